This is an optimization exercise on Yosys and OpenROAD, whose aim is small area, a short achievable clock period and few clock cycles per item, not a production implementation.
At most, simulation tests tie the RTL to the original design; equivalence was not proved.
The runs stand in the order in which they began. Some may have run side by side, so a run need not build on the results above it, and the first need not be the original design.
The series may have gaps, and a smaller design here may also do less where the tests do not look.
Function not checked in runs 2, 3, 6 and 7: the RTL went through the layout flow alone.
Power figures rest on the tool's default switching activity, not on a simulated workload. The flow treats the clock pin as an ideal source, which a real chip does not have.

--- flow/design.v ---
`default_nettype none
package lpd_pkg;
    localparam int DEF_MAX_PIXELS = 256;
    localparam int CFG_IDX_W  = 3;
    localparam int CFG_DATA_W = 16;
    localparam logic [CFG_IDX_W-1:0] CFG_NUM_PIXELS = 3'd0;
    localparam logic [CFG_IDX_W-1:0] CFG_ZERO_HIGH  = 3'd1;
    localparam logic [CFG_IDX_W-1:0] CFG_ONE_HIGH   = 3'd2;
    localparam logic [CFG_IDX_W-1:0] CFG_BIT_TICKS  = 3'd3;
    localparam logic [CFG_IDX_W-1:0] CFG_LATCH      = 3'd4;
    localparam logic [CFG_IDX_W-1:0] CFG_RED_SLOT   = 3'd5;
    localparam logic [CFG_IDX_W-1:0] CFG_GREEN_SLOT = 3'd6;
    localparam logic [CFG_IDX_W-1:0] CFG_BLUE_SLOT  = 3'd7;
    localparam logic [8:0]  RST_NUM_PIXELS = 9'd64;
    localparam logic [7:0]  RST_ZERO_HIGH  = 8'd5;
    localparam logic [7:0]  RST_ONE_HIGH   = 8'd13;
    localparam logic [7:0]  RST_BIT_TICKS  = 8'd20;
    localparam logic [15:0] RST_LATCH      = 16'd960;
    localparam logic [1:0]  RST_RED_SLOT   = 2'd1;
    localparam logic [1:0]  RST_GREEN_SLOT = 2'd0;
    localparam logic [1:0]  RST_BLUE_SLOT  = 2'd2;
    localparam int ROW_BYTES = 3;
    localparam int ROW_W     = 8 * ROW_BYTES;
    typedef enum logic [1:0] {
        OP_TICK  = 2'd0,
        OP_SET   = 2'd1,
        OP_CLEAR = 2'd2,
        OP_SHOW  = 2'd3
    } t_op;
    typedef enum logic [1:0] {
        PH_IDLE  = 2'd0,
        PH_SEND  = 2'd1,
        PH_LATCH = 2'd2
    } t_phase;
    typedef struct packed {
        logic [8:0]  num_pixels;
        logic [7:0]  zero_high;
        logic [7:0]  one_high;
        logic [7:0]  bit_ticks;
        logic [15:0] latch_ticks;
        logic [1:0]  red_slot;
        logic [1:0]  green_slot;
        logic [1:0]  blue_slot;
    } t_cfg;
    typedef struct packed {
        logic                 wr;
        logic                 clr;
        logic [ROW_BYTES-1:0] be;
        logic [ROW_W-1:0]     data;
    } t_store_req;
endpackage
`default_nettype wire
`default_nettype none
module lpd_store #(
    parameter int MAX_PIXELS = lpd_pkg::DEF_MAX_PIXELS,
    parameter int AW = (MAX_PIXELS > 1) ? $clog2(MAX_PIXELS) : 1
) (
    input  wire logic                      i_clk,
    input  wire logic                      i_rst_n,
    input  wire lpd_pkg::t_store_req       i_req,
    input  wire logic [AW-1:0]             i_wr_addr,
    input  wire logic [AW-1:0]             i_rd_addr,
    output logic [lpd_pkg::ROW_W-1:0]      o_rd_row,
    output logic                           o_rd_vld,
    output logic [lpd_pkg::ROW_W-1:0]      o_row0
);
    logic [lpd_pkg::ROW_W-1:0]      mem [MAX_PIXELS];
    logic [MAX_PIXELS-1:0] r_valid;
    logic [lpd_pkg::ROW_W-1:0]      r_rd_row;
    logic                  r_rd_vld;
    logic [lpd_pkg::ROW_W-1:0]      r_row0;
    logic [lpd_pkg::ROW_BYTES-1:0]  eff_be;
    assign eff_be = r_valid[i_wr_addr] ? i_req.be : {lpd_pkg::ROW_BYTES{1'b1}};
    always_ff @(posedge i_clk) begin
        if (i_req.wr) begin
            for (int s = 0; s < lpd_pkg::ROW_BYTES; s++) begin
                if (eff_be[s]) begin
                    mem[i_wr_addr][8*s +: 8] <= i_req.data[8*s +: 8];
                end
            end
        end
        r_rd_row <= mem[i_rd_addr];
    end
    always_ff @(posedge i_clk) begin
        if (!i_rst_n) begin
            r_valid  <= '0;
            r_rd_vld <= 1'b0;
            r_row0   <= '0;
        end else begin
            r_rd_vld <= r_valid[i_rd_addr];
            if (i_req.clr) begin
                r_valid <= '0;
                r_row0  <= '0;
            end else if (i_req.wr) begin
                r_valid[i_wr_addr] <= 1'b1;
                if (i_wr_addr == '0) begin
                    for (int s = 0; s < lpd_pkg::ROW_BYTES; s++) begin
                        if (eff_be[s]) begin
                            r_row0[8*s +: 8] <= i_req.data[8*s +: 8];
                        end
                    end
                end
            end
        end
    end
    assign o_rd_row = r_rd_row;
    assign o_rd_vld = r_rd_vld;
    assign o_row0   = r_row0;
endmodule
`default_nettype wire
`default_nettype none
module lpd_engine #(
    parameter int MAX_PIXELS = lpd_pkg::DEF_MAX_PIXELS,
    parameter int AW = (MAX_PIXELS > 1) ? $clog2(MAX_PIXELS) : 1
) (
    input  wire logic                      i_clk,
    input  wire logic                      i_rst_n,
    input  wire logic                      i_step,
    input  wire logic [1:0]                i_op,
    input  wire logic [7:0]                i_pixel_index,
    input  wire logic [7:0]                i_red,
    input  wire logic [7:0]                i_green,
    input  wire logic [7:0]                i_blue,
    input  wire lpd_pkg::t_cfg             i_cfg,
    input  wire logic [lpd_pkg::ROW_W-1:0] i_rd_row,
    input  wire logic                      i_rd_vld,
    input  wire logic [lpd_pkg::ROW_W-1:0] i_row0,
    output lpd_pkg::t_store_req            o_req,
    output logic [AW-1:0]                  o_wr_addr,
    output logic [AW-1:0]                  o_rd_addr,
    output logic                           o_line_level,
    output logic                           o_busy
);
    localparam int CW = $clog2(MAX_PIXELS + 1);
    lpd_pkg::t_phase           r_phase;
    lpd_pkg::t_phase           n_phase;
    logic [7:0]       r_tick, n_tick;
    logic [2:0]       r_bit, n_bit;
    logic [1:0]       r_slot, n_slot;
    logic [AW-1:0]    r_pix, n_pix;
    logic [lpd_pkg::ROW_W-1:0] r_row, n_row;
    logic [7:0]       r_shift, n_shift;
    logic [15:0]      r_latch, n_latch;
    lpd_pkg::t_op              op;
    logic [CW-1:0]    n_eff;
    logic             bit_end;
    logic             last_byte;
    logic             idle;
    logic [lpd_pkg::ROW_W-1:0] next_row;
    logic [lpd_pkg::ROW_W-1:0] set_data;
    logic [2:0]       set_be;
    logic [15:0]      latch_dec;
    logic [7:0]       high_ticks;
    logic [31:0]      idx_w;
    assign op   = lpd_pkg::t_op'(i_op);
    assign idle = (r_phase == lpd_pkg::PH_IDLE);
    always_comb begin
        if (32'(i_cfg.num_pixels) > 32'(MAX_PIXELS)) begin
            n_eff = CW'(MAX_PIXELS);
        end else begin
            n_eff = CW'(i_cfg.num_pixels);
        end
    end
    assign bit_end   = ({1'b0, r_tick} + 9'd1) >= {1'b0, i_cfg.bit_ticks};
    assign last_byte = (r_slot == 2'd2) && ((32'(r_pix) + 32'd1) == 32'(n_eff));
    assign next_row  = i_rd_vld ? i_rd_row : '0;
    assign latch_dec = r_latch - 16'd1;
    assign idx_w     = 32'(i_pixel_index);
    always_comb begin
        for (int s = 0; s < lpd_pkg::ROW_BYTES; s++) begin
            set_be[s] = (32'(i_cfg.red_slot) == s) || (32'(i_cfg.green_slot) == s)
                     || (32'(i_cfg.blue_slot) == s);
            if (32'(i_cfg.blue_slot) == s) begin
                set_data[8*s +: 8] = i_blue;
            end else if (32'(i_cfg.green_slot) == s) begin
                set_data[8*s +: 8] = i_green;
            end else if (32'(i_cfg.red_slot) == s) begin
                set_data[8*s +: 8] = i_red;
            end else begin
                set_data[8*s +: 8] = 8'h00;
            end
        end
    end
    always_comb begin
        o_req.wr   = i_step && idle && (op == lpd_pkg::OP_SET) && (idx_w < 32'(n_eff));
        o_req.clr  = i_step && idle && (op == lpd_pkg::OP_CLEAR);
        o_req.be   = set_be;
        o_req.data = set_data;
    end
    assign o_wr_addr = idx_w[AW-1:0];
    assign o_rd_addr = r_pix + AW'(1);
    always_comb begin
        n_phase = r_phase;
        n_tick  = r_tick;
        n_bit   = r_bit;
        n_slot  = r_slot;
        n_pix   = r_pix;
        n_row   = r_row;
        n_shift = r_shift;
        n_latch = r_latch;
        if (op == lpd_pkg::OP_TICK) begin
            unique case (r_phase)
                lpd_pkg::PH_SEND: begin
                    if (bit_end) begin
                        n_tick = 8'd0;
                        if (r_bit == 3'd7) begin
                            n_bit = 3'd0;
                            if (last_byte) begin
                                n_shift = 8'd0;
                                if (i_cfg.latch_ticks == 16'd0) begin
                                    n_phase = lpd_pkg::PH_IDLE;
                                    n_latch = 16'd0;
                                end else begin
                                    n_phase = lpd_pkg::PH_LATCH;
                                    n_latch = i_cfg.latch_ticks;
                                end
                            end else if (r_slot == 2'd2) begin
                                n_pix   = r_pix + AW'(1);
                                n_slot  = 2'd0;
                                n_row   = next_row;
                                n_shift = next_row[7:0];
                            end else begin
                                n_slot  = r_slot + 2'd1;
                                n_shift = r_row[8*(r_slot + 2'd1) +: 8];
                            end
                        end else begin
                            n_bit   = r_bit + 3'd1;
                            n_shift = {r_shift[6:0], 1'b0};
                        end
                    end else begin
                        n_tick = r_tick + 8'd1;
                    end
                end
                lpd_pkg::PH_LATCH: begin
                    n_latch = latch_dec;
                    if (latch_dec == 16'd0) begin
                        n_phase = lpd_pkg::PH_IDLE;
                    end
                end
                lpd_pkg::PH_IDLE: begin
                end
                default: begin
                end
            endcase
        end else if (idle && (op == lpd_pkg::OP_SHOW)) begin
            n_tick = 8'd0;
            n_pix  = '0;
            n_slot = 2'd0;
            n_bit  = 3'd0;
            if (n_eff == '0) begin
                n_shift = 8'd0;
                if (i_cfg.latch_ticks == 16'd0) begin
                    n_phase = lpd_pkg::PH_IDLE;
                    n_latch = 16'd0;
                end else begin
                    n_phase = lpd_pkg::PH_LATCH;
                    n_latch = i_cfg.latch_ticks;
                end
            end else begin
                n_row   = i_row0;
                n_shift = i_row0[7:0];
                n_phase = lpd_pkg::PH_SEND;
            end
        end
    end
    always_comb begin
        high_ticks   = n_shift[7] ? i_cfg.one_high : i_cfg.zero_high;
        o_line_level = (n_phase == lpd_pkg::PH_SEND) && (n_tick < high_ticks);
        o_busy       = (n_phase != lpd_pkg::PH_IDLE);
    end
    always_ff @(posedge i_clk) begin
        if (!i_rst_n) begin
            r_phase <= lpd_pkg::PH_IDLE;
            r_tick  <= 8'd0;
            r_bit   <= 3'd0;
            r_slot  <= 2'd0;
            r_pix   <= '0;
            r_shift <= 8'd0;
            r_latch <= 16'd0;
        end else if (i_step) begin
            r_phase <= n_phase;
            r_tick  <= n_tick;
            r_bit   <= n_bit;
            r_slot  <= n_slot;
            r_pix   <= n_pix;
            r_shift <= n_shift;
            r_latch <= n_latch;
        end
    end
    always_ff @(posedge i_clk) begin
        if (i_step) begin
            r_row <= n_row;
        end
    end
endmodule
`default_nettype wire
`default_nettype none
module addressable_led_pixel_driver_top #(
    parameter int MAX_PIXELS = lpd_pkg::DEF_MAX_PIXELS
) (
    input  wire logic                           i_clk,
    input  wire logic                           i_rst_n,
    input  wire logic                           i_cfg_we,
    input  wire logic [lpd_pkg::CFG_IDX_W-1:0]  i_cfg_idx,
    input  wire logic [lpd_pkg::CFG_DATA_W-1:0] i_cfg_data,
    input  wire logic                           i_item_valid,
    output logic                                o_item_ready,
    input  wire logic [1:0]                     i_item_op,
    input  wire logic [7:0]                     i_item_pixel_index,
    input  wire logic [7:0]                     i_item_red,
    input  wire logic [7:0]                     i_item_green,
    input  wire logic [7:0]                     i_item_blue,
    output logic                                o_res_valid,
    input  wire logic                           i_res_ready,
    output logic                                o_res_line_level,
    output logic                                o_res_busy
);
    localparam int AW = (MAX_PIXELS > 1) ? $clog2(MAX_PIXELS) : 1;
    lpd_pkg::t_cfg        r_cfg;
    logic        r_in_vld;
    logic [1:0]  r_op;
    logic [7:0]  r_idx;
    logic [7:0]  r_red;
    logic [7:0]  r_green;
    logic [7:0]  r_blue;
    logic        r_out_vld;
    logic        r_line;
    logic        r_busy;
    logic             step;
    logic             in_xfer;
    lpd_pkg::t_store_req       req;
    logic [AW-1:0]    wr_addr;
    logic [AW-1:0]    rd_addr;
    logic [lpd_pkg::ROW_W-1:0] rd_row;
    logic             rd_vld;
    logic [lpd_pkg::ROW_W-1:0] row0;
    logic             line_nx;
    logic             busy_nx;
    assign step          = r_in_vld && (!r_out_vld || i_res_ready);
    assign o_item_ready = !r_in_vld || step;
    assign in_xfer       = i_item_valid && o_item_ready;
    always_ff @(posedge i_clk) begin
        if (!i_rst_n) begin
            r_cfg.num_pixels  <= lpd_pkg::RST_NUM_PIXELS;
            r_cfg.zero_high   <= lpd_pkg::RST_ZERO_HIGH;
            r_cfg.one_high    <= lpd_pkg::RST_ONE_HIGH;
            r_cfg.bit_ticks   <= lpd_pkg::RST_BIT_TICKS;
            r_cfg.latch_ticks <= lpd_pkg::RST_LATCH;
            r_cfg.red_slot    <= lpd_pkg::RST_RED_SLOT;
            r_cfg.green_slot  <= lpd_pkg::RST_GREEN_SLOT;
            r_cfg.blue_slot   <= lpd_pkg::RST_BLUE_SLOT;
        end else if (i_cfg_we) begin
            unique case (i_cfg_idx)
                lpd_pkg::CFG_NUM_PIXELS: r_cfg.num_pixels  <= i_cfg_data[8:0];
                lpd_pkg::CFG_ZERO_HIGH:  r_cfg.zero_high   <= i_cfg_data[7:0];
                lpd_pkg::CFG_ONE_HIGH:   r_cfg.one_high    <= i_cfg_data[7:0];
                lpd_pkg::CFG_BIT_TICKS:  r_cfg.bit_ticks   <= i_cfg_data[7:0];
                lpd_pkg::CFG_LATCH:      r_cfg.latch_ticks <= i_cfg_data[15:0];
                lpd_pkg::CFG_RED_SLOT:   r_cfg.red_slot    <= i_cfg_data[1:0];
                lpd_pkg::CFG_GREEN_SLOT: r_cfg.green_slot  <= i_cfg_data[1:0];
                lpd_pkg::CFG_BLUE_SLOT:  r_cfg.blue_slot   <= i_cfg_data[1:0];
                default: begin
                end
            endcase
        end
    end
    always_ff @(posedge i_clk) begin
        if (!i_rst_n) begin
            r_in_vld <= 1'b0;
        end else if (in_xfer) begin
            r_in_vld <= 1'b1;
        end else if (step) begin
            r_in_vld <= 1'b0;
        end
    end
    always_ff @(posedge i_clk) begin
        if (in_xfer) begin
            r_op    <= i_item_op;
            r_idx   <= i_item_pixel_index;
            r_red   <= i_item_red;
            r_green <= i_item_green;
            r_blue  <= i_item_blue;
        end
    end
    always_ff @(posedge i_clk) begin
        if (!i_rst_n) begin
            r_out_vld <= 1'b0;
        end else if (step) begin
            r_out_vld <= 1'b1;
        end else if (i_res_ready) begin
            r_out_vld <= 1'b0;
        end
    end
    always_ff @(posedge i_clk) begin
        if (step) begin
            r_line <= line_nx;
            r_busy <= busy_nx;
        end
    end
    assign o_res_valid      = r_out_vld;
    assign o_res_line_level = r_line;
    assign o_res_busy   = r_busy;
    lpd_engine #(
        .MAX_PIXELS (MAX_PIXELS),
        .AW         (AW)
    ) u_engine (
        .i_clk         (i_clk),
        .i_rst_n       (i_rst_n),
        .i_step        (step),
        .i_op          (r_op),
        .i_pixel_index (r_idx),
        .i_red         (r_red),
        .i_green       (r_green),
        .i_blue        (r_blue),
        .i_cfg         (r_cfg),
        .i_rd_row      (rd_row),
        .i_rd_vld      (rd_vld),
        .i_row0        (row0),
        .o_req         (req),
        .o_wr_addr     (wr_addr),
        .o_rd_addr     (rd_addr),
        .o_line_level  (line_nx),
        .o_busy        (busy_nx)
    );
    lpd_store #(
        .MAX_PIXELS (MAX_PIXELS),
        .AW         (AW)
    ) u_store (
        .i_clk     (i_clk),
        .i_rst_n   (i_rst_n),
        .i_req     (req),
        .i_wr_addr (wr_addr),
        .i_rd_addr (rd_addr),
        .o_rd_row  (rd_row),
        .o_rd_vld  (rd_vld),
        .o_row0    (row0)
    );
endmodule
`default_nettype wire
--- flow/run.sh ---
#!/bin/bash
# synth_recipe.tcl (not shown) runs the flow's synth.tcl, then flattens the netlist and writes it again
# the make line also repeats each setting of config.mk as NAME=value (left out here)
make -C /OpenROAD-flow-scripts/flow DESIGN_CONFIG=/design/flow/config.mk WORK_HOME=/design/flow/orfs CLKGATE_MAP_FILE= SYNTH_SCRIPT=/design/flow/synth_recipe.tcl finish
--- flow/config.mk ---
export PLATFORM = sky130hd
export DESIGN_NAME = addressable_led_pixel_driver_top
export DESIGN_NICKNAME = addressable_led_pixel_driver_top
export VERILOG_FILES = /design/flow/design.v
export SDC_FILE = /design/flow/constraint.sdc
export NUM_CORES = 4
export LEC_CHECK = 0
export CAP_MARGIN = 20
export CORE_MARGIN = 2
export CORE_UTILIZATION = 45
export SLEW_MARGIN = 20
export SYNTH_MEMORY_MAX_BITS = 8192
--- flow/constraint.sdc ---
create_clock -name core_clock -period 6.0 [get_ports {i_clk}]
set_input_delay 1.2000 -clock core_clock [delete_from_list [all_inputs] [get_ports {i_clk}]]
set_output_delay 1.2000 -clock core_clock [all_outputs]
set_load 0.01 [all_outputs]
==> impl_metrics.json, run 1 <==
{
  "synth_edf_count": 6196,
  "htreeDepth": 6,
  "fillers": 44400,
  "cts_tree": "done",
  "yosysWarnings": 3,
  "vias": 130000,
  "syn_inst": 12300,
  "synth_top_cell_area_share": 0.716,
  "required_ns": 6.90,
  "setup_viol": 0,
  "synthFlopType": "edfxtp_1",
  "fmax_mhz": 174,
  "dr.pass1.iters": 7,
  "arrival_ns": 6.65,
  "coreArea_um2": 576000,
  "tns_ns": 0,
  "die_area_um2": 584000,
  "p_leak_nw": 89.2,
  "ys_ff_latch": 6605,
  "die_h_um": 764,
  "rsz0062_at_grt": "no",
  "track_usage": 0.235,
  "synth_nets": 12400,
  "met1_usage": 0.335,
  "antenna_found_initial": 52,
  "routed_wl_mm": 696,
  "route.detailed.drc": 0,
  "grt_pass1_vias": 130000,
  "grt_pass1_wl_mm": 988,
  "power.share.combinational": 0.022,
  "slowest_stage": "buf_4",
  "power_frac_clock": 0.437,
  "layout.cells.non_filler": 21000,
  "synthTopCellsByArea": "edfxtp_1, mux4_2, dfxtp_1, nor2_1, clkbuf_1",
  "fp-row-count": 279,
  "crit_chain": "ha_4 > buf_12 > buf_12 > buf_4 > mux4_2 > mux4_2 > mux4_2 > a22oi_1 > nand2_1",
  "switching_share": 0.206,
  "synth_cell_types": 89,
  "slew_headroom": 0.182,
  "grt_max_degree": 218,
  "start_util": 0.451,
  "ff_latch_area_um2": 194000,
  "wl_per_cell_um": 33.2,
  "syn_area_um2": 260000,
  "seq_power_share": 0.540,
  "globalplace.congestion": 0.866,
  "dieWidth_um": 764,
  "ios": 62,
  "async_flop_share": 0,
  "cts_root_buffer": "clkbuf_16",
  "multiInputGateArea_um2": 63700,
  "portBuffers": 61,
  "finalHoldViolCount": 0,
  "use_met2": 0.367,
  "critPathLaunchType": "flip-flop",
  "clock_sinks": 6605,
  "hp-class": "flip-flop to flip-flop",
  "cts.clk_slew.worst_paths_ns": 0.06,
  "clk_path_buf_depth": 4,
  "worstMarginPinSlew_ns": 1.23,
  "grt_overflow": 0,
  "detail_route.vias_per_cell": 6.21,
  "yosysTopAreaCell": "edfxtp_1",
  "intPower_mw": 74.7,
  "met3_usage": 0.0483,
  "fin_skew_ns": 0.0667,
  "drive_above_1_share": 0.296,
  "area.growth.synth_to_final_pct": 13.6,
  "crit_buf_inv": 3,
  "post_cts_resized": 0,
  "status": "timing/DRC/antenna clean",
  "place_inst": 19700,
  "path_max_fanout": 120,
  "drv_cap": 0,
  "critPathKind": "flip-flop to flip-flop",
  "cpMostUsedCell": "mux4_2",
  "cts_hold_buf": 0,
  "fin_nets": 12800,
  "p_per_area_nw_per_um2": 319,
  "finalCriticalPeriod_ns": 5.75,
  "insertion_delay_ns": 1.10,
  "cts_setup_buffers": 0,
  "grt-busiest-layer": "met2",
  "peakVddDrop_v": 0.000317,
  "postRouteAntennaNets": 0,
  "syn_avg_cell_area_um2": 21.2,
  "mostFrequentLayoutCell": "edfxtp_1",
  "layout_common_cells": "edfxtp_1, mux4_2, nor2_1",
  "fin_crit_sh": 0.959,
  "end_kind": "flip-flop",
  "crit_family": "multiplexers",
  "drtIter0Drc": 17400,
  "p_switching_mw": 19.4,
  "timing.final.max_slew_violations": 0,
  "dp.final_hpwl_mm": 428,
  "cts_made_buffers": 661,
  "critPathMaxStageDelay_ns": 0.79,
  "ys_seq_area_frac": 0.747
}
==> worst paths after layout <==
| kind | cells after the start | slack [ns] | to | from |
|---|---|---|---|---|
| max | 9 | 0.25 | u_store.r_rd_row[18] | u_engine.r_pix[0] |
| min | 2 | 0.46 | r_cfg[44] | r_cfg[44] |
| max reg2reg | 9 | 0.25 | u_store.r_rd_row[18] | u_engine.r_pix[0] |
| min reg2reg | 2 | 0.46 | r_cfg[44] | r_cfg[44] |
==> logic make-up (layout without fill, tap and decap cells) <==
logic type / after synthesis / after routing / synth area share
DFF: 6605 / 6605 / 0.747
AOI/OAI and AO/OA: 696 / 696 / 0.0170
muxes: 2216 / 2216 / 0.189
other: 0 / 19 / 0
adders and majority gates: 36 / 36 / 0.00173
and+or+nand+nor: 1785 / 1785 / 0.0305
xor gates and xnor gates: 30 / 30 / 0.00117
buffers and inverters: 892 / 1841 / 0.0135
==> layout make-up <==
| class | instances | share of cell area |
|---|---|---|
| Antenna cell | 19 | 0.000161 |
| Multi-Input combinational cell | 4763 | 0.216 |
| Tap cell | 7727 | 0.0327 |
| Sequential cell | 6605 | 0.658 |
| Timing Repair Buffer | 609 | 0.0202 |
| Clock inverter | 380 | 0.0130 |
| Inverter | 33 | 0.000420 |
| Clock buffer | 819 | 0.0597 |
==> metrics by stage <==
stage                     cell area, um2  setup slack, ns  power (mW)  hold WS (ns)  utilization
after global routing              295000           0.0932        96.5         0.488        0.512
final                             295000            0.246        94.0         0.459        0.512
after global placement            273000            0.231        53.8         0.445        0.473
after floorplan                   260000            -2.82        52.9         0.436            -
after CTS                         294000            0.349        94.6         0.463        0.511
after detailed placement          273000            0.355        53.9         0.454        0.474
==> tightest hold or removal path: cells and delay by family (launching register included) <==
kind	cells	cell delay [ns]
DFF	1	0.31
and+or+nand+nor	1	0.05
AOI/OAI and AO/OA	1	0.05
==> state kept, by name (all words and copies together) (netlist names), 3 cells and up <==
register	cells
r_blue	8
u_engine.r_pix	8
u_store.r_row0	24
u_engine.r_row	16
r_cfg	55
u_engine.r_latch	16
u_engine.r_bit	3
u_store.r_rd_row	24
r_red	8
r_idx	8
r_green	8
u_store.r_valid	256
u_engine.r_shift	8
u_engine.r_tick	8
u_store.mem	6144
==> synth_stat cells (all sizes together) (9+ instances only) <==
cell,number
and3,27
a211oi,17
mux4,2144
nor3,323
a2111oi,10
nand3,78
and2,25
o211ai,14
edfxtp,6196
or3b,25
or2,16
nor2b,29
xor2,15
o21ai,77
nand2b,59
a21oi,256
nand2,318
dfxtp,409
a31oi,135
nor4,12
mux2i,67
clkbuf,610
xnor2,12
nor2,823
o22ai,16
nand4,17
ha,36
buf,249
inv,30
a22oi,89
or3,9
==> layer usage <==
layer / up-vias / wire length (um) / share of wire
met5: - / 17 / 0.000024
met4: 2 / 24300 / 0.035
met3: 1048 / 64300 / 0.092
met2: 6643 / 328000 / 0.47
met1: 70300 / 280000 / 0.40
li1: 52200 / - / -
==> power by group through the flow <==
| stage | clock [mW] | sequential (mW) | combinational, mW |
|---|---|---|---|
| 6_report | 41.1 | 50.8 | 2.11 |
| 2_1_floorplan | 0 | 52.1 | 0.852 |
| 5_1_grt | 43.5 | 50.8 | 2.24 |
| 3_5_place_dp | 0 | 51.8 | 2.09 |
| 4_1_cts | 41.7 | 50.8 | 2.09 |
| 3_3_place_gp | 0 | 51.8 | 1.98 |
Testbench counts, summed over its fixed seeds: cycles 128,399, items 128,383.
==> run 2, diff against run 1 <==
==> flow/design.v (replaced) <==
`default_nettype none
package lpd_pkg;
    localparam int DEF_MAX_PIXELS = 256;
    localparam int CFG_IDX_W  = 3;
    localparam int CFG_DATA_W = 16;
    localparam logic [CFG_IDX_W-1:0] CFG_NUM_PIXELS = 3'd0;
    localparam logic [CFG_IDX_W-1:0] CFG_ZERO_HIGH  = 3'd1;
    localparam logic [CFG_IDX_W-1:0] CFG_ONE_HIGH   = 3'd2;
    localparam logic [CFG_IDX_W-1:0] CFG_BIT_TICKS  = 3'd3;
    localparam logic [CFG_IDX_W-1:0] CFG_LATCH      = 3'd4;
    localparam logic [CFG_IDX_W-1:0] CFG_RED_SLOT   = 3'd5;
    localparam logic [CFG_IDX_W-1:0] CFG_GREEN_SLOT = 3'd6;
    localparam logic [CFG_IDX_W-1:0] CFG_BLUE_SLOT  = 3'd7;
    localparam logic [8:0]  RST_NUM_PIXELS = 9'd64;
    localparam logic [7:0]  RST_ZERO_HIGH  = 8'd5;
    localparam logic [7:0]  RST_ONE_HIGH   = 8'd13;
    localparam logic [7:0]  RST_BIT_TICKS  = 8'd20;
    localparam logic [15:0] RST_LATCH      = 16'd960;
    localparam logic [1:0]  RST_RED_SLOT   = 2'd1;
    localparam logic [1:0]  RST_GREEN_SLOT = 2'd0;
    localparam logic [1:0]  RST_BLUE_SLOT  = 2'd2;
    localparam int ROW_BYTES = 3;
    localparam int ROW_W     = 8 * ROW_BYTES;
    typedef enum logic [1:0] {
        OP_TICK  = 2'd0,
        OP_SET   = 2'd1,
        OP_CLEAR = 2'd2,
        OP_SHOW  = 2'd3
    } t_op;
    typedef enum logic [1:0] {
        PH_IDLE  = 2'd0,
        PH_SEND  = 2'd1,
        PH_LATCH = 2'd2
    } t_phase;
    typedef struct packed {
        logic [8:0]  num_pixels;
        logic [7:0]  zero_high;
        logic [7:0]  one_high;
        logic [7:0]  bit_ticks;
        logic [15:0] latch_ticks;
        logic [1:0]  red_slot;
        logic [1:0]  green_slot;
        logic [1:0]  blue_slot;
    } t_cfg;
    typedef struct packed {
        logic                 wr;
        logic                 clr;
        logic [ROW_BYTES-1:0] be;
        logic [ROW_W-1:0]     data;
    } t_store_req;
endpackage
`default_nettype wire
`default_nettype none
module lpd_store #(
    parameter int R = 16,
    parameter int L = 16
) (
    input  wire logic                                  i_clk,
    input  wire logic [R-1:0][lpd_pkg::ROW_BYTES-1:0]  i_wsel,
    input  wire logic [lpd_pkg::ROW_W-1:0]             i_wdata,
    input  wire logic [$clog2(R)-1:0]                  i_rsel,
    output logic [lpd_pkg::ROW_W-1:0]                  o_rd_row
);
    logic [R-1:0][L-1:0][lpd_pkg::ROW_W-1:0] mem;
    logic [R-1:0][lpd_pkg::ROW_W-1:0]        tail;
    always_comb begin
        for (int r = 0; r < R; r++) begin
            for (int s = 0; s < lpd_pkg::ROW_BYTES; s++) begin
                tail[r][8*s +: 8] = i_wsel[r][s] ? i_wdata[8*s +: 8] : mem[r][0][8*s +: 8];
            end
        end
    end
    always_ff @(posedge i_clk) begin
        for (int r = 0; r < R; r++) begin
            mem[r] <= {tail[r], mem[r][L-1:1]};
        end
    end
    assign o_rd_row = tail[i_rsel];
endmodule
`default_nettype wire
`default_nettype none
module lpd_engine #(
    parameter int R = 16,
    parameter int L = 16
) (
    input  wire logic                      i_clk,
    input  wire logic                      i_rst_n,
    input  wire logic                      i_vld,
    input  wire logic                      i_room,
    input  wire logic [1:0]                i_op,
    input  wire logic [7:0]                i_pixel_index,
    input  wire logic [7:0]                i_red,
    input  wire logic [7:0]                i_green,
    input  wire logic [7:0]                i_blue,
    input  wire lpd_pkg::t_cfg             i_cfg,
    output logic                           o_fire,
    output logic                           o_line_level,
    output logic                           o_busy,
    output logic                           o_hold_fires,
    output logic                           o_blocked_nx,
    output logic [R-1:0][lpd_pkg::ROW_BYTES-1:0] o_wsel,
    output logic [lpd_pkg::ROW_W-1:0]      o_wdata,
    output logic [$clog2(R)-1:0]           o_rsel,
    input  wire logic [lpd_pkg::ROW_W-1:0] i_rd_row
);
    localparam int PW = $clog2(L);
    localparam int RW = $clog2(R);
    logic [PW-1:0]    r_ph;
    logic             r_rclr;      
    logic             r_zarm;      
    logic             zact;
    logic             zdone;
    logic             r_send;
    logic             r_latch_ph;
    logic [23:0]      r_sh;        
    logic [2:0]       r_bit;
    logic [1:0]       r_slot;
    logic [7:0]       r_bcnt;
    logic             r_bz;
    logic [7:0]       r_hcnt;
    logic [8:0]       r_tgt;       
    logic             r_plast;
    logic [23:0]      r_nxt;
    logic             r_nxt_ok;
    logic [15:0]      r_latch;
    logic             r_line;
    logic             n_send, n_latch_ph;
    logic [23:0]      n_sh;
    logic [2:0]       n_bit;
    logic [1:0]       n_slot;
    logic [7:0]       n_bcnt;
    logic             n_bz;
    logic [7:0]       n_hcnt;
    logic [8:0]       n_tgt;
    logic             n_nxt_ok;
    logic [15:0]      n_latch;
    logic             n_line;
    logic             idle;
    logic [8:0]       n_eff;
    logic             n_zero;
    logic             in_range;
    logic             op_tick, op_set, op_clear, op_show;
    logic             set_wr;
    logic [2:0]       set_be;
    logic [23:0]      set_data;
    logic [7:0]       bt_m1;
    logic             oh_nz, zh_nz;
    logic             lt_zero;
    logic             cap;
    logic             nb;
    logic [23:0]      nxt_sh;
    assign idle     = !r_send && !r_latch_ph;
    assign n_eff    = i_cfg.num_pixels[8] ? 9'd256 : i_cfg.num_pixels;
    assign n_zero   = (i_cfg.num_pixels == 9'd0);
    assign in_range = i_cfg.num_pixels[8] || (i_pixel_index < i_cfg.num_pixels[7:0]);
    assign bt_m1    = (i_cfg.bit_ticks == 8'd0) ? 8'd0 : i_cfg.bit_ticks - 8'd1;
    assign oh_nz    = (i_cfg.one_high != 8'd0);
    assign zh_nz    = (i_cfg.zero_high != 8'd0);
    assign lt_zero  = (i_cfg.latch_ticks == 16'd0);
    assign op_tick  = (i_op == 2'd0);
    assign op_set   = (i_op == 2'd1);
    assign op_clear = (i_op == 2'd2);
    assign op_show  = (i_op == 2'd3);
    always_comb begin
        for (int s = 0; s < lpd_pkg::ROW_BYTES; s++) begin
            set_be[s] = (32'(i_cfg.red_slot) == s) || (32'(i_cfg.green_slot) == s)
                     || (32'(i_cfg.blue_slot) == s);
            if (32'(i_cfg.blue_slot) == s) begin
                set_data[8*s +: 8] = i_blue;
            end else if (32'(i_cfg.green_slot) == s) begin
                set_data[8*s +: 8] = i_green;
            end else begin
                set_data[8*s +: 8] = i_red;
            end
        end
    end
    assign zact  = r_rclr || (i_vld && op_clear && idle);
    assign zdone = zact && r_zarm && (r_ph == PW'(L - 1));
    always_comb begin
        o_fire = 1'b0;
        if (i_vld && i_room && !r_rclr) begin
            if (!idle || op_tick) begin
                o_fire = 1'b1;
            end else if (op_set) begin
                o_fire = !in_range || (r_ph == i_pixel_index[PW-1:0]);
            end else if (op_clear) begin
                o_fire = zdone;
            end else begin
                o_fire = n_zero || r_nxt_ok;
            end
        end
    end
    assign set_wr = o_fire && op_set && idle && in_range;
    always_comb begin
        for (int r = 0; r < R; r++) begin
            for (int s = 0; s < lpd_pkg::ROW_BYTES; s++) begin
                o_wsel[r][s] = zact
                    || (set_wr && (i_pixel_index[7:PW] == RW'(r)) && set_be[s]);
            end
        end
    end
    assign o_wdata = zact ? 24'd0 : set_data;
    assign o_rsel  = r_tgt[PW +: RW];
    assign o_hold_fires = (op_set && (PW'(r_ph + PW'(1)) == i_pixel_index[PW-1:0]))
                       || (op_clear && r_zarm && (r_ph == PW'(L - 2)))
                       || (op_show && (r_ph == '0));
    assign o_blocked_nx = r_rclr && !zdone;
    assign cap = (r_ph == r_tgt[PW-1:0]) && (!r_nxt_ok || idle);
    assign nxt_sh = {r_nxt[7:0], r_nxt[15:8], r_nxt[23:16]};
    always_comb begin
        n_send     = r_send;
        n_latch_ph = r_latch_ph;
        n_sh       = r_sh;
        n_bit      = r_bit;
        n_slot     = r_slot;
        n_bcnt     = r_bcnt;
        n_bz       = r_bz;
        n_hcnt     = r_hcnt;
        n_tgt      = r_tgt;
        n_nxt_ok   = r_nxt_ok || cap;
        n_latch    = r_latch;
        n_line     = r_line;
        nb         = 1'b0;
        if (op_tick && r_send) begin
            if (r_bz) begin
                n_bcnt = bt_m1;
                n_bz   = (bt_m1 == 8'd0);
                if (r_bit == 3'd7 && r_slot == 2'd2) begin
                    if (r_plast) begin
                        n_send     = 1'b0;
                        n_latch_ph = !lt_zero;
                        n_latch    = i_cfg.latch_ticks;
                        n_tgt      = 9'd0;
                        n_nxt_ok   = 1'b0;
                    end else begin
                        n_sh     = nxt_sh;
                        n_tgt    = r_tgt + 9'd1;
                        n_nxt_ok = 1'b0;
                    end
                    n_bit  = 3'd0;
                    n_slot = 2'd0;
                    nb     = r_nxt[7];
                end else begin
                    n_sh  = {r_sh[22:0], 1'b0};
                    n_bit = r_bit + 3'd1;
                    if (r_bit == 3'd7) begin
                        n_slot = r_slot + 2'd1;
                    end
                    nb = r_sh[22];
                end
                n_hcnt = nb ? i_cfg.one_high : i_cfg.zero_high;
                n_line = n_send && (nb ? oh_nz : zh_nz);
            end else begin
                n_bcnt = r_bcnt - 8'd1;
                n_bz   = (r_bcnt == 8'd1);
                n_hcnt = r_hcnt - {7'd0, (r_hcnt != 8'd0)};
                n_line = (r_hcnt[7:1] != 7'd0);
            end
        end else if (op_tick && r_latch_ph) begin
            n_latch = r_latch - 16'd1;
            if (r_latch == 16'd1) begin
                n_latch_ph = 1'b0;
            end
        end else if (idle && op_show) begin
            if (n_zero) begin
                n_latch_ph = !lt_zero;
                n_latch    = i_cfg.latch_ticks;
            end else begin
                n_send   = 1'b1;
                n_sh     = nxt_sh;
                n_bit    = 3'd0;
                n_slot   = 2'd0;
                n_bcnt   = bt_m1;
                n_bz     = (bt_m1 == 8'd0);
                n_tgt    = 9'd1;
                n_nxt_ok = 1'b0;
                nb       = r_nxt[7];
                n_hcnt   = nb ? i_cfg.one_high : i_cfg.zero_high;
                n_line   = nb ? oh_nz : zh_nz;
            end
        end
    end
    assign o_line_level = n_line;
    assign o_busy       = n_send || n_latch_ph;
    always_ff @(posedge i_clk) begin
        if (!i_rst_n) begin
            r_ph     <= '0;
            r_rclr   <= 1'b1;
            r_zarm   <= 1'b0;
            r_send   <= 1'b0;
            r_latch_ph <= 1'b0;
            r_tgt    <= 9'd0;
            r_nxt_ok <= 1'b0;
            r_line   <= 1'b0;
        end else begin
            r_ph   <= r_ph + PW'(1);
            r_rclr <= r_rclr && !zdone;
            r_zarm <= zact && !zdone && (r_zarm || (r_ph == '0));
            if (o_fire) begin
                r_send     <= n_send;
                r_latch_ph <= n_latch_ph;
                r_tgt      <= n_tgt;
                r_nxt_ok   <= n_nxt_ok;
                r_line     <= n_line;
            end else begin
                r_nxt_ok   <= r_nxt_ok || cap;
            end
        end
    end
    always_ff @(posedge i_clk) begin
        if (o_fire) begin
            r_sh    <= n_sh;
            r_bit   <= n_bit;
            r_slot  <= n_slot;
            r_bcnt  <= n_bcnt;
            r_bz    <= n_bz;
            r_hcnt  <= n_hcnt;
            r_latch <= n_latch;
        end
        if (cap) begin
            r_nxt <= i_rd_row;
        end
        r_plast <= (r_tgt == n_eff);
    end
endmodule
`default_nettype wire
`default_nettype none
module addressable_led_pixel_driver_top #(
    parameter int MAX_PIXELS = lpd_pkg::DEF_MAX_PIXELS
) (
    input  wire logic                           i_clk,
    input  wire logic                           i_rst_n,
    input  wire logic                           i_cfg_we,
    input  wire logic [lpd_pkg::CFG_IDX_W-1:0]  i_cfg_idx,
    input  wire logic [lpd_pkg::CFG_DATA_W-1:0] i_cfg_data,
    input  wire logic                           i_item_valid,
    output logic                                o_item_ready,
    input  wire logic [1:0]                     i_item_op,
    input  wire logic [7:0]                     i_item_pixel_index,
    input  wire logic [7:0]                     i_item_red,
    input  wire logic [7:0]                     i_item_green,
    input  wire logic [7:0]                     i_item_blue,
    output logic                                o_res_valid,
    input  wire logic                           i_res_ready,
    output logic                                o_res_line_level,
    output logic                                o_res_busy
);
    localparam int L = 16;
    localparam int R = MAX_PIXELS / L;
    lpd_pkg::t_cfg        r_cfg;
    logic        r_rdy;
    logic        r_in_vld;
    logic [1:0]  r_op;
    logic [7:0]  r_idx;
    logic [7:0]  r_red;
    logic [7:0]  r_green;
    logic [7:0]  r_blue;
    logic        r_q0_vld, r_q0_line, r_q0_busy;
    logic        r_q1_vld, r_q1_line, r_q1_busy;
    logic        fire;
    logic        line_nx;
    logic        busy_nx;
    logic        hold_fires;
    logic        blocked_nx;
    logic        pop;
    logic        q1_vld_nx;
    logic        in_vld_nx;
    logic        tick_nx;
    logic        held;
    logic [R-1:0][lpd_pkg::ROW_BYTES-1:0] wsel;
    logic [lpd_pkg::ROW_W-1:0] wdata;
    logic [$clog2(R)-1:0]      rsel;
    logic [lpd_pkg::ROW_W-1:0] rd_row;
    always_ff @(posedge i_clk) begin
        if (!i_rst_n) begin
            r_cfg.num_pixels  <= lpd_pkg::RST_NUM_PIXELS;
            r_cfg.zero_high   <= lpd_pkg::RST_ZERO_HIGH;
            r_cfg.one_high    <= lpd_pkg::RST_ONE_HIGH;
            r_cfg.bit_ticks   <= lpd_pkg::RST_BIT_TICKS;
            r_cfg.latch_ticks <= lpd_pkg::RST_LATCH;
            r_cfg.red_slot    <= lpd_pkg::RST_RED_SLOT;
            r_cfg.green_slot  <= lpd_pkg::RST_GREEN_SLOT;
            r_cfg.blue_slot   <= lpd_pkg::RST_BLUE_SLOT;
        end else if (i_cfg_we) begin
            unique case (i_cfg_idx)
                lpd_pkg::CFG_NUM_PIXELS: r_cfg.num_pixels  <= i_cfg_data[8:0];
                lpd_pkg::CFG_ZERO_HIGH:  r_cfg.zero_high   <= i_cfg_data[7:0];
                lpd_pkg::CFG_ONE_HIGH:   r_cfg.one_high    <= i_cfg_data[7:0];
                lpd_pkg::CFG_BIT_TICKS:  r_cfg.bit_ticks   <= i_cfg_data[7:0];
                lpd_pkg::CFG_LATCH:      r_cfg.latch_ticks <= i_cfg_data[15:0];
                lpd_pkg::CFG_RED_SLOT:   r_cfg.red_slot    <= i_cfg_data[1:0];
                lpd_pkg::CFG_GREEN_SLOT: r_cfg.green_slot  <= i_cfg_data[1:0];
                lpd_pkg::CFG_BLUE_SLOT:  r_cfg.blue_slot   <= i_cfg_data[1:0];
                default: begin
                end
            endcase
        end
    end
    assign pop = r_q0_vld && i_res_ready;
    always_ff @(posedge i_clk) begin
        if (!i_rst_n) begin
            r_q0_vld <= 1'b0;
            r_q1_vld <= 1'b0;
        end else if (!r_q0_vld || pop) begin
            r_q0_vld <= r_q1_vld || fire;
            r_q1_vld <= 1'b0;
        end else begin
            r_q1_vld <= r_q1_vld || fire;
        end
    end
    always_ff @(posedge i_clk) begin
        if (!r_q0_vld || pop) begin
            r_q0_line <= r_q1_vld ? r_q1_line : line_nx;
            r_q0_busy <= r_q1_vld ? r_q1_busy : busy_nx;
        end
        if (!r_q1_vld) begin
            r_q1_line <= line_nx;
            r_q1_busy <= busy_nx;
        end
    end
    assign q1_vld_nx = !(!r_q0_vld || pop) && (r_q1_vld || fire);
    assign held      = r_in_vld && !r_rdy && !fire;
    assign in_vld_nx = r_rdy ? i_item_valid : (r_in_vld && !fire);
    assign tick_nx   = r_rdy ? (i_item_op == 2'd0) : ((r_op == 2'd0) || (held && hold_fires));
    always_ff @(posedge i_clk) begin
        if (!i_rst_n) begin
            r_in_vld <= 1'b0;
            r_rdy    <= 1'b0;
        end else begin
            r_in_vld <= in_vld_nx;
            r_rdy    <= !in_vld_nx || (!blocked_nx && !q1_vld_nx && tick_nx);
        end
    end
    always_ff @(posedge i_clk) begin
        if (r_rdy) begin
            r_op    <= i_item_op;
            r_idx   <= i_item_pixel_index;
            r_red   <= i_item_red;
            r_green <= i_item_green;
            r_blue  <= i_item_blue;
        end
    end
    assign o_item_ready     = r_rdy;
    assign o_res_valid      = r_q0_vld;
    assign o_res_line_level = r_q0_line;
    assign o_res_busy       = r_q0_busy;
    lpd_engine #(
        .R (R),
        .L (L)
    ) u_engine (
        .i_clk         (i_clk),
        .i_rst_n       (i_rst_n),
        .i_vld         (r_in_vld),
        .i_room        (!r_q1_vld),
        .i_op          (r_op),
        .i_pixel_index (r_idx),
        .i_red         (r_red),
        .i_green       (r_green),
        .i_blue        (r_blue),
        .i_cfg         (r_cfg),
        .o_fire        (fire),
        .o_line_level  (line_nx),
        .o_busy        (busy_nx),
        .o_hold_fires  (hold_fires),
        .o_blocked_nx  (blocked_nx),
        .o_wsel        (wsel),
        .o_wdata       (wdata),
        .o_rsel        (rsel),
        .i_rd_row      (rd_row)
    );
    lpd_store #(
        .R (R),
        .L (L)
    ) u_store (
        .i_clk    (i_clk),
        .i_wsel   (wsel),
        .i_wdata  (wdata),
        .i_rsel   (rsel),
        .o_rd_row (rd_row)
    );
endmodule
`default_nettype wire
==> run 2 against run 1 <==
  * Clock skew increased by 0.0060 ns
  * Final area decreased by 43%
  * Power decreased by 17%
  * Highest routed layer unchanged
==> impl_metrics.json, run 2 <==
{
  "status": "timing/DRC/antenna clean",
  "min-delay-start": "u_store.mem[1592]",
  "cts.clk_slew.worst_paths_ns": 0.06,
  "layout_common_cells": "dfxtp_1, clkbuf_16, nand2_1",
  "p_per_area_nw_per_um2": 466,
  "wl_per_cell_um": 18.1,
  "largest-register": "u_store.mem",
  "switching_share": 0.198,
  "track_usage": 0.152,
  "insertion_delay_ns": 1.01,
  "timing.final.max_slew_violations": 0,
  "p_leak_nw": 66.9,
  "peakVddDrop_v": 0.000382,
  "drtIter0Drc": 3811,
  "ff_latch_area_um2": 128000,
  "slew_headroom": 0.188,
  "r2r.worst_path.cells": 8,
  "r2r_start": "r_idx[6]",
  "seq_power_share": 0.540,
  "end_kind": "flip-flop",
  "synth_edf_count": 121,
  "htreeDepth": 6,
  "cts_root_buffer": "clkbuf_16",
  "fmax_mhz": 235,
  "path_max_fanout": 15,
  "ys_seq_area_frac": 0.894,
  "ys_ff_latch": 6346,
  "dr.pass1.iters": 6,
  "worstHoldEndpoint": "u_store.mem[1568]",
  "synthTopCellsByArea": "dfxtp_1, edfxtp_1, mux2i_1, nand2_1, nand3_1",
  "power.share.combinational": 0.004,
  "drive_above_1_share": 0.122,
  "die_h_um": 569,
  "coreArea_um2": 318000,
  "grt_pass1_vias": 61000,
  "post_cts_resized": 0,
  "largestRegisters": "u_store.mem x6144, r_cfg x55, u_engine.r_nxt x24",
  "fin_total_pwr_mw": 78.5,
  "antenna_found_initial": 17,
  "syn_avg_cell_area_um2": 16.4,
  "fin_hold_ws_ns": 0.271,
  "critPathLaunchType": "flip-flop",
  "synth_commonest_cells": "dfxtp_1, nand2_1, mux2i_1, nand3_1, o21ai_0",
  "vias": 60800,
  "grt_max_degree": 120,
  "yosysMostFrequentCell": "dfxtp_1",
  "yosysWarnings": 3,
  "finalCriticalPeriod_ns": 4.25,
  "critPathLaunch": "r_idx[6]",
  "portBuffers": 61,
  "critPathKind": "flip-flop to flip-flop",
  "synth_cell_types": 83,
  "grt_overflow": 0,
  "fin_nets": 9281,
  "fp-row-count": 207,
  "multiInputGateArea_um2": 14200,
  "route.detailed.drc": 0,
  "preCtsSetupSlack_ns": 1.72,
  "synthFlopType": "dfxtp_1",
  "dp.final_hpwl_mm": 158,
  "die_area_um2": 323000,
  "synth_nets": 8810,
  "dieWidth_um": 569,
  "start_util": 0.452,
  "grt_pass1_wl_mm": 373,
  "min_path_cells": 0,
  "reg2reg_to": "u_engine.r_sh[5]",
  "cts_setup_buffers": 0,
  "ios": 62,
  "drv_cap": 0,
  "syn_inst": 8731,
  "rsz0062_at_grt": "no",
  "required_ns": 6.67,
  "yosysTopAreaCell": "dfxtp_1",
  "postRouteAntennaNets": 0,
  "mostFrequentLayoutCell": "dfxtp_1",
  "clock_sinks": 6346,
  "detail_route.vias_per_cell": 4.39,
  "power_frac_clock": 0.456,
  "cts_hold_buf": 0,
  "rrSetupSlack_ns": 1.75,
  "finalHoldViolCount": 0,
  "worstMarginPinSlew_ns": 1.22,
  "synth_top_cell_area_share": 0.868,
  "fin_ws_ns": 1.75,
  "area.growth.synth_to_final_pct": 17.3,
  "syn_area_um2": 144000,
  "largest_register_ffs": 6144,
  "fin_skew_ns": 0.0726,
  "cts_tree": "done",
  "setup_viol": 0,
  "arrival_ns": 4.92,
  "intPower_mw": 63.0,
  "hp-class": "flip-flop to flip-flop",
  "fin_crit_sh": 0.709,
  "fillers": 25100,
  "async_flop_share": 0,
  "p_switching_mw": 15.5,
  "tns_ns": 0,
  "routed_wl_mm": 250,
  "clk_path_buf_depth": 4,
  "cts_made_buffers": 565,
  "globalplace.congestion": 0.859
}
==> run 2: cell count changes in the layout (fill, tap and decap cells not counted), sizes merged, moves of 130 or more <==
cell    before   now
buf        547    93
nand3       78   235
edfxtp    6196   121
clkinv     272   133
mux2i       67   284
nor3       323    26
mux4      2144    11
a21oi      256   105
dfxtp      409  6225
o21ai       77   207
nor2       823   120
==> run 2: logic make-up after synthesis <==
kind of cell | share of synthesized area
AND/OR/NAND/NOR | 0.0331
flip-flops | 0.894
adder cells (fa/ha/maj) | 0.00183
buffers and inverters | 0.00913
XOR/XNOR | 0.00299
multiplexers | 0.0258
AO/OA/AOI/OAI | 0.0336
==> run 2: layout make-up <==
class | instances | share of cell area
sequential | 6346 | 0.762
timing repair buffer | 154 | 0.00804
inverter | 47 | 0.00105
clock inverter | 203 | 0.0155
multi-input combinational | 2088 | 0.0845
clock buffer | 813 | 0.0979
tap | 4180 | 0.0311
antenna | 10 | 0.000149
==> run 2: power by group through the flow <==
stage	combinational, mW	clock (mW)	sequential [mW]
after CTS	0.349	36.6	42.4
final	0.349	35.8	42.4
after detailed placement	0.347	0	43.3
after global routing	0.371	38.3	42.3
after floorplan	0.219	0	43.3
after global placement	0.333	0	43.3
==> run 2: stage by stage <==
stage / cell area (um2) / utilization / cells
after detailed placement: 149000 / 0.470 / 12800
after global placement: 149000 / 0.469 / 12800
after floorplan: 144000 / - / 8731
final: 168000 / 0.530 / 13800
after global routing: 168000 / 0.530 / 13800
after CTS: 168000 / 0.530 / 13800
==> run 2: how the worst max path moves through the flow <==
stage	to	slack, ns	depth (start not counted)
detailed placement	u_engine.r_sh[5]	1.72	8
global placement	u_engine.r_sh[5]	1.77	8
CTS	u_engine.r_sh[2]	1.72	8
finish	u_engine.r_sh[5]	1.75	8
global route	u_engine.r_sh[9]	1.60	8
floorplan	u_engine.r_nxt[0]	0.71	3
==> run 2: critical path, cell delays in order, from the launching register on <==
cell	delay [ns]
edfxtp_1	0.61
ha_1	0.40
nand3_1	0.09
o31ai_1	0.51
nand2_1	0.31
a31oi_1	0.59
nand2_1	0.29
a21oi_4	0.64
buf_4	0.44
==> run 2: per-layer routing <==
layer / GRT usage / wire length, um / vias up
met5: 0 / 34 / -
met4: 0.0589 / 8360 / 4
met3: 0.0293 / 12300 / 533
met2: 0.228 / 107000 / 1425
met1: 0.217 / 122000 / 29200
li1: - / - / 29600
==> run 3, diff against run 2 <==
--- a/flow/design.v
+++ b/flow/design.v
@@ -60,3 +60,3 @@
     input  wire logic [lpd_pkg::ROW_W-1:0]             i_wdata,
-    input  wire logic [$clog2(R)-1:0]                  i_rsel,
+    input  wire logic [R-1:0]                          i_rsel,
     output logic [lpd_pkg::ROW_W-1:0]                  o_rd_row
@@ -77,3 +77,8 @@
     end
-    assign o_rd_row = tail[i_rsel];
+    always_comb begin
+        o_rd_row = '0;
+        for (int r = 0; r < R; r++) begin
+            o_rd_row = o_rd_row | (mem[r][0] & {lpd_pkg::ROW_W{i_rsel[r]}});
+        end
+    end
 endmodule
@@ -90,2 +95,4 @@
     input  wire logic [1:0]                i_op,
+    input  wire logic                      i_in_range,
+    input  wire logic                      i_slot_hit,
     input  wire logic [7:0]                i_pixel_index,
@@ -100,5 +107,6 @@
     output logic                           o_blocked_nx,
+    output logic [$clog2(L)-1:0]           o_ph_nx,
     output logic [R-1:0][lpd_pkg::ROW_BYTES-1:0] o_wsel,
     output logic [lpd_pkg::ROW_W-1:0]      o_wdata,
-    output logic [$clog2(R)-1:0]           o_rsel,
+    output logic [R-1:0]                   o_rsel,
     input  wire logic [lpd_pkg::ROW_W-1:0] i_rd_row
@@ -126,2 +134,7 @@
     logic             r_line;
+    logic [PW-1:0]    r_tph;       
+    logic [R-1:0]     r_tring;
+    logic             r_tchg;      
+    logic             tchg;
+    logic             wr_tgt;
     logic             n_send, n_latch_ph;
@@ -154,3 +167,3 @@
     assign n_zero   = (i_cfg.num_pixels == 9'd0);
-    assign in_range = i_cfg.num_pixels[8] || (i_pixel_index < i_cfg.num_pixels[7:0]);
+    assign in_range = i_in_range;
     assign bt_m1    = (i_cfg.bit_ticks == 8'd0) ? 8'd0 : i_cfg.bit_ticks - 8'd1;
@@ -184,3 +197,3 @@
             end else if (op_set) begin
-                o_fire = !in_range || (r_ph == i_pixel_index[PW-1:0]);
+                o_fire = !in_range || i_slot_hit;
             end else if (op_clear) begin
@@ -192,3 +205,3 @@
     end
-    assign set_wr = o_fire && op_set && idle && in_range;
+    assign set_wr = i_vld && op_set && idle && in_range && i_slot_hit;
     always_comb begin
@@ -202,4 +215,5 @@
     assign o_wdata = zact ? 24'd0 : set_data;
-    assign o_rsel  = r_tgt[PW +: RW];
-    assign o_hold_fires = (op_set && (PW'(r_ph + PW'(1)) == i_pixel_index[PW-1:0]))
+    assign o_rsel  = r_tring;
+    assign o_ph_nx = r_ph + PW'(1);
+    assign o_hold_fires = (op_set && (o_ph_nx == i_pixel_index[PW-1:0]))
                        || (op_clear && r_zarm && (r_ph == PW'(L - 2)))
@@ -207,3 +221,4 @@
     assign o_blocked_nx = r_rclr && !zdone;
-    assign cap = (r_ph == r_tgt[PW-1:0]) && (!r_nxt_ok || idle);
+    assign cap    = (r_ph == r_tph) && (!r_nxt_ok || idle) && !r_tchg;
+    assign wr_tgt = zact || (set_wr && (i_pixel_index == 8'd0));
     assign nxt_sh = {r_nxt[7:0], r_nxt[15:8], r_nxt[23:16]};
@@ -219,3 +234,4 @@
         n_tgt      = r_tgt;
-        n_nxt_ok   = r_nxt_ok || cap;
+        n_nxt_ok   = (r_nxt_ok || cap) && !wr_tgt;
+        tchg       = 1'b0;
         n_latch    = r_latch;
@@ -234,2 +250,3 @@
                         n_nxt_ok   = 1'b0;
+                        tchg       = 1'b1;
                     end else begin
@@ -238,2 +255,3 @@
                         n_nxt_ok = 1'b0;
+                        tchg     = 1'b1;
                     end
@@ -276,2 +294,3 @@
                 n_nxt_ok = 1'b0;
+                tchg     = 1'b1;
                 nb       = r_nxt[7];
@@ -294,3 +313,5 @@
             r_line   <= 1'b0;
+            r_tchg   <= 1'b1;
         end else begin
+            r_tchg <= o_fire && tchg;
             r_ph   <= r_ph + PW'(1);
@@ -305,3 +326,3 @@
             end else begin
-                r_nxt_ok   <= r_nxt_ok || cap;
+                r_nxt_ok   <= (r_nxt_ok || cap) && !wr_tgt;
             end
@@ -323,2 +344,6 @@
         r_plast <= (r_tgt == n_eff);
+        r_tph   <= r_tgt[PW-1:0];
+        for (int r = 0; r < R; r++) begin
+            r_tring[r] <= (r_tgt[PW +: RW] == RW'(r));
+        end
     end
@@ -369,5 +394,9 @@
     logic        held;
+    logic        r_in_range;
+    logic        r_slot_hit;
+    logic [3:0]  ph_nx;
+    logic [7:0]  idx_nx;
     logic [R-1:0][lpd_pkg::ROW_BYTES-1:0] wsel;
     logic [lpd_pkg::ROW_W-1:0] wdata;
-    logic [$clog2(R)-1:0]      rsel;
+    logic [R-1:0]              rsel;
     logic [lpd_pkg::ROW_W-1:0] rd_row;
@@ -433,2 +462,9 @@
     end
+    assign idx_nx = r_rdy ? i_item_pixel_index : r_idx;
+    always_ff @(posedge i_clk) begin
+        r_slot_hit <= (ph_nx == idx_nx[3:0]);
+        if (r_rdy) begin
+            r_in_range <= r_cfg.num_pixels[8] || (i_item_pixel_index < r_cfg.num_pixels[7:0]);
+        end
+    end
     always_ff @(posedge i_clk) begin
@@ -455,2 +491,4 @@
         .i_op          (r_op),
+        .i_in_range    (r_in_range),
+        .i_slot_hit    (r_slot_hit),
         .i_pixel_index (r_idx),
@@ -465,2 +503,3 @@
         .o_blocked_nx  (blocked_nx),
+        .o_ph_nx       (ph_nx),
         .o_wsel        (wsel),
==> flow/flow/run.sh (new file) <==
#!/bin/bash
# Standard ORFS layout with custom clock tree synthesis arguments.
set -o pipefail
export CTS_ARGS="-sink_clustering_enable -repair_clock_nets -dont_use_dummy_load -sink_clustering_size 28 -sink_clustering_max_diameter 90 -buf_list sky130_fd_sc_hd__clkbuf_16"
cp standard.sh standard_copy.txt
bash standard.sh > standard.log 2>&1
==> flow/standard.sh (new file) <==
#!/bin/bash
# synth_recipe.tcl (not shown) runs the flow's synth.tcl, then flattens the netlist and writes it again
# the make line also repeats each setting of config.mk as NAME=value (left out here)
make -C /OpenROAD-flow-scripts/flow DESIGN_CONFIG=/design/flow/config.mk WORK_HOME=/design/flow/orfs CLKGATE_MAP_FILE= SYNTH_SCRIPT=/design/flow/synth_recipe.tcl "${@:-finish}"
--- a/flow/config.mk
+++ b/flow/config.mk
@@ -9,3 +9,4 @@
 export CORE_MARGIN = 2
-export CORE_UTILIZATION = 45
+export CORE_UTILIZATION = 60
+export SETUP_SLACK_MARGIN = 3.3
 export SLEW_MARGIN = 20
removed: flow/run.sh
==> run 3 against run 2 <==
  * Die area is 27% lower
  * Sequential cell count is 23 higher
  * Count of clock-buffer cells in the layout is 535 lower
  * Sequential share of layout area is 8.7 points higher
  * Hold slack better by 0.026 ns
  * First-iteration DRC count is 7.5% higher
  * Clock power is 44% lower
  * Setup slack better by 1.5 ns
  * Maximum frequency is 57% higher
  * Synthesized cell count is 4.0% lower
  * Final cell count is 16% lower
  * Critical path type unchanged
  * Largest cell class unchanged
  * Largest power group unchanged
  * Highest routed layer is now met4
==> impl_metrics.json, run 3 <==
{
  "status": "timing/DRC/antenna clean",
  "power.share.combinational": 0.004,
  "p_leak_nw": 58.6,
  "htreeDepth": 5,
  "portBuffers": 61,
  "synth_xor_area_frac": 0.00269,
  "fin_hold_ws_ns": 0.297,
  "seq_power_share": 0.678,
  "grt_max_degree": 130,
  "fin_total_pwr_mw": 62.6,
  "largest-register": "u_store.mem",
  "setup_viol": 0,
  "utilization": 0.653,
  "fin_crit_sh": 0.451,
  "hp-class": "flip-flop to flip-flop",
  "p_per_area_nw_per_um2": 413,
  "final_cell_area_um2": 152000,
  "grt_pass1_wl_mm": 336,
  "routed_wl_mm": 230,
  "wl_per_cell_um": 19.7,
  "synth_comb_area_leader": "compound AO/OA/AOI/OAI gates",
  "dieWidth_um": 487,
  "ys_seq_area_frac": 0.919,
  "synthTopCellsByArea": "dfxtp_1, edfxtp_1, nand3_1, o21ai_0, a221oi_1",
  "start_util": 0.603,
  "synth_cell_types": 67,
  "slowest_stage": "nand2b_1",
  "cts.clk_slew.worst_paths_ns": 0.10,
  "drtIter0Drc": 4096,
  "reg2reg_to": "u_store.mem[3445]",
  "crit_chain": "nand2b_1 > and3_1 > nor3_2 > nand2_2 > nand3_1 > o21ai_1",
  "yosysMostFrequentCell": "dfxtp_1",
  "fp-row-count": 177,
  "synth_compound_area_frac": 0.0348,
  "insertion_delay_ns": 0.93,
  "die_h_um": 487,
  "cts_hold_buf": 0,
  "preCtsSetupSlack_ns": 2.58,
  "grt_pass1_vias": 53600,
  "mostFrequentLayoutCell": "dfxtp_1",
  "switching_share": 0.188,
  "timing.final.max_slew_violations": 0,
  "synthAdderAreaFrac": 0.00188,
  "synth_nets": 8464,
  "critPathLaunchType": "flip-flop",
  "finalCriticalPeriod_ns": 2.71,
  "yosysWarnings": 3,
  "syn_inst": 8385,
  "synth-simple-area-share": 0.0304,
  "drive_above_1_share": 0.0568,
  "fin_skew_ns": 0.0612,
  "ios": 62,
  "yosysTopAreaCell": "dfxtp_1",
  "syn_avg_cell_area_um2": 16.7,
  "rsz0062_at_grt": "yes",
  "antenna_found_initial": 14,
  "globalplace.congestion": 0.810,
  "postRouteAntennaNets": 0,
  "detail_route.vias_per_cell": 4.82,
  "rrSetupSlack_ns": 3.29,
  "p_switching_mw": 11.8,
  "min_path_cells": 0,
  "tns_ns": 0,
  "coreArea_um2": 232000,
  "layout.cells.non_filler": 11600,
  "vias": 56200,
  "syn_area_um2": 140000,
  "ys_ff_latch": 6369,
  "peakVddDrop_v": 0.000311,
  "track_usage": 0.191,
  "die_area_um2": 237000,
  "drv_cap": 0,
  "area.growth.synth_to_final_pct": 8.31,
  "clk_path_buf_depth": 4,
  "finalHoldViolCount": 0,
  "synth_top_cell_area_share": 0.893,
  "synth_edf_count": 118,
  "power_frac_clock": 0.318,
  "arrival_ns": 3.48,
  "cts_root_buffer": "clkbuf_16",
  "largestRegisters": "u_store.mem x6144, r_cfg x55, u_engine.r_nxt x24",
  "clock_sinks": 6369,
  "slew_headroom": 0.258,
  "cts_made_buffers": 278,
  "placed_cell_area_um2": 144000,
  "synthFlopType": "dfxtp_1",
  "dp.final_hpwl_mm": 136,
  "grt_overflow": 0,
  "fin_ws_ns": 3.29,
  "r2r.worst_path.cells": 6,
  "critPathKind": "flip-flop to flip-flop",
  "fmax_mhz": 369,
  "intPower_mw": 50.9,
  "synthMuxAreaShare": 0.00474,
  "cts_tree": "done",
  "critPathMaxStageDelay_ns": 0.50,
  "fin_nets": 8680,
  "worstHoldEndpoint": "u_store.mem[5183]",
  "place_inst": 11400,
  "layout_common_cells": "dfxtp_1, nand3_1, o21ai_0",
  "r2r_start": "r_cfg[1]",
  "worstMarginPinSlew_ns": 1.11,
  "path_max_fanout": 17,
  "min-delay-start": "u_store.mem[5207]",
  "route.detailed.drc": 0,
  "end_kind": "flip-flop",
  "critPathLaunch": "r_cfg[1]",
  "largest_register_ffs": 6144,
  "synth_commonest_cells": "dfxtp_1, nand3_1, o21ai_0, nand2_1, clkbuf_1",
  "dr.pass1.iters": 5,
  "async_flop_share": 0,
  "fillers": 16200,
  "required_ns": 6.77
}
==> run 3: cell types whose count changed in the layout (fill, tap and decap cells not counted), sizes merged, moves of 133 or more <==
cell	change
nand2	-221
mux2i	-248
clkbuf	-532
nand3	+191
clkinv	-133
o21ai	+219
==> run 3: cell type report <==
class / count / area [um2] / area share
diodes: 5 / 12.5 / 0.0000825
clock buffers: 278 / 6960 / 0.0459
inverters: 25 / 93.8 / 0.000619
multi-input cells: 1782 / 10700 / 0.0706
flip-flops and latches: 6369 / 129000 / 0.848
well taps: 3043 / 3810 / 0.0251
repair buffers: 145 / 1410 / 0.00932
==> run 3: logic make-up (layout without fill, tap and decap cells) <==
kind of cell               count (synthesis)  count (layout)
DFF                                     6369            6369
and+or+nand+nor                          878             878
AOI/OAI and AO/OA                        777             777
buffers and inverters                    234             448
muxes                                     63              63
xor gates and xnor gates                  43              43
adders and majority gates                 21              21
other                                      0               5
==> run 3: power groups by stage <==
| stage | clock network [mW] | registers, mW | logic, mW |
|---|---|---|---|
| 6_report | 19.9 | 42.5 | 0.271 |
| 5_1_grt | 21.9 | 42.5 | 0.289 |
| 4_1_cts | 20.5 | 42.5 | 0.266 |
| 3_5_place_dp | 0 | 43.4 | 0.239 |
| 3_3_place_gp | 0 | 43.4 | 0.237 |
| 2_1_floorplan | 0 | 43.4 | 0.133 |
==> run 3: critical path: cells and delay by family, from the launching register on <==
| kind | cells | cell delay, ns |
|---|---|---|
| DFF | 1 | 0.38 |
| and+or+nand+nor | 5 | 2.07 |
| AOI/OAI and AO/OA | 1 | 0.11 |
==> run 3: routing by layer <==
layer	global-route usage	share of wire
met1	0.292	0.51
met5	0	0
met4	0.0645	0.034
met2	0.279	0.42
met3	0.0271	0.040
==> run 3: worst max path at each step <==
stage,to,slack (ns),cells past startpoint
finish,u_store.mem[3445],3.29,6
global route,u_store.mem[3445],3.19,6
CTS,o_item_ready,3.22,1
detailed placement,u_engine.r_tgt[6],2.58,5
global placement,u_engine.r_tgt[6],2.58,5
floorplan,u_engine.r_latch[0],3.30,7
==> run 3: what timing repair did <==
item	4_1_cts	5_1_grt
setup buffers	8	1
resized for setup	74	39
cloned	1	2
setup endpoints to repair	392	250
pin swaps	4	2
==> run 4, diff against run 3 <==
--- a/flow/design.v
+++ b/flow/design.v
@@ -60,3 +60,3 @@
     input  wire logic [lpd_pkg::ROW_W-1:0]             i_wdata,
-    input  wire logic [R-1:0]                          i_rsel,
+    input  wire logic [$clog2(R)-1:0]                  i_rsel,
     output logic [lpd_pkg::ROW_W-1:0]                  o_rd_row
@@ -77,8 +77,3 @@
     end
-    always_comb begin
-        o_rd_row = '0;
-        for (int r = 0; r < R; r++) begin
-            o_rd_row = o_rd_row | (mem[r][0] & {lpd_pkg::ROW_W{i_rsel[r]}});
-        end
-    end
+    assign o_rd_row = tail[i_rsel];
 endmodule
@@ -110,3 +105,3 @@
     output logic [lpd_pkg::ROW_W-1:0]      o_wdata,
-    output logic [R-1:0]                   o_rsel,
+    output logic [$clog2(R)-1:0]           o_rsel,
     input  wire logic [lpd_pkg::ROW_W-1:0] i_rd_row
@@ -134,7 +129,2 @@
     logic             r_line;
-    logic [PW-1:0]    r_tph;       
-    logic [R-1:0]     r_tring;
-    logic             r_tchg;      
-    logic             tchg;
-    logic             wr_tgt;
     logic             n_send, n_latch_ph;
@@ -215,3 +205,3 @@
     assign o_wdata = zact ? 24'd0 : set_data;
-    assign o_rsel  = r_tring;
+    assign o_rsel  = r_tgt[PW +: RW];
     assign o_ph_nx = r_ph + PW'(1);
@@ -221,4 +211,3 @@
     assign o_blocked_nx = r_rclr && !zdone;
-    assign cap    = (r_ph == r_tph) && (!r_nxt_ok || idle) && !r_tchg;
-    assign wr_tgt = zact || (set_wr && (i_pixel_index == 8'd0));
+    assign cap = (r_ph == r_tgt[PW-1:0]) && (!r_nxt_ok || idle);
     assign nxt_sh = {r_nxt[7:0], r_nxt[15:8], r_nxt[23:16]};
@@ -234,4 +223,3 @@
         n_tgt      = r_tgt;
-        n_nxt_ok   = (r_nxt_ok || cap) && !wr_tgt;
-        tchg       = 1'b0;
+        n_nxt_ok   = r_nxt_ok || cap;
         n_latch    = r_latch;
@@ -250,3 +238,2 @@
                         n_nxt_ok   = 1'b0;
-                        tchg       = 1'b1;
                     end else begin
@@ -255,3 +242,2 @@
                         n_nxt_ok = 1'b0;
-                        tchg     = 1'b1;
                     end
@@ -294,3 +280,2 @@
                 n_nxt_ok = 1'b0;
-                tchg     = 1'b1;
                 nb       = r_nxt[7];
@@ -313,5 +298,3 @@
             r_line   <= 1'b0;
-            r_tchg   <= 1'b1;
         end else begin
-            r_tchg <= o_fire && tchg;
             r_ph   <= r_ph + PW'(1);
@@ -326,3 +309,3 @@
             end else begin
-                r_nxt_ok   <= (r_nxt_ok || cap) && !wr_tgt;
+                r_nxt_ok   <= r_nxt_ok || cap;
             end
@@ -344,6 +327,2 @@
         r_plast <= (r_tgt == n_eff);
-        r_tph   <= r_tgt[PW-1:0];
-        for (int r = 0; r < R; r++) begin
-            r_tring[r] <= (r_tgt[PW +: RW] == RW'(r));
-        end
     end
@@ -400,3 +379,3 @@
     logic [lpd_pkg::ROW_W-1:0] wdata;
-    logic [R-1:0]              rsel;
+    logic [$clog2(R)-1:0]      rsel;
     logic [lpd_pkg::ROW_W-1:0] rd_row;
==> flow/flow/run.sh (replaced) <==
#!/bin/bash
# Standard ORFS layout with custom clock tree synthesis arguments.
set -o pipefail
export CTS_ARGS="-sink_clustering_enable -repair_clock_nets -dont_use_dummy_load -sink_clustering_size 24 -sink_clustering_max_diameter 80 -buf_list {sky130_fd_sc_hd__clkbuf_8 sky130_fd_sc_hd__clkbuf_16}"
cp standard.sh standard_copy.txt
bash standard.sh > standard.log 2>&1
--- a/flow/config.mk
+++ b/flow/config.mk
@@ -9,4 +9,4 @@
 export CORE_MARGIN = 2
-export CORE_UTILIZATION = 60
-export SETUP_SLACK_MARGIN = 3.3
+export CORE_UTILIZATION = 55
+export SETUP_SLACK_MARGIN = 2.5
 export SLEW_MARGIN = 20
==> run 4 against run 3 <==
  * Clock skew rose by 0.028 ns
  * Register-to-register slack got worse by 0.79 ns
  * Final area increased by 2.1%
  * Setup slack got worse by 0.79 ns
  * Hold slack worse by 0.032 ns
  * Sequential share of layout area decreased by 2.0 points
  * Final cell count up 4.8%
  * Die area is 10% higher
  * First-iteration DRC count is 2.6% higher
  * Non-clock buffer count increased by 19
  * Critical path type unchanged
==> impl_metrics.json, run 4 <==
{
  "finalHoldViolCount": 0,
  "arrival_ns": 4.16,
  "route.detailed.drc": 0,
  "drv_cap": 0,
  "required_ns": 6.66,
  "yosysTopAreaCell": "dfxtp_1",
  "start_util": 0.553,
  "setup_viol": 0,
  "cts.clk_slew.worst_paths_ns": 0.09,
  "syn_avg_cell_area_um2": 16.6,
  "mostFrequentLayoutCell": "dfxtp_1",
  "track_usage": 0.183,
  "drtIter0Drc": 4202,
  "portBuffers": 61,
  "largestRegisters": "u_store.mem x6144, r_cfg x55, u_engine.r_nxt x24",
  "vias": 57400,
  "syn_inst": 8527,
  "cts_hold_buf": 0,
  "clock_sinks": 6348,
  "cts_made_buffers": 318,
  "area.growth.synth_to_final_pct": 9.27,
  "fin_crit_sh": 0.583,
  "critPathLaunch": "u_engine.r_tgt[6]",
  "fp-row-count": 186,
  "rsz0062_at_grt": "yes",
  "slew_headroom": 0.220,
  "r2r_start": "u_engine.r_tgt[6]",
  "finalCriticalPeriod_ns": 3.50,
  "synthTopCellsByArea": "dfxtp_1, edfxtp_1, mux2i_1, nand2_1, mux2_2",
  "peakVddDrop_v": 0.000358,
  "antenna_found_initial": 30,
  "reg2reg_to": "u_engine.r_nxt[15]",
  "cts_root_buffer": "clkbuf_16",
  "syn_area_um2": 142000,
  "critPathKind": "flip-flop to flip-flop",
  "grt_overflow": 0,
  "fin_nets": 8890,
  "grt_pass1_wl_mm": 352,
  "clk_path_buf_depth": 4,
  "ys_seq_area_frac": 0.905,
  "yosysMostFrequentCell": "dfxtp_1",
  "dr.pass1.iters": 6,
  "synth_top_cell_area_share": 0.880,
  "preCtsSetupSlack_ns": 1.67,
  "cts_tree": "done",
  "synth_edf_count": 118,
  "async_flop_share": 0,
  "p_leak_nw": 61.3,
  "drive_above_1_share": 0.0732,
  "grt_max_degree": 100,
  "end_kind": "flip-flop",
  "grt_pass1_vias": 55700,
  "ios": 62,
  "die_area_um2": 262000,
  "htreeDepth": 5,
  "synth_commonest_cells": "dfxtp_1, nand2_1, mux2i_1, o21ai_0, nand3_1",
  "fin_skew_ns": 0.0892,
  "critPathLaunchType": "flip-flop",
  "r2r.worst_path.cells": 7,
  "tns_ns": 0,
  "ys_ff_latch": 6348,
  "detail_route.vias_per_cell": 4.70,
  "status": "timing/DRC/antenna clean",
  "fmax_mhz": 286,
  "p_per_area_nw_per_um2": 412,
  "synth_cell_types": 84,
  "coreArea_um2": 256000,
  "fin_ws_ns": 2.50,
  "synth_nets": 8606,
  "wl_per_cell_um": 19.9,
  "synthFlopType": "dfxtp_1",
  "globalplace.congestion": 0.856,
  "layout_common_cells": "dfxtp_1, nand2_1, clkbuf_16",
  "worstMarginPinSlew_ns": 1.17,
  "largest-register": "u_store.mem",
  "path_max_fanout": 40,
  "dp.final_hpwl_mm": 163,
  "yosysWarnings": 3,
  "largest_register_ffs": 6144,
  "rrSetupSlack_ns": 2.50,
  "routed_wl_mm": 243,
  "crit_path_end": "u_engine.r_nxt[15]",
  "die_h_um": 512,
  "timing.final.max_slew_violations": 0,
  "dieWidth_um": 512,
  "postRouteAntennaNets": 0,
  "hp-class": "flip-flop to flip-flop",
  "insertion_delay_ns": 0.98
}
run 4: report_power, final:
group	internal [mW]	total (mW)	switching [mW]
registers	42.3	42.3	0.0670
clock network	9.47	21.2	11.7
logic	0.120	0.306	0.185
total	51.9	63.9	12.0
run 4: critical path: stages (launching register included):
cell       delay (ns)
dfxtp_2          0.33
buf_4            0.35
inv_2            0.78
nand2_1          0.22
nor2_2           0.83
o211ai_1         0.21
o2111ai_1        0.33
a211oi_1         0.10
run 4: what timing repair did:
action	in CTS	in global routing
setup buffers	13	3
pin swaps	2	1
endpoints found under the setup margin	46	35
resized for setup	39	20
run 4: worst min-delay path by stage:
stage | start | endpoint | cells after the start
final | u_store.mem[1882] | u_store.mem[1858] | 0
after global routing | u_store.mem[1882] | u_store.mem[1858] | 0
after CTS | u_store.mem[1882] | u_store.mem[1858] | 0
after detailed placement | u_store.mem[1196] | u_store.mem[1172] | 0
after global placement | u_store.mem[5968] | u_store.mem[5944] | 0
after floorplan | u_store.mem[24] | u_store.mem[0] | 0
run 4: final cells by class:
type	instances	area, um2
Tap cell	3384	4230
Clock buffer	318	7960
Inverter	84	317
Timing Repair Buffer	164	1470
Fill cell	19000	102000
Antenna cell	12	30.0
Multi-Input combinational cell	1895	12600
Sequential cell	6348	128000
run 4: kinds of logic after synthesis:
| group | count (synthesis) | share of synthesized area |
|---|---|---|
| compound gates | 644 | 0.0303 |
| xor+xnor | 47 | 0.00290 |
| fa+ha+maj | 21 | 0.00185 |
| buf+inv | 284 | 0.00854 |
| flops | 6348 | 0.905 |
| mux | 282 | 0.0207 |
| simple gates | 901 | 0.0306 |
run 4: per-layer routing:
| metal | track usage | share of wire | wire length, um | vias to the layer above |
|---|---|---|---|---|
| met1 | 0.268 | 0.49 | 119000 | 27600 |
| met4 | 0.0749 | 0.039 | 9570 | 2 |
| met3 | 0.0337 | 0.052 | 12500 | 475 |
| met2 | 0.269 | 0.42 | 102000 | 1422 |
| li1 | - | - | - | 28000 |
| met5 | 0 | 0.000058 | 14 | - |
run 4: per-stage QoR:
step | power (mW) | area [um2] | hold slack, ns | cells | utilization
finish | 63.9 | 155000 | 0.265 | 12200 | 0.604
floorplan | 43.5 | 142000 | 0.310 | 8527 | -
global placement | 43.6 | 146000 | 0.309 | 11900 | 0.571
global route | 66.0 | 155000 | 0.256 | 12200 | 0.604
detailed placement | 43.6 | 146000 | 0.312 | 11900 | 0.571
CTS | 64.5 | 155000 | 0.258 | 12200 | 0.603
Testbench counts for the RTL of run 4, summed over its fixed seeds: cycles 131,001, items 128,383.
==> run 5, diff against run 4 <==
--- a/flow/design.v
+++ b/flow/design.v
@@ -60,3 +60,3 @@
     input  wire logic [lpd_pkg::ROW_W-1:0]             i_wdata,
-    input  wire logic [$clog2(R)-1:0]                  i_rsel,
+    input  wire logic [R-1:0]                          i_rsel,
     output logic [lpd_pkg::ROW_W-1:0]                  o_rd_row
@@ -77,3 +77,8 @@
     end
-    assign o_rd_row = tail[i_rsel];
+    always_comb begin
+        o_rd_row = '0;
+        for (int r = 0; r < R; r++) begin
+            o_rd_row = o_rd_row | (mem[r][0] & {lpd_pkg::ROW_W{i_rsel[r]}});
+        end
+    end
 endmodule
@@ -93,5 +98,4 @@
     input  wire logic [7:0]                i_pixel_index,
-    input  wire logic [7:0]                i_red,
-    input  wire logic [7:0]                i_green,
-    input  wire logic [7:0]                i_blue,
+    input  wire logic [lpd_pkg::ROW_W-1:0] i_set_data,
+    input  wire logic [lpd_pkg::ROW_BYTES-1:0] i_set_be,
     input  wire lpd_pkg::t_cfg             i_cfg,
@@ -105,3 +109,3 @@
     output logic [lpd_pkg::ROW_W-1:0]      o_wdata,
-    output logic [$clog2(R)-1:0]           o_rsel,
+    output logic [R-1:0]                   o_rsel,
     input  wire logic [lpd_pkg::ROW_W-1:0] i_rd_row
@@ -129,2 +133,7 @@
     logic             r_line;
+    logic [PW-1:0]    r_tph;       
+    logic [R-1:0]     r_tring;
+    logic             r_tchg;      
+    logic             tchg;
+    logic             wr_tgt;
     logic             n_send, n_latch_ph;
@@ -166,15 +175,4 @@
     assign op_show  = (i_op == 2'd3);
-    always_comb begin
-        for (int s = 0; s < lpd_pkg::ROW_BYTES; s++) begin
-            set_be[s] = (32'(i_cfg.red_slot) == s) || (32'(i_cfg.green_slot) == s)
-                     || (32'(i_cfg.blue_slot) == s);
-            if (32'(i_cfg.blue_slot) == s) begin
-                set_data[8*s +: 8] = i_blue;
-            end else if (32'(i_cfg.green_slot) == s) begin
-                set_data[8*s +: 8] = i_green;
-            end else begin
-                set_data[8*s +: 8] = i_red;
-            end
-        end
-    end
+    assign set_be   = i_set_be;
+    assign set_data = i_set_data;
     assign zact  = r_rclr || (i_vld && op_clear && idle);
@@ -205,3 +203,3 @@
     assign o_wdata = zact ? 24'd0 : set_data;
-    assign o_rsel  = r_tgt[PW +: RW];
+    assign o_rsel  = r_tring;
     assign o_ph_nx = r_ph + PW'(1);
@@ -211,3 +209,4 @@
     assign o_blocked_nx = r_rclr && !zdone;
-    assign cap = (r_ph == r_tgt[PW-1:0]) && (!r_nxt_ok || idle);
+    assign cap    = (r_ph == r_tph) && (!r_nxt_ok || idle) && !r_tchg;
+    assign wr_tgt = zact || (set_wr && (i_pixel_index == 8'd0));
     assign nxt_sh = {r_nxt[7:0], r_nxt[15:8], r_nxt[23:16]};
@@ -223,3 +222,4 @@
         n_tgt      = r_tgt;
-        n_nxt_ok   = r_nxt_ok || cap;
+        n_nxt_ok   = (r_nxt_ok || cap) && !wr_tgt;
+        tchg       = 1'b0;
         n_latch    = r_latch;
@@ -238,2 +238,3 @@
                         n_nxt_ok   = 1'b0;
+                        tchg       = 1'b1;
                     end else begin
@@ -242,2 +243,3 @@
                         n_nxt_ok = 1'b0;
+                        tchg     = 1'b1;
                     end
@@ -280,2 +282,3 @@
                 n_nxt_ok = 1'b0;
+                tchg     = 1'b1;
                 nb       = r_nxt[7];
@@ -298,3 +301,5 @@
             r_line   <= 1'b0;
+            r_tchg   <= 1'b1;
         end else begin
+            r_tchg <= o_fire && tchg;
             r_ph   <= r_ph + PW'(1);
@@ -309,3 +314,3 @@
             end else begin
-                r_nxt_ok   <= r_nxt_ok || cap;
+                r_nxt_ok   <= (r_nxt_ok || cap) && !wr_tgt;
             end
@@ -327,2 +332,6 @@
         r_plast <= (r_tgt == n_eff);
+        r_tph   <= r_tgt[PW-1:0];
+        for (int r = 0; r < R; r++) begin
+            r_tring[r] <= (r_tgt[PW +: RW] == RW'(r));
+        end
     end
@@ -358,5 +367,6 @@
     logic [7:0]  r_idx;
-    logic [7:0]  r_red;
-    logic [7:0]  r_green;
-    logic [7:0]  r_blue;
+    logic [lpd_pkg::ROW_W-1:0]     r_set_data;
+    logic [lpd_pkg::ROW_BYTES-1:0] r_set_be;
+    logic [lpd_pkg::ROW_W-1:0]     set_data;
+    logic [lpd_pkg::ROW_BYTES-1:0] set_be;
     logic        r_q0_vld, r_q0_line, r_q0_busy;
@@ -379,3 +389,3 @@
     logic [lpd_pkg::ROW_W-1:0] wdata;
-    logic [$clog2(R)-1:0]      rsel;
+    logic [R-1:0]              rsel;
     logic [lpd_pkg::ROW_W-1:0] rd_row;
@@ -441,2 +451,15 @@
     end
+    always_comb begin
+        for (int s = 0; s < lpd_pkg::ROW_BYTES; s++) begin
+            set_be[s] = (32'(r_cfg.red_slot) == s) || (32'(r_cfg.green_slot) == s)
+                     || (32'(r_cfg.blue_slot) == s);
+            if (32'(r_cfg.blue_slot) == s) begin
+                set_data[8*s +: 8] = i_item_blue;
+            end else if (32'(r_cfg.green_slot) == s) begin
+                set_data[8*s +: 8] = i_item_green;
+            end else begin
+                set_data[8*s +: 8] = i_item_red;
+            end
+        end
+    end
     assign idx_nx = r_rdy ? i_item_pixel_index : r_idx;
@@ -452,5 +475,4 @@
             r_idx   <= i_item_pixel_index;
-            r_red   <= i_item_red;
-            r_green <= i_item_green;
-            r_blue  <= i_item_blue;
+            r_set_data <= set_data;
+            r_set_be   <= set_be;
         end
@@ -473,5 +495,4 @@
         .i_pixel_index (r_idx),
-        .i_red         (r_red),
-        .i_green       (r_green),
-        .i_blue        (r_blue),
+        .i_set_data    (r_set_data),
+        .i_set_be      (r_set_be),
         .i_cfg         (r_cfg),
==> flow/flow/run.sh (replaced) <==
#!/bin/bash
# Standard ORFS layout with custom clock tree synthesis arguments.
set -o pipefail
export CTS_ARGS="-sink_clustering_enable -repair_clock_nets -dont_use_dummy_load -sink_clustering_size 28 -sink_clustering_max_diameter 90 -buf_list sky130_fd_sc_hd__clkbuf_16"
export BUFFER_PORTS_ARGS="-buffer_cell sky130_fd_sc_hd__buf_2"
bash standard.sh > standard.log 2>&1
--- a/flow/config.mk
+++ b/flow/config.mk
@@ -9,4 +9,4 @@
 export CORE_MARGIN = 2
-export CORE_UTILIZATION = 55
-export SETUP_SLACK_MARGIN = 2.5
+export CORE_UTILIZATION = 60
+export SETUP_SLACK_MARGIN = 3.6
 export SLEW_MARGIN = 20
==> run 5 against run 4 <==
  * Still clean on timing, DRC and antenna
  * Final area down 0.21%
  * Power fell by 1.4%
  * Count of clock-buffer cells in the layout decreased by 40
  * Die area down 8.3%
  * Wire length rose by 0.81%
  * Synthesized cell count up 0.54%
  * Clock skew decreased by 0.027 ns
  * Sequential cell count up 24
==> impl_metrics.json, run 5 <==
{
  "status": "timing/DRC/antenna clean",
  "path_depth": 1,
  "synthFlopType": "dfxtp_1",
  "finalCriticalPeriod_ns": 2.65,
  "timing.final.max_slew_violations": 0,
  "wl_per_cell_um": 20.3,
  "slew_headroom": 0.190,
  "fp-row-count": 178,
  "vias": 57500,
  "start_util": 0.603,
  "yosysWarnings": 3,
  "drv_cap": 0,
  "power.share.combinational": 0.008,
  "grt_pass1_wl_mm": 352,
  "fillers": 16300,
  "drtIter0Drc": 4158,
  "synth_cell_types": 73,
  "arrival_ns": 1.45,
  "grt_max_degree": 131,
  "syn_inst": 8573,
  "ios": 62,
  "cts_made_buffers": 278,
  "htreeDepth": 5,
  "ys_ff_latch": 6372,
  "largest-register": "u_store.mem",
  "rrSetupSlack_ns": 3.55,
  "postRouteAntennaNets": 0,
  "syn_avg_cell_area_um2": 16.5,
  "globalplace.congestion": 0.802,
  "largest_register_ffs": 6144,
  "r2r_start": "u_engine.r_tring[0]",
  "largestRegisters": "u_store.mem x6144, r_cfg x55",
  "critPathLaunch": "r_q0_busy",
  "reg2reg_to": "u_engine.r_nxt[16]",
  "worstMarginPinSlew_ns": 1.20,
  "fin_crit_sh": 0.442,
  "crit_family": "flip-flops",
  "dr.pass1.iters": 5,
  "insertion_delay_ns": 0.96,
  "end_kind": "output port",
  "grt_pass1_vias": 54800,
  "clk_path_buf_depth": 4,
  "synth_edf_count": 121,
  "peakVddDrop_v": 0.000311,
  "critPathMaxStageDelay_ns": 0.37,
  "coreArea_um2": 235000,
  "crit_chain": "buf_2",
  "cts_root_buffer": "clkbuf_16",
  "multiInputGateArea_um2": 12700,
  "slowest_stage": "edfxtp_1",
  "ys_seq_area_frac": 0.909,
  "cts.clk_slew.worst_paths_ns": 0.11,
  "clock_sinks": 6372,
  "path_max_fanout": 1,
  "finalHoldViolCount": 0,
  "power_frac_clock": 0.317,
  "seq_power_share": 0.675,
  "async_flop_share": 0,
  "portBuffers": 61,
  "die_area_um2": 240000,
  "detail_route.vias_per_cell": 4.77,
  "synthTopCellsByArea": "dfxtp_1, edfxtp_1, mux2i_1, nand2_1, a21oi_1",
  "antenna_found_initial": 12,
  "p_switching_mw": 12.0,
  "critPathKind": "flip-flop to output port",
  "cts_tree": "done",
  "synth_nets": 8652,
  "dp.final_hpwl_mm": 151,
  "area.growth.synth_to_final_pct": 9.10,
  "drive_above_1_share": 0.0755,
  "intPower_mw": 50.9,
  "route.detailed.drc": 0,
  "critPathLaunchType": "flip-flop",
  "mostFrequentLayoutCell": "dfxtp_1",
  "track_usage": 0.201,
  "switching_share": 0.191,
  "layout_common_cells": "dfxtp_1, nand2_1, a21oi_1",
  "synth_commonest_cells": "dfxtp_1, nand2_1, a21oi_1, nor2_1, mux2i_1",
  "fin_hold_ws_ns": 0.278,
  "fin_skew_ns": 0.0624,
  "setup_viol": 0,
  "die_h_um": 490,
  "yosysMostFrequentCell": "dfxtp_1",
  "fin_nets": 8985,
  "p_leak_nw": 59.4,
  "tns_ns": 0,
  "p_per_area_nw_per_um2": 407,
  "routed_wl_mm": 245,
  "hp-class": "flip-flop to flip-flop",
  "synth_top_cell_area_share": 0.884,
  "crit_path_end": "o_res_busy",
  "ff_latch_area_um2": 129000,
  "r2r.worst_path.cells": 4,
  "fmax_mhz": 377,
  "grt_overflow": 0,
  "dieWidth_um": 490,
  "yosysTopAreaCell": "dfxtp_1",
  "cts_hold_buf": 0,
  "required_ns": 4.80,
  "rsz0062_at_grt": "yes",
  "crit_buf_inv": 1,
  "syn_area_um2": 142000
}
## run 5: kinds of logic after synthesis
group,share of synthesized area
multiplexers,0.0181
AO/OA/AOI/OAI,0.0308
adder cells (fa/ha/maj),0.00186
AND/OR/NAND/NOR,0.0312
flip-flops,0.909
buffers and inverters,0.00601
XOR/XNOR,0.00272
## run 5: final cells by class
type | instances | area share
Sequential cell | 6372 | 0.833
Tap cell | 3150 | 0.0255
Inverter | 28 | 0.000680
Multi-Input combinational cell | 1992 | 0.0820
Antenna cell | 11 | 0.000178
Clock buffer | 278 | 0.0450
Timing Repair Buffer | 234 | 0.0131
## run 5: how the worst min path moves through the flow
stage / startpoint / end / cells past startpoint
2_1_floorplan: u_store.mem[24] / u_store.mem[0] / 0
4_1_cts: u_store.mem[3638] / u_store.mem[3614] / 0
3_5_place_dp: u_store.mem[1453] / u_store.mem[1429] / 0
3_3_place_gp: u_store.mem[191] / u_store.mem[167] / 0
6_report: u_store.mem[3638] / u_store.mem[3614] / 0
5_1_grt: u_store.mem[3638] / u_store.mem[3614] / 0
## run 5: what timing repair did
item,4_1_cts,5_1_grt
gates resized for setup,86,52
setup endpoints to repair,498,251
cloned,4,2
pin swaps,19,16
setup buffers,53,41
## run 5: worst register-to-register path, cell delays in order (launching register included)
cell,delay [ns]
dfxtp_1,0.61
buf_4,0.42
a22o_1,0.40
a221oi_1,0.48
nand4_1,0.23
## run 5: layer usage
metal  vias up  wire [um]  global-route usage  share of wire
met4         2       6410              0.0549          0.026
met2      1231     105000               0.300           0.43
met1     27800     122000               0.305           0.50
li1      28100          -                   -              -
met5         -         13                   0       0.000053
met3       379      12000              0.0343          0.049
## run 5: power by group through the flow
stage	clock (mW)	combinational [mW]	sequential (mW)
after floorplan	0	0.200	43.5
after global placement	0	0.473	43.5
after detailed placement	0	0.476	43.5
after CTS	20.5	0.511	42.5
after global routing	22.0	0.549	42.5
final	19.9	0.530	42.5
## run 5: metrics by stage
stage	cells	setup WS, ns	area (um2)	util	total power, mW
2_1_floorplan	8573	3.63	142000	-	43.7
3_3_place_gp	11700	2.87	146000	0.621	44.0
3_5_place_dp	11700	2.78	146000	0.621	44.0
4_1_cts	12000	3.26	154000	0.655	63.5
5_1_grt	12100	3.25	154000	0.658	65.1
6_report	12100	3.35	155000	0.658	63.0
Testbench counts for the RTL of run 5, summed over its fixed seeds: cycles 131,017, items 128,383.
==> run 6, diff against run 5 <==
--- a/flow/design.v
+++ b/flow/design.v
@@ -97,2 +97,6 @@
     input  wire logic                      i_slot_hit,
+    input  wire logic                      i_vld_nx,
+    input  wire logic [1:0]                i_op_nx,
+    input  wire logic                      i_in_range_nx,
+    input  wire logic                      i_slot_hit_nx,
     input  wire logic [7:0]                i_pixel_index,
@@ -118,2 +122,7 @@
     logic             zact;
+    logic             r_zact;      
+    logic             r_wgo;       
+    logic             idle_nx;
+    logic             zact_nx;
+    logic             wgo_nx;
     logic             zdone;
@@ -177,3 +186,3 @@
     assign set_data = i_set_data;
-    assign zact  = r_rclr || (i_vld && op_clear && idle);
+    assign zact  = r_zact;
     assign zdone = zact && r_zarm && (r_ph == PW'(L - 1));
@@ -193,3 +202,6 @@
     end
-    assign set_wr = i_vld && op_set && idle && in_range && i_slot_hit;
+    assign set_wr = r_wgo;
+    assign idle_nx = o_fire ? !(n_send || n_latch_ph) : idle;
+    assign zact_nx = (r_rclr && !zdone) || (i_vld_nx && (i_op_nx == 2'd2) && idle_nx);
+    assign wgo_nx  = i_vld_nx && (i_op_nx == 2'd1) && idle_nx && i_in_range_nx && i_slot_hit_nx;
     always_comb begin
@@ -295,2 +307,4 @@
             r_rclr   <= 1'b1;
+            r_zact   <= 1'b1;
+            r_wgo    <= 1'b0;
             r_zarm   <= 1'b0;
@@ -306,2 +320,4 @@
             r_rclr <= r_rclr && !zdone;
+            r_zact <= zact_nx;
+            r_wgo  <= wgo_nx;
             r_zarm <= zact && !zdone && (r_zarm || (r_ph == '0));
@@ -387,2 +403,6 @@
     logic [7:0]  idx_nx;
+    logic [1:0]  op_nx;
+    logic        in_range_in;
+    logic        in_range_nx;
+    logic        slot_hit_nx;
     logic [R-1:0][lpd_pkg::ROW_BYTES-1:0] wsel;
@@ -429,3 +449,6 @@
     always_ff @(posedge i_clk) begin
-        if (!r_q0_vld || pop) begin
+        if (!i_rst_n) begin
+            r_q0_line <= 1'b0;
+            r_q0_busy <= 1'b0;
+        end else if (!r_q0_vld || pop) begin
             r_q0_line <= r_q1_vld ? r_q1_line : line_nx;
@@ -433,2 +456,4 @@
         end
+    end
+    always_ff @(posedge i_clk) begin
         if (!r_q1_vld) begin
@@ -465,6 +490,10 @@
     assign idx_nx = r_rdy ? i_item_pixel_index : r_idx;
+    assign op_nx       = r_rdy ? i_item_op : r_op;
+    assign in_range_in = r_cfg.num_pixels[8] || (i_item_pixel_index < r_cfg.num_pixels[7:0]);
+    assign in_range_nx = r_rdy ? in_range_in : r_in_range;
+    assign slot_hit_nx = (ph_nx == idx_nx[3:0]);
     always_ff @(posedge i_clk) begin
-        r_slot_hit <= (ph_nx == idx_nx[3:0]);
+        r_slot_hit <= slot_hit_nx;
         if (r_rdy) begin
-            r_in_range <= r_cfg.num_pixels[8] || (i_item_pixel_index < r_cfg.num_pixels[7:0]);
+            r_in_range <= in_range_in;
         end
@@ -494,2 +523,6 @@
         .i_slot_hit    (r_slot_hit),
+        .i_vld_nx      (in_vld_nx),
+        .i_op_nx       (op_nx),
+        .i_in_range_nx (in_range_nx),
+        .i_slot_hit_nx (slot_hit_nx),
         .i_pixel_index (r_idx),
==> flow/flow/run.sh (replaced) <==
#!/bin/bash
# Standard ORFS layout with custom clock tree synthesis arguments.
set -o pipefail
export CTS_ARGS="-sink_clustering_enable -repair_clock_nets -dont_use_dummy_load -sink_clustering_size 30 -sink_clustering_max_diameter 90 -distance_between_buffers 200 -buf_list sky130_fd_sc_hd__clkbuf_16"
export BUFFER_PORTS_ARGS="-buffer_cell sky130_fd_sc_hd__buf_2"
bash standard.sh > standard.log 2>&1
--- a/flow/config.mk
+++ b/flow/config.mk
@@ -10,4 +10,5 @@
 export CORE_UTILIZATION = 60
-export SETUP_SLACK_MARGIN = 3.6
+export SETUP_SLACK_MARGIN = 3.5
 export SLEW_MARGIN = 20
 export SYNTH_MEMORY_MAX_BITS = 8192
+export TNS_END_PERCENT = 10
==> run 6 against run 5 <==
  * Power decreased by 2.5%
  * Die area increased by 0.20%
  * Sequential power about the same
  * Highest routed layer unchanged
  * Critical path depth increased by 5
  * Clock power decreased by 8%
  * Critical endpoint is now u_store.mem[1904]
  * Still clean on timing, DRC and antenna
  * Global-route usage increased by 0.65 points
  * Final cell count increased by 0.81%
  * Register-to-register slack got worse by 0.26 ns
  * First-iteration DRC count increased by 12%
  * Critical path type is now flip-flop to flip-flop
  * Synthesized area increased by 0.20%
  * Largest power group unchanged
==> impl_metrics.json, run 6 <==
{
  "ios": 62,
  "fin_total_pwr_mw": 61.4,
  "wirelength_met1_mm": 122,
  "fin_nets": 9084,
  "critPathMaxStageDelay_ns": 0.61,
  "coreArea_um2": 235000,
  "crit_chain": "nand3b_1 > nor3_2 > buf_4 > nand2_1 > nand2_1 > a21oi_1",
  "wl_met3_mm": 13.5,
  "r2r.worst_path.cells": 6,
  "syn_avg_cell_area_um2": 16.1,
  "drtIter0Drc": 4659,
  "rrSetupSlack_ns": 3.29,
  "grt_pass1_wl_mm": 370,
  "largestRegisters": "u_store.mem x6144, r_cfg x55",
  "portBuffers": 61,
  "end_kind": "flip-flop",
  "required_ns": 6.70,
  "clock_sinks": 6374,
  "placed_cell_area_um2": 146000,
  "rsz0062_at_grt": "yes",
  "arrival_ns": 3.41,
  "die_area_um2": 240000,
  "preCtsSetupSlack_ns": 2.80,
  "fmax_mhz": 369,
  "ys_ff_latch": 6374,
  "highest_layer": "met5",
  "die_h_um": 490,
  "vias": 59600,
  "yosysTopAreaCell": "dfxtp_1",
  "cts_made_buffers": 236,
  "synthFlopType": "dfxtp_1",
  "path_max_fanout": 27,
  "async_flop_share": 0,
  "finalHoldViolCount": 0,
  "final_cell_area_um2": 153000,
  "grt_max_degree": 91,
  "yosysMostFrequentCell": "dfxtp_1",
  "postRouteAntennaNets": 0,
  "area.growth.synth_to_final_pct": 7.51,
  "synth_commonest_cells": "dfxtp_1, nand2_1, a21oi_1, nand3_1, clkbuf_1",
  "cts_hold_buf": 0,
  "synth_cell_types": 77,
  "timing.final.max_slew_violations": 0,
  "clk_path_buf_depth": 4,
  "antenna_found_initial": 15,
  "routed_wl_mm": 256,
  "grt_pass1_vias": 56700,
  "syn_inst": 8833,
  "setup_viol": 0,
  "dr.pass1.iters": 6,
  "grt_overflow": 0,
  "insertion_delay_ns": 0.90,
  "track_usage": 0.208,
  "critPathLaunch": "r_idx[7]",
  "path_depth": 6,
  "drv_cap": 0,
  "dp.final_hpwl_mm": 161,
  "r2r_start": "r_idx[7]",
  "synth_top_cell_area_share": 0.883,
  "largest_register_ffs": 6144,
  "drive_above_1_share": 0.0563,
  "p_leak_nw": 58.0,
  "reg2reg_to": "u_store.mem[1904]",
  "wl_met2_mm": 111,
  "synth_edf_count": 116,
  "place_inst": 11900,
  "tns_ns": 0,
  "slew_headroom": 0.234,
  "peakVddDrop_v": 0.000316,
  "cts_tree": "done",
  "crit_buf_inv": 1,
  "fin_skew_ns": 0.0984,
  "worstMarginPinSlew_ns": 1.14,
  "status": "timing/DRC/antenna clean",
  "critPathKind": "flip-flop to flip-flop",
  "slowest_stage": "nand2_1",
  "mostFrequentLayoutCell": "dfxtp_1",
  "cts.clk_slew.worst_paths_ns": 0.11,
  "htreeDepth": 4,
  "route.detailed.drc": 0,
  "finalCriticalPeriod_ns": 2.71,
  "p_per_area_nw_per_um2": 402,
  "dieWidth_um": 490,
  "fin_crit_sh": 0.452,
  "critPathLaunchType": "flip-flop",
  "layout_common_cells": "dfxtp_1, nand2_1, a21oi_1",
  "start_util": 0.603,
  "syn_area_um2": 142000,
  "yosysWarnings": 3,
  "synthTopCellsByArea": "dfxtp_1, edfxtp_1, a21oi_1, nand2_1, nand3_1",
  "synth_nets": 8912,
  "fp-row-count": 178,
  "detail_route.vias_per_cell": 4.90,
  "largest-register": "u_store.mem",
  "cts_root_buffer": "clkbuf_16",
  "crit_family": "simple AND/OR/NAND/NOR gates",
  "layout.cells.non_filler": 12200,
  "ys_seq_area_frac": 0.907,
  "cpMostUsedCell": "nand2_1",
  "crit_path_end": "u_store.mem[1904]",
  "fin_ws_ns": 3.29,
  "globalplace.congestion": 0.816,
  "wl_per_cell_um": 21.1,
  "hp-class": "flip-flop to flip-flop"
}
run 6: cell count changes after synthesis, moves of 9 or more:
cell / before / now
clkbuf_1: 167 / 241
o21ai_0: 155 / 46
mux2i_1: 226 / 58
nor2_1: 263 / 106
nor2_2: 29 / 2
nor2_8: 9 / 0
nand2_1: 474 / 581
a21oi_1: 289 / 456
nand3_1: 42 / 416
run 6: worst reg2reg max path: cells and delay by family (launching register included):
kind	cells	cell delay (ns)
AND/OR/NAND/NOR	4	1.47
buffers and inverters	1	0.57
flip-flops	1	0.44
AO/OA/AOI/OAI	1	0.09
run 6: timing repair:
item	in CTS	in global routing
cloned	3	1
endpoints found under the hold margin	0	0
endpoints found under the setup margin	308	363
pin swaps	5	7
setup buffers	9	23
gates resized for setup	19	19
run 6: final cells by class:
| class | count | area [um2] |
|---|---|---|
| sequential | 6374 | 129000 |
| fill | 16900 | 82600 |
| multi-input combinational | 2171 | 12200 |
| clock buffer | 236 | 5910 |
| tap | 3150 | 3940 |
| timing repair buffer | 191 | 1550 |
| inverter | 31 | 116 |
| antenna | 10 | 25.0 |
run 6: logic make-up (layout without fill, tap and decap cells):
family / count (synthesis) / count (layout) / share of synthesized area
other cells: 0 / 10 / 0
xor+xnor: 48 / 48 / 0.00302
buf+inv: 289 / 458 / 0.00782
compound gates: 758 / 758 / 0.0333
simple gates: 1259 / 1260 / 0.0403
flops: 6374 / 6374 / 0.907
fa+ha+maj: 21 / 21 / 0.00185
mux: 84 / 84 / 0.00623
run 6: how the worst min path moves through the flow:
stage / from / endpoint / slack, ns / cells after the start
floorplan: u_store.mem[24] / u_store.mem[0] / 0.31 / 0
global placement: u_store.mem[5157] / u_store.mem[5133] / 0.31 / 0
detailed placement: u_store.mem[1105] / u_store.mem[1081] / 0.31 / 0
CTS: u_store.mem[4167] / u_store.mem[4143] / 0.26 / 0
global route: u_store.mem[4167] / u_store.mem[4143] / 0.26 / 0
finish: u_store.mem[4167] / u_store.mem[4143] / 0.26 / 0
run 6: per-stage QoR:
step,util,hold slack [ns]
2_1_floorplan,-,0.310
3_3_place_gp,0.621,0.310
3_5_place_dp,0.621,0.312
4_1_cts,0.647,0.262
5_1_grt,0.649,0.263
6_report,0.649,0.263
run 6: report_power, final:
part	total, mW	internal (mW)	switching, mW	leakage (nW)
registers	42.5	42.5	0.0942	51.5
clock network	18.4	7.07	11.3	2.91
logic	0.439	0.133	0.306	3.58
run 6: metal layers:
metal	up-vias	global-route usage
li1	28700	-
met2	1533	0.315
met1	28900	0.307
met5	-	0
met3	506	0.0311
met4	2	0.0730
==> run 7, diff against run 6 <==
--- a/flow/config.mk
+++ b/flow/config.mk
@@ -9,3 +9,4 @@
 export CORE_MARGIN = 2
-export CORE_UTILIZATION = 60
+export CORE_UTILIZATION = 68
+export PLACE_DENSITY = 0.72
 export SETUP_SLACK_MARGIN = 3.5
==> run 7 against run 6 <==
  * Synthesized cell count unchanged
  * Clock skew down 0.019 ns
  * Hold slack worse by 0.0019 ns
  * Register-to-register slack gained 0.04 ns
  * Die area is 12% lower
  * Core utilization grew 8.5 points
  * Global-route usage rose by 3.3 points
  * Sequential cell count did not move
  * Clock power barely moved
  * Largest power group unchanged
  * Highest routed layer is now met4
==> impl_metrics.json, run 7 <==
{
  "tns_ns": 0,
  "async_flop_share": 0,
  "vias": 59900,
  "synth_top_cell_area_share": 0.883,
  "area.growth.synth_to_final_pct": 7.15,
  "p_leak_nw": 57.9,
  "fin_skew_ns": 0.0793,
  "clk_path_buf_depth": 4,
  "crit_family": "simple AND/OR/NAND/NOR gates",
  "rsz0062_at_grt": "yes",
  "largest_register_ffs": 6144,
  "grt_max_degree": 152,
  "arrival_ns": 3.35,
  "synth_edf_count": 116,
  "antenna_found_initial": 13,
  "slew_headroom": 0.177,
  "yosysTopAreaCell": "dfxtp_1",
  "worstMarginPinSlew_ns": 1.24,
  "status": "timing/DRC/antenna clean",
  "insertion_delay_ns": 0.90,
  "fin_total_pwr_mw": 61.6,
  "yosysWarnings": 3,
  "mostFrequentLayoutCell": "dfxtp_1",
  "required_ns": 6.68,
  "critPathMaxStageDelay_ns": 0.61,
  "cts_root_buffer": "clkbuf_16",
  "postRouteAntennaNets": 0,
  "route.detailed.drc": 0,
  "htreeDepth": 4,
  "wl_per_cell_um": 22.0,
  "fmax_mhz": 375,
  "slowest_stage": "nand2_1",
  "synth_cell_types": 77,
  "drtIter0Drc": 4744,
  "setup_viol": 0,
  "dp.final_hpwl_mm": 156,
  "cts_made_buffers": 238,
  "layout.cells.non_filler": 11800,
  "globalplace.congestion": 0.856,
  "path_max_fanout": 18,
  "drv_cap": 0,
  "cts.clk_slew.worst_paths_ns": 0.11,
  "timing.final.max_slew_violations": 0,
  "finalCriticalPeriod_ns": 2.67,
  "synth_nets": 8912,
  "dr.pass1.iters": 6,
  "synthFlopType": "dfxtp_1",
  "finalHoldViolCount": 0,
  "critPathKind": "flip-flop to flip-flop",
  "grt_pass1_vias": 58900,
  "fin_crit_sh": 0.444,
  "fillers": 12500,
  "ys_seq_area_frac": 0.907,
  "largest-register": "u_store.mem",
  "start_util": 0.685,
  "grt_pass1_wl_mm": 376,
  "portBuffers": 61,
  "r2r.worst_path.cells": 6,
  "cts_tree": "done",
  "syn_area_um2": 142000,
  "peakVddDrop_v": 0.000328,
  "ys_ff_latch": 6374,
  "crit_chain": "nand3b_1 > nor3_2 > buf_4 > nand2_1 > nand2_1 > a21oi_1",
  "end_kind": "flip-flop",
  "drive_above_1_share": 0.0553,
  "track_usage": 0.241,
  "min_path_cells": 0,
  "fp-row-count": 167,
  "grt_overflow": 0,
  "coreArea_um2": 207000,
  "p_per_area_nw_per_um2": 405,
  "yosysMostFrequentCell": "dfxtp_1",
  "crit_buf_inv": 1,
  "die_h_um": 461,
  "cts_hold_buf": 0,
  "dieWidth_um": 461,
  "cpMostUsedCell": "nand2_1",
  "synthTopCellsByArea": "dfxtp_1, edfxtp_1, a21oi_1, nand2_1, nand3_1",
  "place_inst": 11500,
  "largestRegisters": "u_store.mem x6144, r_cfg x55",
  "detail_route.vias_per_cell": 5.08,
  "die_area_um2": 212000,
  "synth_commonest_cells": "dfxtp_1, nand2_1, a21oi_1, nand3_1, clkbuf_1",
  "syn_avg_cell_area_um2": 16.1,
  "fin_nets": 9072,
  "syn_inst": 8833,
  "path_depth": 6,
  "layout_common_cells": "dfxtp_1, nand2_1, a21oi_1",
  "clock_sinks": 6374,
  "ios": 62,
  "hp-class": "flip-flop to flip-flop",
  "routed_wl_mm": 260,
  "critPathLaunchType": "flip-flop"
}
==> run 7: area by class of cell <==
| cell class | count | area, um2 | share of cell area |
|---|---|---|---|
| diodes | 7 | 17.5 | 0.000115 |
| flip-flops and latches | 6374 | 129000 | 0.847 |
| repair buffers | 177 | 1450 | 0.00956 |
| well taps | 2788 | 3490 | 0.0229 |
| inverters | 31 | 116 | 0.000765 |
| clock buffers | 238 | 5960 | 0.0392 |
| multi-input cells | 2171 | 12200 | 0.0805 |
==> run 7: power breakdown <==
group          switching, mW  internal (mW)
combinational          0.315          0.134
sequential            0.0832           42.5
clock                   11.5           7.13
total                   11.9           49.7
==> run 7: final timing paths <==
path | end | slack [ns] | startpoint
min | u_store.mem[2598] | 0.26 | u_store.mem[2622]
max | u_store.mem[3446] | 3.33 | r_idx[6]
min reg2reg | u_store.mem[2598] | 0.26 | u_store.mem[2622]
max reg2reg | u_store.mem[3446] | 3.33 | r_idx[6]
==> run 7: cell families (layout without fill, tap and decap cells) <==
logic type	after synthesis	in the layout	share of synthesized area
DFF	6374	6374	0.907
and+or+nand+nor	1259	1260	0.0403
AOI/OAI and AO/OA	758	758	0.0333
buffers and inverters	289	446	0.00782
muxes	84	84	0.00623
xor gates and xnor gates	48	48	0.00302
adders and majority gates	21	21	0.00185
other	0	7	0
==> run 7: stage by stage <==
step           hold WS, ns  setup WS [ns]  instance area [um2]   util
4_1_cts              0.263           3.29               152000  0.732
6_report             0.262           3.33               152000  0.734
5_1_grt              0.254           3.29               152000  0.734
2_1_floorplan        0.310           3.30               142000      -
3_3_place_gp         0.310           2.99               146000  0.702
3_5_place_dp         0.312           2.90               146000  0.702
==> run 7: metal layers <==
layer,vias to the layer above,part of all wire,global-route usage
met5,-,0,0
li1,28600,-,-
met4,0,0.037,0.0867
met3,450,0.049,0.0290
met1,29200,0.45,0.341
met2,1615,0.46,0.388
==> run 7: timing repair <==
| action | 4_1_cts | 5_1_grt |
|---|---|---|
| resized for setup | 13 | 24 |
| pin swaps | 2 | 10 |
| gates cloned | 3 | 1 |
| endpoints found under the setup margin | 194 | 223 |
| endpoints found under the hold margin | 0 | 0 |
| setup buffers | 9 | 12 |
==> run 8, diff against run 7 <==
--- a/flow/design.v
+++ b/flow/design.v
@@ -101,2 +101,3 @@
     input  wire logic                      i_slot_hit_nx,
+    input  wire logic [7:0]                i_pixel_index_nx,
     input  wire logic [7:0]                i_pixel_index,
@@ -127,2 +128,3 @@
     logic             wgo_nx;
+    logic [R-1:0]     r_wring;     
     logic             zdone;
@@ -209,4 +211,3 @@
             for (int s = 0; s < lpd_pkg::ROW_BYTES; s++) begin
-                o_wsel[r][s] = zact
-                    || (set_wr && (i_pixel_index[7:PW] == RW'(r)) && set_be[s]);
+                o_wsel[r][s] = zact || (r_wring[r] && set_be[s]);
             end
@@ -219,3 +220,3 @@
                        || (op_clear && r_zarm && (r_ph == PW'(L - 2)))
-                       || (op_show && (r_ph == '0));
+                       || (op_show && cap && !wr_tgt);
     assign o_blocked_nx = r_rclr && !zdone;
@@ -309,2 +310,3 @@
             r_wgo    <= 1'b0;
+            r_wring  <= '0;
             r_zarm   <= 1'b0;
@@ -322,2 +324,5 @@
             r_wgo  <= wgo_nx;
+            for (int r = 0; r < R; r++) begin
+                r_wring[r] <= wgo_nx && (i_pixel_index_nx[7:PW] == RW'(r));
+            end
             r_zarm <= zact && !zdone && (r_zarm || (r_ph == '0));
@@ -407,2 +412,3 @@
     logic        slot_hit_nx;
+    logic        in_free;
     logic [R-1:0][lpd_pkg::ROW_BYTES-1:0] wsel;
@@ -489,6 +495,7 @@
     end
-    assign idx_nx = r_rdy ? i_item_pixel_index : r_idx;
-    assign op_nx       = r_rdy ? i_item_op : r_op;
+    assign in_free = !r_in_vld || fire;
+    assign idx_nx  = in_free ? i_item_pixel_index : r_idx;
+    assign op_nx       = in_free ? i_item_op : r_op;
     assign in_range_in = r_cfg.num_pixels[8] || (i_item_pixel_index < r_cfg.num_pixels[7:0]);
-    assign in_range_nx = r_rdy ? in_range_in : r_in_range;
+    assign in_range_nx = in_free ? in_range_in : r_in_range;
     assign slot_hit_nx = (ph_nx == idx_nx[3:0]);
@@ -496,3 +503,3 @@
         r_slot_hit <= slot_hit_nx;
-        if (r_rdy) begin
+        if (in_free) begin
             r_in_range <= in_range_in;
@@ -501,3 +508,3 @@
     always_ff @(posedge i_clk) begin
-        if (r_rdy) begin
+        if (in_free) begin
             r_op    <= i_item_op;
@@ -527,2 +534,3 @@
         .i_slot_hit_nx (slot_hit_nx),
+        .i_pixel_index_nx (idx_nx),
         .i_pixel_index (r_idx),
--- a/flow/config.mk
+++ b/flow/config.mk
@@ -14,2 +14,2 @@
 export SYNTH_MEMORY_MAX_BITS = 8192
-export TNS_END_PERCENT = 10
+export TNS_END_PERCENT = 30
==> run 8 against run 7 <==
  * Clock skew shrank 0.012 ns
  * Via count grew 1.9%
  * Final area grew 0.49%
  * Critical path type unchanged
  * Still clean on timing, DRC and antenna
  * Critical path depth grew 4
==> impl_metrics.json, run 8 <==
{
  "layout_common_cells": "dfxtp_1, nand2_1, a21oi_1",
  "start_util": 0.682,
  "synthTopCellsByArea": "dfxtp_1, edfxtp_1, nand2_1, a21oi_1, nand3_1",
  "critPathLaunchType": "flip-flop",
  "r2r.worst_path.cells": 10,
  "grt_overflow": 0,
  "async_flop_share": 0,
  "arrival_ns": 3.38,
  "finalCriticalPeriod_ns": 2.58,
  "ios": 62,
  "end_kind": "flip-flop",
  "synth_nets": 9044,
  "synth_cell_types": 81,
  "grt_pass1_wl_mm": 373,
  "fillers": 12700,
  "syn_area_um2": 143000,
  "vias": 61000,
  "grt-busiest-layer": "met2",
  "synthFlopType": "dfxtp_1",
  "fin_ws_ns": 3.42,
  "cts.clk_slew.worst_paths_ns": 0.11,
  "fin_skew_ns": 0.0677,
  "grt_pass1_vias": 59300,
  "grt_max_degree": 151,
  "route.detailed.drc": 0,
  "timing.final.max_slew_violations": 0,
  "rsz0062_at_grt": "yes",
  "crit_path_end": "u_engine.r_wring[12]",
  "p_leak_nw": 58.2,
  "dr.pass1.iters": 6,
  "synth_top_cell_area_share": 0.881,
  "largest_register_ffs": 6144,
  "synth_commonest_cells": "dfxtp_1, nand2_1, a21oi_1, nand3_1, clkbuf_1",
  "postRouteAntennaNets": 0,
  "coreArea_um2": 209000,
  "path_max_fanout": 6,
  "required_ns": 6.80,
  "slew_headroom": 0.184,
  "p_per_area_nw_per_um2": 403,
  "yosysMostFrequentCell": "dfxtp_1",
  "routed_wl_mm": 257,
  "insertion_delay_ns": 0.89,
  "met3_usage": 0.0357,
  "synth_edf_count": 112,
  "dieWidth_um": 462,
  "cts_root_buffer": "clkbuf_16",
  "wl_per_cell_um": 21.5,
  "ys_seq_area_frac": 0.904,
  "met1_usage": 0.350,
  "area.growth.synth_to_final_pct": 7.05,
  "hp-class": "flip-flop to flip-flop",
  "yosysTopAreaCell": "dfxtp_1",
  "fin_crit_sh": 0.430,
  "cts_tree": "done",
  "largestRegisters": "u_store.mem x6144, r_cfg x55",
  "critPathLaunch": "u_engine.r_ph[1]",
  "preCtsSetupSlack_ns": 2.33,
  "setup_viol": 0,
  "clock_sinks": 6390,
  "die_h_um": 462,
  "rrSetupSlack_ns": 3.42,
  "htreeDepth": 4,
  "worstMarginPinSlew_ns": 1.22,
  "die_area_um2": 214000,
  "clk_path_buf_depth": 4,
  "tns_ns": 0,
  "fin_nets": 9192,
  "mostFrequentLayoutCell": "dfxtp_1",
  "detail_route.vias_per_cell": 5.11,
  "yosysWarnings": 3,
  "drtIter0Drc": 4989,
  "portBuffers": 61,
  "track_usage": 0.237,
  "antenna_found_initial": 12,
  "ys_ff_latch": 6390,
  "peakVddDrop_v": 0.000344,
  "finalHoldViolCount": 0,
  "globalplace.congestion": 0.826,
  "largest-register": "u_store.mem",
  "fmax_mhz": 388,
  "drive_above_1_share": 0.0565,
  "use_met2": 0.363,
  "critPathKind": "flip-flop to flip-flop",
  "fp-row-count": 168,
  "reg2reg_to": "u_engine.r_wring[12]",
  "cts_made_buffers": 236,
  "drv_cap": 0,
  "r2r_start": "u_engine.r_ph[1]",
  "status": "timing/DRC/antenna clean",
  "syn_avg_cell_area_um2": 15.9,
  "dp.final_hpwl_mm": 153,
  "syn_inst": 8965
}
## run 8: cell types whose count changed after synthesis, moves of 5 or more
cell / previous run / this run
a21oi_1: 456 / 466
and4_1: 5 / 0
buf_1: 9 / 24
dfxtp_1: 6258 / 6278
nand2_1: 581 / 644
nand3b_1: 6 / 1
nand4_1: 29 / 36
nor2b_1: 8 / 14
nor3_1: 25 / 32
nor3_2: 3 / 10
## run 8: worst min-delay path by stage
stage	from	to	slack, ns	cells past startpoint
final	u_store.mem[816]	u_store.mem[792]	0.29	0
after global routing	u_store.mem[816]	u_store.mem[792]	0.30	0
after CTS	u_store.mem[1806]	u_store.mem[1782]	0.29	0
after detailed placement	u_store.mem[1255]	u_store.mem[1231]	0.31	0
after global placement	u_store.mem[144]	u_store.mem[120]	0.31	0
after floorplan	u_store.mem[24]	u_store.mem[0]	0.31	0
## run 8: kinds of logic (layout without fill, tap and decap cells)
group	Yosys count	count (layout)	share of synthesized area
simple gates	1346	1347	0.0430
xor+xnor	45	45	0.00276
mux	88	88	0.00643
compound gates	770	771	0.0336
other cells	0	8	0
flops	6390	6390	0.904
fa+ha+maj	21	21	0.00184
buf+inv	305	449	0.00826
## run 8: final cells by class
| class | count | area, um2 | share of cell area |
|---|---|---|---|
| diodes | 8 | 20.0 | 0.000131 |
| multi-input cells | 2272 | 12800 | 0.0838 |
| inverters | 30 | 113 | 0.000737 |
| repair buffers | 183 | 1380 | 0.00901 |
| flip-flops and latches | 6390 | 129000 | 0.845 |
| well taps | 2805 | 3510 | 0.0230 |
| clock buffers | 236 | 5910 | 0.0387 |
## run 8: through the flow
| step | hold WS [ns] | total power, mW | instance area [um2] | instances | utilization |
|---|---|---|---|---|---|
| 2_1_floorplan | 0.310 | 43.8 | 143000 | 8965 | - |
| 3_3_place_gp | 0.310 | 44.1 | 146000 | 11600 | 0.699 |
| 3_5_place_dp | 0.312 | 44.1 | 146000 | 11600 | 0.699 |
| 4_1_cts | 0.288 | 62.0 | 153000 | 11900 | 0.730 |
| 5_1_grt | 0.298 | 63.4 | 153000 | 11900 | 0.730 |
| 6_report | 0.287 | 61.6 | 153000 | 11900 | 0.731 |
## run 8: critical path: stages, from the launching register on
cell and delay [ns]:
dfxtp_4 0.37, ha_4 0.17, and4b_1 0.23, a22oi_2 0.27
nand2_4 0.12, or4_1 0.49, nand4_1 0.13, buf_4 0.14
nand4_4 0.18, buf_6 0.21, nor3_2 0.18
## run 8: timing repair
| action | 4_1_cts | 5_1_grt |
|---|---|---|
| resized for setup | 44 | 14 |
| hold buffers | 0 | 0 |
| pin swaps | 8 | 6 |
| setup buffers | 25 | 8 |
| cloned | 1 | 1 |
| endpoints found under the setup margin | 268 | 79 |
## run 8: metal layers
metal  vias to the layer above  wire length, um
li1                      29100                -
met1                     29700           120000
met2                      1745           112000
met3                       496            15200
met4                         4             9040
met5                         -               27
## run 8: power breakdown
| part | internal [mW] | total (mW) | switching, mW |
|---|---|---|---|
| clock network | 7.08 | 18.5 | 11.4 |
| logic | 0.141 | 0.491 | 0.349 |
| registers | 42.6 | 42.7 | 0.107 |
Testbench counts for the RTL of run 8, summed over its fixed seeds: cycles 131,017, items 128,383.
==> run 9, diff against run 8 <==
==> flow/flow/run.sh (replaced) <==
#!/bin/bash
# Standard ORFS layout with custom clock tree synthesis arguments.
set -o pipefail
export CTS_ARGS="-sink_clustering_enable -repair_clock_nets -dont_use_dummy_load -sink_clustering_size 28 -sink_clustering_max_diameter 90 -buf_list sky130_fd_sc_hd__clkbuf_16"
export BUFFER_PORTS_ARGS="-buffer_cell sky130_fd_sc_hd__buf_2"
bash standard.sh > standard.log 2>&1
--- a/flow/config.mk
+++ b/flow/config.mk
@@ -9,7 +9,5 @@
 export CORE_MARGIN = 2
-export CORE_UTILIZATION = 68
-export PLACE_DENSITY = 0.72
-export SETUP_SLACK_MARGIN = 3.5
+export CORE_UTILIZATION = 60
+export SETUP_SLACK_MARGIN = 3.6
 export SLEW_MARGIN = 20
 export SYNTH_MEMORY_MAX_BITS = 8192
-export TNS_END_PERCENT = 30
==> run 9 against run 8 <==
  * Non-clock buffer count up 42
  * Power up 2.7%
  * Wire length up 1.8%
  * Maximum frequency up 0.60%
  * Global-route usage down 2.5 points
  * Still clean on timing, DRC and antenna
  * Setup slack better by 0.015 ns
  * Sequential power about the same
  * Core utilization down 7.6 points
  * Final area up 1.6%
  * Clock power up 9%
  * Synthesized cell count unchanged
  * Largest power group unchanged
  * First-iteration DRC count down 17%
==> impl_metrics.json, run 9 <==
{
  "area.growth.synth_to_final_pct": 8.75,
  "drive_above_1_share": 0.0712,
  "detail_route.vias_per_cell": 4.90,
  "synthFlopType": "dfxtp_1",
  "clk_path_buf_depth": 4,
  "peakVddDrop_v": 0.000396,
  "wl_met3_mm": 12.6,
  "fin_crit_sh": 0.427,
  "portBuffers": 61,
  "fin_nets": 9277,
  "placed_cell_area_um2": 147000,
  "grt_pass1_vias": 57600,
  "drtIter0Drc": 4147,
  "grt_pass1_wl_mm": 377,
  "clock_sinks": 6390,
  "syn_inst": 8965,
  "htreeDepth": 5,
  "final_cell_area_um2": 155000,
  "preCtsSetupSlack_ns": 2.54,
  "place_inst": 12000,
  "largest-register": "u_store.mem",
  "fin_hold_ws_ns": 0.277,
  "min_path_cells": 0,
  "fillers": 16800,
  "layout_common_cells": "dfxtp_1, nand2_1, a21oi_1",
  "cts_tree": "done",
  "dp.final_hpwl_mm": 156,
  "critPathLaunchType": "flip-flop",
  "largest_register_ffs": 6144,
  "ff_latch_area_um2": 129000,
  "antenna_found_initial": 9,
  "synth_commonest_cells": "dfxtp_1, nand2_1, a21oi_1, nand3_1, clkbuf_1",
  "globalplace.congestion": 0.788,
  "p_per_area_nw_per_um2": 408,
  "fp-row-count": 179,
  "wl_per_cell_um": 21.1,
  "ys_ff_latch": 6390,
  "cts_root_buffer": "clkbuf_16",
  "insertion_delay_ns": 0.94,
  "synth_edf_count": 112,
  "rsz0062_at_grt": "yes",
  "setup_viol": 0,
  "fin_total_pwr_mw": 63.3,
  "async_flop_share": 0,
  "start_util": 0.602,
  "die_h_um": 492,
  "cts_hold_buf": 0,
  "syn_avg_cell_area_um2": 15.9,
  "fin_skew_ns": 0.0924,
  "required_ns": 6.62,
  "dieWidth_um": 492,
  "yosysWarnings": 3,
  "syn_area_um2": 143000,
  "worstMarginPinSlew_ns": 1.30,
  "synthTopCellsByArea": "dfxtp_1, edfxtp_1, nand2_1, a21oi_1, nand3_1",
  "grt_overflow": 0,
  "layout.cells.non_filler": 12400,
  "grt_max_degree": 145,
  "yosysTopAreaCell": "dfxtp_1",
  "postRouteAntennaNets": 0,
  "multiInputGateArea_um2": 13000,
  "mostFrequentLayoutCell": "dfxtp_1",
  "fin_ws_ns": 3.44,
  "ys_seq_area_frac": 0.904,
  "critPathKind": "flip-flop to flip-flop",
  "tns_ns": 0,
  "utilization": 0.654,
  "synth_cell_types": 81,
  "coreArea_um2": 237000,
  "arrival_ns": 3.18,
  "dr.pass1.iters": 6,
  "highest_layer": "met5",
  "hp-class": "flip-flop to flip-flop",
  "wl_met2_mm": 112,
  "timing.final.max_slew_violations": 0,
  "track_usage": 0.212,
  "synth_top_cell_area_share": 0.881,
  "yosysMostFrequentCell": "dfxtp_1",
  "slew_headroom": 0.135,
  "ios": 62,
  "synth_nets": 9044,
  "end_kind": "flip-flop",
  "die_area_um2": 242000,
  "cts_made_buffers": 281,
  "fmax_mhz": 390,
  "finalCriticalPeriod_ns": 2.56,
  "status": "timing/DRC/antenna clean",
  "route.detailed.drc": 0,
  "finalHoldViolCount": 0,
  "largestRegisters": "u_store.mem x6144, r_cfg x55",
  "path_max_fanout": 15,
  "p_leak_nw": 59.3,
  "drv_cap": 0,
  "wirelength_met1_mm": 129,
  "routed_wl_mm": 261,
  "r2r.worst_path.cells": 3,
  "cts.clk_slew.worst_paths_ns": 0.10,
  "vias": 60700
}
## run 9: cell counts after synthesis
No cell type changed its count.
## run 9: area by class of cell
cell class                 instances  area share
inverter                          30    0.000774
timing repair buffer             225      0.0127
clock buffer                     281      0.0453
multi-input combinational       2270      0.0839
antenna                            9    0.000145
sequential                      6390       0.832
tap                             3167      0.0255
## run 9: timing repair
action | CTS | global route
setup buffers | 28 | 35
setup endpoints to repair | 327 | 50
resized for setup | 79 | 67
gates cloned | 4 | 3
pin swaps | 16 | 15
## run 9: power breakdown
part	internal, mW	switching, mW
combinational	0.181	0.429
clock	8.44	11.7
sequential	42.5	0.0566
total	51.2	12.1
## run 9: path summary, 6_finish.rpt
path,from,to,slack (ns)
setup / recovery,u_engine.r_tring[3],u_engine.r_nxt[7],3.44
hold / removal,u_store.mem[5262],u_store.mem[5238],0.28
setup reg to reg,u_engine.r_tring[3],u_engine.r_nxt[7],3.44
hold reg to reg,u_store.mem[5262],u_store.mem[5238],0.28
## run 9: worst max-delay path, cell delays in order (launching register included)
cell and delay (ns):
dfxtp_2 0.52, buf_4 0.37, a221oi_1 1.13, nand4_1 0.20
## run 9: routing by layer
layer,track usage,vias to the layer above
met4,0.0680,2
met5,0,-
met1,0.321,29600
met2,0.314,1343
li1,-,29200
met3,0.0332,464
## run 9: cells by family (layout without fill, tap and decap cells)
| group | after synthesis | after routing | share of synthesized area |
|---|---|---|---|
| AOI/OAI and AO/OA | 770 | 770 | 0.0336 |
| buffers and inverters | 305 | 536 | 0.00826 |
| adders and majority gates | 21 | 21 | 0.00184 |
| xor gates and xnor gates | 45 | 45 | 0.00276 |
| muxes | 88 | 88 | 0.00643 |
| DFF | 6390 | 6390 | 0.904 |
| and+or+nand+nor | 1346 | 1346 | 0.0430 |
| other | 0 | 9 | 0 |

==> port drivers added, routing unchanged <==
The results above use ideal ports. As a check the final layouts listed here were re-extracted and re-timed, cells and wires unchanged.
Step 1 assumes that a clkbuf_16 drives the clock port and a buf_2 every other input.
Step 2 times the ports against the registers' clock, not the clock port: input delays grow and output delays shrink by t, the midpoint of the rising clock arrivals with the driver on.
a / b / c = no drivers / after step 1 / after step 2; a / b = the first two.
| run | shift t [ns] | setup slack, ns | latest minus earliest clock arrival (ns) |
|---|---|---|---|
| run 1 | 1.195 | 0.246 / 0.246 / 0.246 | 0.067 / 0.067 |
| run 2 | 1.070 | 1.747 / 1.747 / 1.747 | 0.084 / 0.083 |
| run 3 | 0.988 | 3.292 / 3.292 / 2.502 | 0.061 / 0.061 |
| run 4 | 1.014 | 2.501 / 2.501 / 2.501 | 0.117 / 0.117 |
| run 5 | 1.022 | 3.349 / 3.260 / 3.102 | 0.075 / 0.075 |
| run 6 | 0.928 | 3.291 / 3.265 / 2.762 | 0.099 / 0.099 |
| run 7 | 0.936 | 3.334 / 3.269 / 3.073 | 0.083 / 0.084 |
| run 8 | 0.947 | 3.421 / 3.399 / 2.619 | 0.070 / 0.071 |
| run 9 | 0.982 | 3.437 / 3.381 / 2.705 | 0.097 / 0.097 |
After both steps setup and hold are still met in every run listed. For run 8, which loses most, drivers alone change the setup slack by -0.022 ns; drivers and shift together by -0.802 ns.
